This design comes from an exercise in tuning for small area and a short achievable clock period on the open sky130 flow, not from production work.
At most, simulation tests tie the RTL to the original design; equivalence was not proved.
Order is by start time. A run may have started before the one above it ended, and the first run may already hold edits.
Not every run is shown, and edits may drop behaviour that the tests do not exercise.
For run 1, only the layout was checked, not whether the RTL still works.

## run.sh

```bash
#!/bin/bash
# synth_recipe.tcl (not shown) runs the flow's synth.tcl, then flattens the netlist and writes it again
# the make line also repeats each setting of config.mk as NAME=value (left out here)
make -C /OpenROAD-flow-scripts/flow DESIGN_CONFIG=/design/flow/config.mk WORK_HOME=/design/flow/orfs CLKGATE_MAP_FILE= SYNTH_SCRIPT=/design/flow/synth_recipe.tcl finish
```

## config.mk

```make
export PLATFORM = sky130hd
export DESIGN_NAME = datapath
export DESIGN_NICKNAME = datapath
export VERILOG_FILES = /design/flow/design.v
export SDC_FILE = /design/flow/constraint.sdc
export NUM_CORES = 4
export LEC_CHECK = 0
export CAP_MARGIN = 20
export CORE_MARGIN = 2
export CORE_UTILIZATION = 25
export PLACE_DENSITY = 0.35
export SLEW_MARGIN = 20
```

## constraint.sdc

```tcl
create_clock -name core_clock -period 125.0 [get_ports {Clock}]
set_input_delay 25.0000 -clock core_clock [delete_from_list [all_inputs] [get_ports {Clock}]]
set_output_delay 25.0000 -clock core_clock [all_outputs]
set_load 0.01 [all_outputs]
```

## design.v

```verilog
module dp_fa (
    input  logic a,
    input  logic b,
    input  logic c,
    output logic s,
    output logic co
);
    assign s  = a ^ b ^ c;
    assign co = (a & b) | (a & c) | (b & c);
endmodule
module dp_srt_sel (
    input  logic [6:0] est,
    input  logic [2:0] d,
    output logic       ge1,    
    output logic       ge2,    
    output logic       lem1,   
    output logic       lem2    
);
    logic signed [6:0] y;
    logic signed [6:0] m2, m1, m0, mm1;
    assign y = $signed(est);
    always_comb begin
        case (d)
            3'd0: begin m2 = 7'sd12; m1 = 7'sd4; m0 = -7'sd4; mm1 = -7'sd13; end
            3'd1: begin m2 = 7'sd14; m1 = 7'sd4; m0 = -7'sd5; mm1 = -7'sd15; end
            3'd2: begin m2 = 7'sd15; m1 = 7'sd4; m0 = -7'sd5; mm1 = -7'sd16; end
            3'd3: begin m2 = 7'sd16; m1 = 7'sd4; m0 = -7'sd6; mm1 = -7'sd18; end
            3'd4: begin m2 = 7'sd18; m1 = 7'sd6; m0 = -7'sd6; mm1 = -7'sd20; end
            3'd5: begin m2 = 7'sd19; m1 = 7'sd6; m0 = -7'sd7; mm1 = -7'sd21; end
            3'd6: begin m2 = 7'sd20; m1 = 7'sd6; m0 = -7'sd8; mm1 = -7'sd22; end
            default: begin m2 = 7'sd22; m1 = 7'sd7; m0 = -7'sd8; mm1 = -7'sd24; end
        endcase
    end
    assign ge2  = (y >= m2);
    assign ge1  = (y >= m1);
    assign lem1 = (y < m0);
    assign lem2 = (y < mm1);
endmodule
module datapath_alu (
    input  logic [4:0]  op,
    input  logic [31:0] a,
    input  logic [31:0] b,
    output logic [63:0] res
);
    localparam int W = 35;
    logic is_sub, is_and, is_or, is_shr, is_sra, is_shl, is_ror, is_rol, is_mul, is_div;
    logic is_neg, is_not;
    assign is_sub = (op == 5'b00100);
    assign is_and = (op == 5'b00101) || (op == 5'b01101);
    assign is_or  = (op == 5'b00110) || (op == 5'b01110);
    assign is_shr = (op == 5'b00111);
    assign is_sra = (op == 5'b01000);
    assign is_shl = (op == 5'b01001);
    assign is_ror = (op == 5'b01010);
    assign is_rol = (op == 5'b01011);
    assign is_mul = (op == 5'b01111);
    assign is_div = (op == 5'b10000);
    assign is_neg = (op == 5'b10001);
    assign is_not = (op == 5'b10010);
    logic sA, sB;
    assign sA = a[31];
    assign sB = b[31];
    logic [31:0] v;
    logic [5:0]  lz;
    logic        negpow2;
    logic [4:0]  s;
    logic [31:0] x32;
    logic [32:0] x;
    logic [2:0]  dtop;
    logic        b_zero;
    assign v = b ^ {32{sB}};
    always_comb begin
        lz = 6'd32;
        for (int i = 0; i < 32; i++)
            if (v[i]) lz = 6'(31 - i);
    end
    assign negpow2 = sB & ~|(~b[31:1] & b[30:0]);
    assign s       = 5'(lz - {5'd0, negpow2});
    assign x32     = negpow2 ? 32'h8000_0000 : (b << lz[4:0]);
    assign x       = is_mul ? {a[31], a} : {sB, x32};
    assign dtop    = negpow2 ? 3'd0 : (sB ? ~x32[30:28] : x32[30:28]);
    assign b_zero  = (b == 32'd0);
    logic [4:0]  sh, amt;
    logic [31:0] rot, therm, keep;
    logic [63:0] dbl;
    logic [31:0] a_lo, a_hi;
    assign sh  = b[4:0];
    assign amt = is_div ? s : ((is_shr | is_sra | is_ror) ? 5'(-sh) : sh);
    assign dbl = {a, a} << amt;
    assign rot = dbl[63:32];
    always_comb
        for (int i = 0; i < 32; i++) therm[i] = (5'(i) < amt);
    assign keep = therm | {32{sh == 5'd0}};
    assign a_lo = rot & ~therm;
    assign a_hi = (rot & therm) | ({32{sA}} & ~therm);
    logic [W-1:0] xe;        
    logic [W-1:0] x2e;       
    assign xe  = {{2{x[32]}}, x};
    assign x2e = {x[32], x, 1'b0};
    logic [W-1:0] S [0:16];
    logic [W-1:0] C [0:16];
    logic [16:1]  cout;
    logic [16:1]  rneg, rone, rtwo;
    localparam logic [31:0] MUL_INIT = 32'hAAAA_AAAC;
    assign S[0] = is_mul ? {3'b000, MUL_INIT} : {{3{a_hi[31]}}, a_hi};
    assign C[0] = '0;
    genvar j, i;
    generate
        for (j = 1; j <= 16; j = j + 1) begin : g_row
            logic [W-1:0] ys, yc, m, mj, cy;
            logic [1:0]   in2;
            logic [6:0]   est;
            logic         ge1, ge2, lem1, lem2;
            logic         dneg, done_, dtwo;
            logic         bneg, bone, btwo;
            logic         b2, b1, b0;
            assign in2 = is_mul ? 2'b00 : a_lo[33-2*j -: 2];
            assign ys  = {S[j-1][W-3:0], in2};
            assign yc  = {C[j-1][W-3:0], 2'b00};
            assign est = ys[W-1:W-7] + yc[W-1:W-7];
            dp_srt_sel u_sel (.est(est), .d(dtop), .ge1(ge1), .ge2(ge2), .lem1(lem1), .lem2(lem2));
            assign dneg  = sB ? lem1 : ge1;
            assign dtwo  = ge2 | lem2;
            assign done_ = (ge1 & ~ge2) | (lem1 & ~lem2);
            assign b2 = b[2*(16-j)+1];
            assign b1 = b[2*(16-j)];
            if (j == 16) begin : g_b0z
                assign b0 = 1'b0;
            end else begin : g_b0
                assign b0 = b[2*(16-j)-1];
            end
            assign bneg = b2 & ~(b1 & b0);
            assign bone = b1 ^ b0;
            assign btwo = (b2 & ~b1 & ~b0) | (~b2 & b1 & b0);
            assign rneg[j] = is_mul ? bneg : dneg;
            assign rone[j] = is_mul ? bone : done_;
            assign rtwo[j] = is_mul ? btwo : dtwo;
            assign mj = ({W{rone[j]}} & xe) | ({W{rtwo[j]}} & x2e);
            assign m  = (mj ^ {W{rneg[j]}}) ^ {1'b1, {(W-1){1'b0}}};
            for (i = 0; i < W; i = i + 1) begin : g_col
                dp_fa u_fa (.a(ys[i]), .b(yc[i]), .c(m[i]), .s(S[j][i]), .co(cy[i]));
            end
            assign C[j]    = {cy[W-2:0], rneg[j]};
            assign cout[j] = cy[W-1];
        end
    endgenerate
    logic [63:35] u1, u2, u3;
    generate
        for (j = 1; j <= 15; j = j + 1) begin : g_coll
            localparam int WB = 33 + 2*(16-j);
            assign u1[WB]   = S[j][33];
            assign u2[WB]   = C[j][33];
            if (WB + 1 <= 63) begin : g_hi
                assign u1[WB+1] = S[j][34];
                assign u2[WB+1] = C[j][34];
            end
        end
        for (j = 2; j <= 16; j = j + 1) begin : g_cout
            localparam int WC = 35 + 2*(16-j);
            assign u3[WC] = cout[j];
        end
        for (i = 36; i <= 62; i = i + 2) begin : g_u3z
            assign u3[i] = 1'b0;
        end
    endgenerate
    logic [63:35] us, uc;
    generate
        for (i = 35; i <= 63; i = i + 1) begin : g_ucsa
            logic co_;
            dp_fa u_fa (.a(u1[i]), .b(u2[i]), .c(u3[i]), .s(us[i]), .co(co_));
            if (i < 63) begin : g_c
                assign uc[i+1] = co_;
            end
        end
    endgenerate
    assign uc[35] = 1'b0;
    logic [W-1:0] sfin;
    assign sfin = S[16] ^ {is_div, {(W-1){1'b0}}};
    logic [63:0] psum;
    assign psum = {us, sfin} + {uc, C[16]};
    logic [W-1:0] rp, rpp, k2, c2s, c2c;
    logic         sgn_neg, rp_zero, need, dirpos;
    assign rp      = psum[W-1:0];
    assign dirpos  = sA ^ sB;
    assign k2      = dirpos ? ~xe : xe;
    generate
        for (i = 0; i < W; i = i + 1) begin : g_k2
            logic co_;
            dp_fa u_fa (.a(sfin[i]), .b(C[16][i]), .c(k2[i]), .s(c2s[i]), .co(co_));
            if (i < W-1) begin : g_c
                assign c2c[i+1] = co_;
            end
        end
    endgenerate
    assign c2c[0] = dirpos;
    assign rpp = c2s + c2c;
    assign rp_zero = (rp == '0);
    assign need    = sA ? (~rp[W-1] & ~rp_zero) : rp[W-1];
    logic [W-1:0] rsel;
    logic [31:0]  rem;
    assign rsel = need ? rpp : rp;
    assign rem  = 32'($signed(rsel) >>> s);
    logic [31:0] qp, qn, quo;
    logic [1:0]  qp_last;
    generate
        for (j = 1; j <= 16; j = j + 1) begin : g_q
            assign qp[33-2*j -: 2] = {rneg[j] & rtwo[j], rneg[j] & rone[j]};
            assign qn[33-2*j -: 2] = {~rneg[j] & rtwo[j], ~rneg[j] & rone[j]};
        end
    endgenerate
    assign qp_last = qp[1:0] + {1'b0, dirpos};
    assign quo = {qp[31:2], qp_last} + ~qn + {31'd0, (dirpos ? need : ~need)};
    logic [31:0] addx, addy, addr;
    logic        addc;
    assign addx = is_neg ? 32'd0 : a;
    assign addy = (is_sub | is_neg) ? ~b : b;
    assign addc = is_sub | is_neg;
    assign addr = addx + addy + {31'd0, addc};
    always_comb begin
        res = '0;
        if (is_mul)      res = psum;
        else if (is_div) res = b_zero ? {a, 32'hFFFF_FFFF} : {rem, quo};
        else if (is_and) res[31:0] = a & b;
        else if (is_or)  res[31:0] = a | b;
        else if (is_not) res[31:0] = ~b;
        else if (is_shl) res[31:0] = a_lo;
        else if (is_rol | is_ror) res[31:0] = rot;
        else if (is_shr) res[31:0] = rot & keep;
        else if (is_sra) res[31:0] = (rot & keep) | ({32{sA}} & ~keep);
        else             res[31:0] = addr;
    end
endmodule
module datapath (
    input  logic        PCout,
    input  logic        Zlowout,
    input  logic        Zhighout,
    input  logic        MDRout,
    input  logic        R2out,
    input  logic        R3out,
    input  logic        MARin,
    input  logic        Zin,
    input  logic        PCin,
    input  logic        MDRin,
    input  logic        IRin,
    input  logic        Yin,
    input  logic        LOin,
    input  logic        HIin,
    input  logic        IncPC,
    input  logic        Read,
    input  logic [4:0]  opcode,
    input  logic        R1in,
    input  logic        R2in,
    input  logic        R3in,
    input  logic        Clock,
    input  logic [31:0] Mdatain,
    input  logic        clear,
    input  logic        GRA,
    input  logic        GRB,
    input  logic        GRC,
    input  logic        Rin,
    input  logic        Rout,
    input  logic        BAout,
    input  logic        Write,
    input  logic        Cout,
    input  logic        InportOut,
    input  logic [31:0] InportIn,
    output logic [31:0] BusMuxOut
);
    logic [15:0][31:0] rf;
    logic [31:0] pc, mdr, y, inport, zhi, zlo;
    logic [26:0] ir;
    logic [31:0] bus;
    logic [31:0] c_sext;
    logic [63:0] alu_res;
    logic [3:0]  sel_idx;
    logic        unused;
    assign unused  = ^{MARin, LOin, HIin, Write};
    assign sel_idx = ({4{GRA}} & ir[26:23]) | ({4{GRB}} & ir[22:19]) | ({4{GRC}} & ir[18:15]);
    assign c_sext  = {{13{ir[18]}}, ir[18:0]};
    always_comb begin
        bus = '0;
        if (Rout)           bus = rf[sel_idx];
        else if (BAout)     bus = (sel_idx == 4'd0) ? 32'd0 : rf[sel_idx];
        else if (R2out)     bus = rf[2];
        else if (R3out)     bus = rf[3];
        else if (PCout)     bus = pc;
        else if (MDRout)    bus = mdr;
        else if (Zhighout)  bus = zhi;
        else if (Zlowout)   bus = zlo;
        else if (InportOut) bus = inport;
        else if (Cout)      bus = c_sext;
    end
    assign BusMuxOut = bus;
    datapath_alu u_alu (
        .op  (opcode),
        .a   (y),
        .b   (bus),
        .res (alu_res)
    );
    always_ff @(posedge Clock) begin
        if (clear) begin
            rf <= '0;
        end else begin
            if (Rin)  rf[sel_idx] <= bus;
            if (R1in) rf[1] <= bus;
            if (R2in) rf[2] <= bus;
            if (R3in) rf[3] <= bus;
        end
    end
    always_ff @(posedge Clock) begin
        if (clear) begin
            pc     <= '0;
            ir     <= '0;
            mdr    <= '0;
            y      <= '0;
            inport <= '0;
            zhi    <= '0;
            zlo    <= '0;
        end else begin
            inport <= InportIn;
            if (PCin)  pc  <= IncPC ? pc + 32'd1 : bus;
            if (IRin)  ir  <= bus[26:0];
            if (MDRin) mdr <= Read ? Mdatain : bus;
            if (Yin)   y   <= bus;
            if (Zin)   {zhi, zlo} <= alu_res;
        end
    end
endmodule
```

==> summary.txt, run 1 <==
Global route
  – Initial antenna violation count: 66
  – Number of global-route vias before repair: 82200
  – Largest net degree at the start of global routing: 183
  – GRT Overall Usage: 0.284
  – Grt ovf: 0
  – First-pass GRT wire length: 700000 µm

Worst setup path
  – R2R Path Start: ir[15]$_SDFFE_PP0P_
  – Critical path endpoint category: flop
  – Reg-to-reg endpoint: zlo[13]$_SDFFE_PP0P_
  – Critical-path maximum fanout: 101
  – Type of origin of the critical path: input pin
  – CP max-delay cell: xor2_1
  – WP data arrival: 111080 ps
  – R2R Setup Slk: just under 40000 ps
  – Critical path type: input pin to flop
  – Crit-path max cell delay: 900 ps
  – Most frequent CP cell: fa_1
  – R2R depth: 298
  – CP required: 125530 ps

Synth
  – Yosys cell types: around 130
  – Synth top area cells: dfxtp_1 (17%), fa_1 (13%), ha_1 (8.0%)
  – Cells after Synth: 10600
  – Yosys warnings: 7
  – Seq/Total Area, Yosys: 0.171
  – Top_reg_cell synth: dfxtp_1
  – Most common cell in the netlist: nor2_1
  – Number of flops mapped to enable cells by yosys: 0
  – Post-Synthesis Cell Area: 85800 µm²
  – Synth area leader: dfxtp_1
  – Commonest cells in the netlist: nor2_1 (1195), a22oi_1 (761), dfxtp_1 (731), clkbuf_1 (727), xnor2_1 (623)
  – Yosys reg bits: 731
  – Asr flop ratio synth: 0
  – Post-synth top area share: 0.171
  – Syn Area/Cell: about 8 µm²

Route
  – DRC viols: 0
  – Via count: ~86000
  – Routed Antenna Nets: 0
  – Post-DR wirelength/cell: 34.3 µm
  – Drt initial violations: slightly below 10000
  – WL final: 511000 µm
  – Via density: between 5 and 6
  – First drt pass iteration count: 6

Floorplan
  – Die area: around 350000 µm²
  – FP Rows: roughly 220
  – Core box area: roughly 340000 µm²
  – Boundary Pins: 131
  – Overall die width: 590 µm
  – Die Span Y: 590 µm
  – Initial Util: 0.251

Run status
  – Status: no timing/DRC/antenna violations

Clock tree
  – Resized Gates After CTS: 0
  – Clk sink count: 731
  – Skew-Pair Late Insertion Delay: between 700 and 800 ps
  – H-tree Lvls: 3
  – Max Root-Sink Buffers: 3
  – CTS root buffer: clkbuf_16
  – Clock transition at path regs: about 60 ps
  – CTS tree: built
  – Post-CTS setup buffers: 0
  – CTS buffer count: between 80 and 90
  – Hold_buf cts: 0

Flow run
  – Max-Cap Viols: 0

STA
  – Unrepaired setup endpoints after global routing: false
  – Final Max Slew Viols: 0
  – Max Freq: 9.05 MHz
  – Max transition margin: 0.110
  – Finish-stage setup viols: 0
  – Worst-Margin Slew: around 1300 ps
  – Endpoints failing hold: 0
  – Worst Hold Margin: 465 ps
  – Final Critical Period: ~110000 ps
  – Tcrit/Tclk final: 0.884
  – Skew final: 77.3 ps
  – Setup total negative slack: 0 ps

Finish
  – Share of cells above drive strength 1: 0.0808
  – Syn-to-layout area delta: 11.4%
  – Layout Cells excl Fill: 14900
  – Net count, final: 11500

Place
  – PortBufs: 126
  – Placed Cells: 14700
  – Gp weighted congestion: 0.978
  – Post-DP HPWL: 372000 µm

Worst hold path
  – Worst hold path class: flop to flop
  – Hold path endpoint: zlo[15]$_SDFFE_PP0P_
  – Hold path depth: 2
  – Worst hold path startpoint: zlo[15]$_SDFFE_PP0P_
## area by class of cell
cell class / instances / area [µm²]
diodes: 25 / 62.6
clock buffers: 121 / 2350
clock inverters: 22 / 290
fillers: 36800 / 247000
inverters: 622 / 2360
multi-input cells: 8302 / 65900
flip-flops and latches: 731 / 14600
well taps: 4557 / 5700
repair buffers: 530 / 4330
## critical path: cells and delay by family
| family | cells | cell delay (ps) |
|---|---|---|
| buffers and inverters | 41 | 12810 |
| muxes | 8 | 2870 |
| adders and majority gates | 62 | 25460 |
| AOI/OAI and AO/OA | 107 | 26250 |
| and+or+nand+nor | 47 | 7740 |
| xor gates and xnor gates | 34 | 9960 |
## routing by layer
layer	routed length [µm]	share of wire	track usage	vias to the layer above
met5	104	0.00020	0	-
met3	38200	0.075	0.0463	690
met1	230000	0.45	0.396	43900
met4	22000	0.043	0.108	16
met2	221000	0.43	0.437	3879
li1	-	-	-	37100
## per-stage QoR
step | worst slack, ps | instance area (µm²) | util
floorplan | 27050 | 85800 | -
global placement | 14620 | 92800 | 0.271
detailed placement | 14270 | 92900 | 0.271
CTS | 14650 | 95500 | 0.279
global route | 9590 | 95600 | 0.279
finish | 14450 | 95600 | 0.279
## worst max path at each step
stage / start / end / cells after the start
floorplan: GRB / zlo[27]$_SDFFE_PP0P_ / 318
global placement: GRB / zlo[13]$_SDFFE_PP0P_ / 294
detailed placement: GRB / zlo[13]$_SDFFE_PP0P_ / 299
CTS: GRB / zlo[13]$_SDFFE_PP0P_ / 297
global route: GRB / zlo[13]$_SDFFE_PP0P_ / 303
finish: GRB / zlo[13]$_SDFFE_PP0P_ / 299
## cell usage in the layout (no fill, tap or decap), types with 116 or more instances in the layout
cell             netlist  routed
a211oi_1             171     169
a21oi_1              554     538
a22oi_1              761     748
buf_4                 55     399
clkdlybuf4s50_1        0     116
dfxtp_1              731     731
fa_1                 562     562
ha_1                 549     546
inv_1                593     591
mux2i_1              551     548
nand2_1              599     594
nand3_1              124     123
nor2_1              1195    1178
nor3_1               139     131
o21ai_0              378     362
o22ai_1              415     414
xnor2_1              623     606
xor2_1               220     219
## cells by family after synthesis
| group | Yosys count | share of synthesized area |
|---|---|---|
| mux | 612 | 0.0726 |
| flops | 731 | 0.171 |
| fa+ha+maj | 1111 | 0.211 |
| buf+inv | 1590 | 0.0746 |
| compound gates | 3125 | 0.248 |
| xor+xnor | 844 | 0.0863 |
| simple gates | 2610 | 0.137 |
## state kept, by name, summed over array words and instances, names as in the netlist
signal  count
zhi        32
mdr        32
ir         27
zlo        32
inport     32
pc         32
rf        512
y          32
Power of run 1 is not shown: default switching activity piles up to over one toggle a cycle in this logic, so the estimate is an artifact.
==> run 2, diff against run 1 <==
==> design.v (replaced) <==
module dp_fa (
    input  logic a,
    input  logic b,
    input  logic c,
    output logic s,
    output logic co
);
    assign s  = a ^ b ^ c;
    assign co = (a & b) | (a & c) | (b & c);
endmodule
module dp_srt_sel (
    input  logic [6:0] est,
    input  logic [2:0] d,
    output logic       ge1,    
    output logic       ge2,    
    output logic       lem1,   
    output logic       lem2    
);
    logic signed [6:0] y;
    assign y = $signed(est);
    always_comb begin
        case (d)
            3'd0: begin ge2 = (y >= 7'sd12); ge1 = (y >= 7'sd4); lem1 = (y < -7'sd4); lem2 = (y < -7'sd13); end
            3'd1: begin ge2 = (y >= 7'sd14); ge1 = (y >= 7'sd4); lem1 = (y < -7'sd5); lem2 = (y < -7'sd15); end
            3'd2: begin ge2 = (y >= 7'sd15); ge1 = (y >= 7'sd4); lem1 = (y < -7'sd5); lem2 = (y < -7'sd16); end
            3'd3: begin ge2 = (y >= 7'sd16); ge1 = (y >= 7'sd4); lem1 = (y < -7'sd6); lem2 = (y < -7'sd18); end
            3'd4: begin ge2 = (y >= 7'sd18); ge1 = (y >= 7'sd6); lem1 = (y < -7'sd6); lem2 = (y < -7'sd20); end
            3'd5: begin ge2 = (y >= 7'sd19); ge1 = (y >= 7'sd6); lem1 = (y < -7'sd7); lem2 = (y < -7'sd21); end
            3'd6: begin ge2 = (y >= 7'sd20); ge1 = (y >= 7'sd6); lem1 = (y < -7'sd8); lem2 = (y < -7'sd22); end
            default: begin ge2 = (y >= 7'sd22); ge1 = (y >= 7'sd7); lem1 = (y < -7'sd8); lem2 = (y < -7'sd24); end
        endcase
    end
endmodule
module dp_est_add (
    input  logic [6:0] a,
    input  logic [6:0] b,
    output logic [6:0] y
);
    logic [6:0] g, t, p;
    logic [6:0] cy;
    assign g = a & b;
    assign t = a | b;
    assign p = a ^ b;
    assign cy[0] = 1'b0;
    assign cy[1] = g[0];
    assign cy[2] = g[1] | ((t[1] & a[0]) & b[0]);
    assign cy[3] = g[2] | (t[2] & g[1]) | (((t[2] & t[1]) & a[0]) & b[0]);
    assign cy[4] = g[3] | (t[3] & g[2]) | (t[3] & t[2] & g[1]) | ((((t[3] & t[2]) & t[1]) & a[0]) & b[0]);
    assign cy[5] = g[4] | (t[4] & g[3]) | (t[4] & t[3] & g[2]) | (t[4] & t[3] & t[2] & g[1])
                 | (((((t[4] & t[3]) & t[2]) & t[1]) & a[0]) & b[0]);
    assign cy[6] = g[5] | (t[5] & g[4]) | (t[5] & t[4] & g[3]) | (t[5] & t[4] & t[3] & g[2])
                 | (t[5] & t[4] & t[3] & t[2] & g[1])
                 | ((((((t[5] & t[4]) & t[3]) & t[2]) & t[1]) & a[0]) & b[0]);
    assign y = p ^ cy;
endmodule
module dp_row #(
    parameter bit FIRST = 1'b0
) (
    input  logic [34:0] s_prev,
    input  logic [34:0] c_prev,
    input  logic [1:0]  in2,
    input  logic [32:0] x,
    input  logic [2:0]  dtop,
    input  logic        sB,
    input  logic        is_mul,
    input  logic [2:0]  bb,
    output logic [34:0] s,
    output logic [34:0] c,
    output logic        cout,
    output logic        neg,
    output logic        one,
    output logic        two
);
    localparam int W = 35;
    localparam int TOP = 24;
    logic [W-1:0] ys, yc, m, cy, xe, x2e;
    logic [6:0]   est;
    logic         ge1, ge2, lem1, lem2;
    logic         dneg, done_, dtwo, bneg, bone, btwo;
    logic         p1, p2, n1, n2;
    assign xe  = {{2{x[32]}}, x};
    assign x2e = {x[32], x, 1'b0};
    assign ys  = {s_prev[W-3:0], in2};
    assign yc  = FIRST ? '0 : {c_prev[W-3:0], 2'b00};
    if (FIRST) begin : g_est1
        assign est = ys[W-1:W-7];
    end else begin : g_est
        dp_est_add u_est (.a(ys[W-1:W-7]), .b(yc[W-1:W-7]), .y(est));
    end
    dp_srt_sel u_sel (.est(est), .d(dtop), .ge1(ge1), .ge2(ge2), .lem1(lem1), .lem2(lem2));
    assign dneg  = sB ? lem1 : ge1;
    assign dtwo  = ge2 | lem2;
    assign done_ = (ge1 & ~ge2) | (lem1 & ~lem2);
    assign bneg = bb[2] & ~(bb[1] & bb[0]);
    assign bone = bb[1] ^ bb[0];
    assign btwo = (bb[2] & ~bb[1] & ~bb[0]) | (~bb[2] & bb[1] & bb[0]);
    assign neg = is_mul ? bneg : dneg;
    assign one = is_mul ? bone : done_;
    assign two = is_mul ? btwo : dtwo;
    assign p1  = ~neg & one;
    assign p2  = ~neg & two;
    assign n1  = neg & one;
    assign n2  = neg & two;
    genvar i;
    for (i = 0; i < W; i = i + 1) begin : g_col
        logic mm;
        if (i >= TOP) begin : g_fast
            assign mm = (p1 & xe[i]) | (p2 & x2e[i]) | (n1 & ~xe[i]) | (n2 & ~x2e[i]);
        end else begin : g_slow
            assign mm = neg ^ ((one & xe[i]) | (two & x2e[i]));
        end
        assign m[i] = (i == W-1) ? ~mm : mm;
        dp_fa u_fa (.a(ys[i]), .b(yc[i]), .c(m[i]), .s(s[i]), .co(cy[i]));
    end
    assign c    = {cy[W-2:0], neg};
    assign cout = cy[W-1];
endmodule
module datapath_alu_pre #(
    parameter int K = 8
) (
    input  logic [4:0]          op,
    input  logic [31:0]         a,
    input  logic [31:0]         b,
    output logic [1:0]          mode,
    output logic                bz,
    output logic                sa,
    output logic [4:0]          lzo,
    output logic [32:0]         xf,
    output logic [34:0]         sf,
    output logic [34:0]         cf,
    output logic [31-2*K:0]     tf,
    output logic [5*(K-1)-1:0]  df
);
    localparam int W = 35;
    logic is_sub, is_and, is_or, is_shr, is_sra, is_shl, is_ror, is_rol, is_mul, is_div;
    logic is_neg, is_not;
    assign is_sub = (op == 5'b00100);
    assign is_and = (op == 5'b00101) || (op == 5'b01101);
    assign is_or  = (op == 5'b00110) || (op == 5'b01110);
    assign is_shr = (op == 5'b00111);
    assign is_sra = (op == 5'b01000);
    assign is_shl = (op == 5'b01001);
    assign is_ror = (op == 5'b01010);
    assign is_rol = (op == 5'b01011);
    assign is_mul = (op == 5'b01111);
    assign is_div = (op == 5'b10000);
    assign is_neg = (op == 5'b10001);
    assign is_not = (op == 5'b10010);
    logic sA, sB;
    assign sA = a[31];
    assign sB = b[31];
    logic [31:0] v;
    logic [5:0]  lz;
    logic [31:0] x32, xs0, xs1, xs2, xs3;
    logic [32:0] x;
    logic [2:0]  dtop;
    logic        b_zero;
    assign v = b ^ {32{sB}};
    always_comb begin
        lz = 6'd32;
        for (int i = 0; i < 32; i++)
            if (v[i]) lz = 6'(31 - i);
    end
    assign xs0  = lz[4] ? {b[15:0], 16'd0} : b;
    assign xs1  = lz[3] ? {xs0[23:0], 8'd0} : xs0;
    assign xs2  = lz[2] ? {xs1[27:0], 4'd0} : xs1;
    assign xs3  = lz[1] ? {xs2[29:0], 2'd0} : xs2;
    assign x32  = lz[5] ? 32'd0 : (lz[0] ? {xs3[30:0], 1'b0} : xs3);
    assign x    = is_mul ? {a[31], a} : {sB, x32};
    assign dtop = sB ? ~x32[30:28] : x32[30:28];
    assign b_zero = (b == 32'd0);
    logic [4:0]  sh, amt;
    logic [5:0]  amt6;
    logic [31:0] rot, therm, keep, r0, r1, r2, r3;
    logic [31:0] a_lo, a_hi;
    assign sh   = b[4:0];
    assign amt6 = is_div ? lz : {1'b0, ((is_shr | is_sra | is_ror) ? 5'(-sh) : sh)};
    assign amt  = amt6[4:0];
    assign r0   = amt[4] ? {a[15:0], a[31:16]} : a;
    assign r1   = amt[3] ? {r0[23:0], r0[31:24]} : r0;
    assign r2   = amt[2] ? {r1[27:0], r1[31:28]} : r1;
    assign r3   = amt[1] ? {r2[29:0], r2[31:30]} : r2;
    assign rot  = amt[0] ? {r3[30:0], r3[31]} : r3;
    always_comb
        for (int i = 0; i < 32; i++) therm[i] = (6'(i) < amt6);
    assign keep = therm | {32{sh == 5'd0}};
    assign a_lo = rot & ~therm;
    assign a_hi = (rot & therm) | ({32{sA}} & ~therm);
    logic [W-1:0] S [0:K];
    logic [W-1:0] C [0:K];
    logic [K:1]   cout, rneg, rone, rtwo;
    localparam logic [31:0] MUL_INIT = 32'hAAAA_AAAC;
    assign S[0] = is_mul ? {3'b000, MUL_INIT} : {{3{a_hi[31]}}, a_hi};
    assign C[0] = '0;
    genvar j;
    generate
        for (j = 1; j <= K; j = j + 1) begin : g_row
            logic [1:0] in2;
            logic [2:0] bb;
            assign in2 = is_mul ? 2'b00 : a_lo[33-2*j -: 2];
            assign bb  = b[2*(16-j)+1 -: 3];
            dp_row #(.FIRST(j == 1)) u_row (
                .s_prev(S[j-1]), .c_prev(C[j-1]), .in2(in2), .x(x), .dtop(dtop), .sB(sB),
                .is_mul(is_mul), .bb(bb), .s(S[j]), .c(C[j]), .cout(cout[j]),
                .neg(rneg[j]), .one(rone[j]), .two(rtwo[j])
            );
        end
    endgenerate
    logic [31:0] addx, addy, addr, simple;
    logic        addc;
    assign addx = is_neg ? 32'd0 : a;
    assign addy = (is_sub | is_neg) ? ~b : b;
    assign addc = is_sub | is_neg;
    assign addr = addx + addy + {31'd0, addc};
    always_comb begin
        if (is_and)      simple = a & b;
        else if (is_or)  simple = a | b;
        else if (is_not) simple = ~b;
        else if (is_shl) simple = a_lo;
        else if (is_rol | is_ror) simple = rot;
        else if (is_shr) simple = rot & keep;
        else if (is_sra) simple = (rot & keep) | ({32{sA}} & ~keep);
        else             simple = addr;
    end
    logic [5*(K-1)-1:0] dmul, ddiv;
    generate
        for (j = 1; j <= K-1; j = j + 1) begin : g_dm
            assign dmul[5*(j-1) +: 5] = {cout[j+1], C[j][34:33], S[j][34:33]};
        end
        for (j = 1; j <= K; j = j + 1) begin : g_dd
            assign ddiv[3*(j-1) +: 3] = {rtwo[j], rone[j], rneg[j]};
        end
        if (5*(K-1) > 3*K) begin : g_ddz
            assign ddiv[5*(K-1)-1:3*K] = '0;
        end
    endgenerate
    assign mode = is_mul ? 2'd1 : (is_div ? 2'd2 : 2'd0);
    assign bz   = b_zero;
    assign sa   = sA;
    assign lzo  = lz[4:0];
    assign xf   = is_mul ? {a[31], a} : (is_div ? (b_zero ? {1'b0, a} : x) : {1'b0, simple});
    assign sf   = S[K];
    assign cf   = C[K];
    assign tf   = is_mul ? b[31-2*K:0] : a_lo[31-2*K:0];
    assign df   = is_mul ? dmul : ddiv;
endmodule
module datapath_alu_post #(
    parameter int K = 8
) (
    input  logic [1:0]          mode,
    input  logic                bz,
    input  logic                sa,
    input  logic [4:0]          lzo,
    input  logic [32:0]         xf,
    input  logic [34:0]         sf,
    input  logic [34:0]         cf,
    input  logic [31-2*K:0]     tf,
    input  logic [5*(K-1)-1:0]  df,
    output logic [63:0]         res
);
    localparam int W = 35;
    logic is_mul, is_div, sA, sB;
    logic [32:0]  x;
    logic [W-1:0] xe;
    logic [2:0]   dtop;
    assign is_mul = (mode == 2'd1);
    assign is_div = (mode == 2'd2);
    assign sA     = sa;
    assign x      = xf;
    assign sB     = x[32];
    assign xe     = {{2{x[32]}}, x};
    assign dtop   = sB ? ~x[30:28] : x[30:28];
    logic [W-1:0] S [K:16];
    logic [W-1:0] C [K:16];
    logic [16:K+1] cout, rneg, rone, rtwo;
    assign S[K] = sf;
    assign C[K] = cf;
    genvar j, i;
    generate
        for (j = K+1; j <= 16; j = j + 1) begin : g_row
            logic [1:0] in2;
            logic [2:0] bb;
            assign in2 = is_mul ? 2'b00 : tf[33-2*j -: 2];
            if (j == 16) begin : g_b0z
                assign bb = {tf[1], tf[0], 1'b0};
            end else begin : g_b0
                assign bb = tf[2*(16-j)+1 -: 3];
            end
            dp_row #(.FIRST(1'b0)) u_row (
                .s_prev(S[j-1]), .c_prev(C[j-1]), .in2(in2), .x(x), .dtop(dtop), .sB(sB),
                .is_mul(is_mul), .bb(bb), .s(S[j]), .c(C[j]), .cout(cout[j]),
                .neg(rneg[j]), .one(rone[j]), .two(rtwo[j])
            );
        end
    endgenerate
    logic [63:35] u1, u2, u3;
    generate
        for (j = 1; j <= 15; j = j + 1) begin : g_coll
            localparam int WB = 33 + 2*(16-j);
            logic [1:0] sd, cd;
            if (j <= K-1) begin : g_pre
                assign sd = df[5*(j-1) +: 2];
                assign cd = df[5*(j-1)+2 +: 2];
            end else begin : g_post
                assign sd = S[j][34:33];
                assign cd = C[j][34:33];
            end
            assign u1[WB] = sd[0];
            assign u2[WB] = cd[0];
            if (WB + 1 <= 63) begin : g_hi
                assign u1[WB+1] = sd[1];
                assign u2[WB+1] = cd[1];
            end
        end
        for (j = 2; j <= 16; j = j + 1) begin : g_cout
            localparam int WC = 35 + 2*(16-j);
            if (j <= K) begin : g_pre
                assign u3[WC] = df[5*(j-2)+4];
            end else begin : g_post
                assign u3[WC] = cout[j];
            end
        end
        for (i = 36; i <= 62; i = i + 2) begin : g_u3z
            assign u3[i] = 1'b0;
        end
    endgenerate
    logic [63:35] us, uc;
    generate
        for (i = 35; i <= 63; i = i + 1) begin : g_ucsa
            logic co_;
            dp_fa u_fa (.a(u1[i]), .b(u2[i]), .c(u3[i]), .s(us[i]), .co(co_));
            if (i < 63) begin : g_c
                assign uc[i+1] = co_;
            end
        end
    endgenerate
    assign uc[35] = 1'b0;
    logic [W-1:0] sfin;
    assign sfin = S[16] ^ {is_div, {(W-1){1'b0}}};
    logic [63:0] psum;
    assign psum = {us, sfin} + {uc, C[16]};
    logic [W-1:0] rp, rpp, k2, c2s, c2c;
    logic         rp_zero, need, dirpos;
    assign rp      = psum[W-1:0];
    assign dirpos  = sA ^ sB;
    assign k2      = dirpos ? ~xe : xe;
    generate
        for (i = 0; i < W; i = i + 1) begin : g_k2
            logic co_;
            dp_fa u_fa (.a(sfin[i]), .b(C[16][i]), .c(k2[i]), .s(c2s[i]), .co(co_));
            if (i < W-1) begin : g_c
                assign c2c[i+1] = co_;
            end
        end
    endgenerate
    assign c2c[0] = dirpos;
    assign rpp = c2s + c2c;
    assign rp_zero = (rp == '0);
    assign need    = sA ? (~rp[W-1] & ~rp_zero) : rp[W-1];
    logic [W-1:0] rsel;
    logic [31:0]  rem;
    assign rsel = need ? rpp : rp;
    assign rem  = 32'($signed(rsel) >>> lzo);
    logic [16:1]  qneg, qone, qtwo;
    logic [31:0]  qp, qn, quo;
    logic [1:0]   qp_last;
    generate
        for (j = 1; j <= 16; j = j + 1) begin : g_q
            if (j <= K) begin : g_pre
                assign {qtwo[j], qone[j], qneg[j]} = df[3*(j-1) +: 3];
            end else begin : g_post
                assign {qtwo[j], qone[j], qneg[j]} = {rtwo[j], rone[j], rneg[j]};
            end
            assign qp[33-2*j -: 2] = {qneg[j] & qtwo[j], qneg[j] & qone[j]};
            assign qn[33-2*j -: 2] = {~qneg[j] & qtwo[j], ~qneg[j] & qone[j]};
        end
    endgenerate
    assign qp_last = qp[1:0] + {1'b0, dirpos};
    assign quo = {qp[31:2], qp_last} + ~qn + {31'd0, (dirpos ? need : ~need)};
    always_comb begin
        if (is_mul)      res = psum;
        else if (is_div) res = bz ? {x[31:0], 32'hFFFF_FFFF} : {rem, quo};
        else             res = {32'd0, x[31:0]};
    end
endmodule
module datapath (
    input  logic        PCout,
    input  logic        Zlowout,
    input  logic        Zhighout,
    input  logic        MDRout,
    input  logic        R2out,
    input  logic        R3out,
    input  logic        MARin,
    input  logic        Zin,
    input  logic        PCin,
    input  logic        MDRin,
    input  logic        IRin,
    input  logic        Yin,
    input  logic        LOin,
    input  logic        HIin,
    input  logic        IncPC,
    input  logic        Read,
    input  logic [4:0]  opcode,
    input  logic        R1in,
    input  logic        R2in,
    input  logic        R3in,
    input  logic        Clock,
    input  logic [31:0] Mdatain,
    input  logic        clear,
    input  logic        GRA,
    input  logic        GRB,
    input  logic        GRC,
    input  logic        Rin,
    input  logic        Rout,
    input  logic        BAout,
    input  logic        Write,
    input  logic        Cout,
    input  logic        InportOut,
    input  logic [31:0] InportIn,
    output logic [31:0] BusMuxOut
);
    localparam int K  = 8;
    localparam int ZW = 2 + 1 + 1 + 5 + 33 + 35 + 35 + (32 - 2*K) + 5*(K-1);
    logic [15:0][31:0] rf;
    logic [31:0] pc, mdr, y, inport, zhi, zlo;
    logic [26:0] ir;
    logic [31:0] bus, bus_nz, zval;
    logic [31:0] c_sext;
    logic [3:0]  sel_idx;
    logic        zsel;
    logic        unused;
    logic [ZW-1:0] zst, zst_d;
    logic [63:0]   zres;
    assign unused  = ^{MARin, LOin, HIin, Write};
    assign sel_idx = ({4{GRA}} & ir[26:23]) | ({4{GRB}} & ir[22:19]) | ({4{GRC}} & ir[18:15]);
    assign c_sext  = {{13{ir[18]}}, ir[18:0]};
    always_comb begin
        bus_nz = '0;
        if (Rout)           bus_nz = rf[sel_idx];
        else if (BAout)     bus_nz = (sel_idx == 4'd0) ? 32'd0 : rf[sel_idx];
        else if (R2out)     bus_nz = rf[2];
        else if (R3out)     bus_nz = rf[3];
        else if (PCout)     bus_nz = pc;
        else if (MDRout)    bus_nz = mdr;
        else if (Zhighout)  bus_nz = '0;
        else if (Zlowout)   bus_nz = '0;
        else if (InportOut) bus_nz = inport;
        else if (Cout)      bus_nz = c_sext;
    end
    assign zsel = ~(Rout | BAout | R2out | R3out | PCout | MDRout) & (Zhighout | Zlowout);
    assign zval = Zhighout ? zhi : zlo;
    assign bus  = zsel ? zval : bus_nz;
    assign BusMuxOut = bus;
    logic [1:0]  p_mode;
    logic        p_bz, p_sa;
    logic [4:0]  p_lz;
    logic [32:0] p_xf;
    logic [34:0] p_sf, p_cf;
    logic [31-2*K:0] p_tf;
    logic [5*(K-1)-1:0] p_df;
    datapath_alu_pre #(.K(K)) u_pre (
        .op(opcode), .a(y), .b(bus),
        .mode(p_mode), .bz(p_bz), .sa(p_sa), .lzo(p_lz), .xf(p_xf), .sf(p_sf), .cf(p_cf),
        .tf(p_tf), .df(p_df)
    );
    assign zst_d = {p_mode, p_bz, p_sa, p_lz, p_xf, p_sf, p_cf, p_tf, p_df};
    datapath_alu_post #(.K(K)) u_post (
        .mode(zst[ZW-1 -: 2]), .bz(zst[ZW-3]), .sa(zst[ZW-4]), .lzo(zst[ZW-5 -: 5]),
        .xf(zst[ZW-10 -: 33]), .sf(zst[ZW-43 -: 35]), .cf(zst[ZW-78 -: 35]),
        .tf(zst[5*(K-1) +: (32-2*K)]), .df(zst[0 +: 5*(K-1)]),
        .res(zres)
    );
    assign zhi = zres[63:32];
    assign zlo = zres[31:0];
    logic [31:0] bus_c;
    logic [15:0] rf_we;
    logic [31:0] pc_d, mdr_d;
    assign bus_c = bus & {32{~clear}};
    always_comb begin
        for (int k = 0; k < 16; k++)
            rf_we[k] = clear | (Rin & (sel_idx == 4'(k)));
        rf_we[1] = rf_we[1] | R1in;
        rf_we[2] = rf_we[2] | R2in;
        rf_we[3] = rf_we[3] | R3in;
    end
    assign pc_d  = IncPC ? ((pc + 32'd1) & {32{~clear}}) : bus_c;
    assign mdr_d = Read ? (Mdatain & {32{~clear}}) : bus_c;
    always_ff @(posedge Clock) begin
        for (int k = 0; k < 16; k++)
            if (rf_we[k]) rf[k] <= bus_c;
    end
    always_ff @(posedge Clock) begin
        inport <= InportIn & {32{~clear}};
        if (PCin | clear)  pc  <= pc_d;
        if (IRin | clear)  ir  <= bus_c[26:0];
        if (MDRin | clear) mdr <= mdr_d;
        if (Yin | clear)   y   <= bus_c;
        if (Zin | clear)   zst <= zst_d & {ZW{~clear}};
    end
endmodule
--- a/config.mk
+++ b/config.mk
@@ -8,5 +8,6 @@
 export CAP_MARGIN = 20
 export CORE_MARGIN = 2
-export CORE_UTILIZATION = 25
-export PLACE_DENSITY = 0.35
+export CORE_UTILIZATION = 45
+export PLACE_DENSITY = 0.6
 export SLEW_MARGIN = 20
+export SYNTH_HIERARCHICAL = 1
==> summary.txt, run 2 <==
Place
  – Placed Cells: 12400
  – Post-DP HPWL: 273000 µm
  – PortBufs: ~130
  – Placed cell area: roughly 100000 µm²
  – Gp weighted congestion: 1.03

Finish
  – Area of the multi-input gates: 66500 µm²
  – Syn-to-layout area delta: 7.25%
  – Register area: 24600 µm²
  – Max FFs per register: 512
  – Fillers: ~20000
  – Net count, final: between 10000 and 15000
  – Share of cells above drive strength 1: 0.112
  – Most common cell after layout, fill and taps aside: edfxtp_1
  – Register bank with the most flops: rf
  – Fin area: 103000 µm²
  – Most frequent cells in the layout: edfxtp_1 (798), xnor2_1 (775), nand2_1 (729)
  – Top Registers: rf (512), zst (163)
  – Layout Cells excl Fill: 12600

Synth
  – Yosys warnings: 18
  – Cells after Synth: 9920
  – Post-Synthesis Cell Area: 95800 µm²
  – Syn Area/Cell: 9.66 µm²

Global route
  – First-pass GRT wire length: around 540000 µm
  – Grt ovf: 0
  – Number of global-route vias before repair: around 79000
  – Largest net degree at the start of global routing: 170
  – GRT Overall Usage: 0.329
  – Initial antenna violation count: 29

Route
  – First drt pass iteration count: 8
  – Routed Antenna Nets: 0
  – Post-DR wirelength/cell: 29.2 µm
  – Drt initial violations: slightly above 10000
  – DRC viols: 0
  – WL final: 369000 µm
  – Via count: 82000
  – Via density: 6.50

Worst setup path
  – WP data arrival: 75950 ps
  – CP required: 125430 ps
  – Type of origin of the critical path: flop
  – Critical-path maximum fanout: 96
  – CP max-delay cell: xnor2_1
  – Critical path type: flop to flop
  – Family with the most delay on the worst path: compound AO/OA/AOI/OAI gates
  – Most frequent CP cell: xnor2_1
  – Crit-path max cell delay: 790 ps
  – Critical path endpoint category: flop
  – CP bufs+invs: 30

STA
  – Setup total negative slack: 0 ps
  – Worst-Margin Slew: 1320 ps
  – Skew final: 95.2 ps
  – Unrepaired setup endpoints after global routing: false
  – Tcrit/Tclk final: 0.604
  – Endpoints failing hold: 0
  – Max transition margin: 0.112
  – Finish-stage setup viols: 0
  – Final Max Slew Viols: 0
  – Max Freq: 13.2 MHz
  – Final Critical Period: 75530 ps

Floorplan
  – Boundary Pins: ~130
  – Core box area: 212000 µm²
  – FP Rows: ~170
  – Die Span Y: about 470 µm
  – Initial Util: 0.452
  – Die area: approximately 220000 µm²
  – Overall die width: approximately 470 µm

Flow run
  – Max-Cap Viols: 0

Clock tree
  – Clock transition at path regs: 70 ps
  – CTS buffer count: about 90
  – H-tree Lvls: 3
  – Hold_buf cts: 0
  – CTS tree: built
  – Skew-Pair Late Insertion Delay: roughly 750 ps
  – Post-CTS setup buffers: 0
  – Clk sink count: 830
  – Resized Gates After CTS: 0
  – CTS root buffer: clkbuf_16
  – Max Root-Sink Buffers: 3

Run status
  – Status: no timing/DRC/antenna violations

Worst hold path
  – Worst hold path class: flop to flop
run 2: cell count changes in the layout (fill, tap and decap cells not counted), moves of 218 or more:
| cell | change |
|---|---|
| nor2_1 | -814 |
| edfxtp_1 | +798 |
| dfxtp_1 | -699 |
| a22oi_1 | -545 |
| a22oi_2 | +291 |
| ha_1 | -218 |
run 2: metal layers:
metal / vias to the layer above / track usage / part of all wire / wire [µm]
met1: 41200 / 0.464 / 0.43 / 158000
li1: 36000 / - / - / -
met5: - / 0 / 0.00025 / 92
met4: 14 / 0.148 / 0.052 / 19000
met3: 722 / 0.0561 / 0.087 / 32100
met2: 4089 / 0.495 / 0.43 / 160000
run 2: worst reg2reg max path: cells and delay by family, from the launching register on:
kind	cells	cell delay, ps
buffers and inverters	30	7580
muxes	17	4040
and+or+nand+nor	68	14900
adders and majority gates	34	13070
xor gates and xnor gates	27	13240
DFF	1	470
AOI/OAI and AO/OA	89	21880
run 2: cell type report:
type,count,area share
Sequential cell,830,0.239
Clock inverter,56,0.00705
Timing Repair Buffer,397,0.0322
Antenna cell,9,0.000219
Clock buffer,108,0.0231
Inverter,443,0.0170
Multi-Input combinational cell,7946,0.647
Tap cell,2821,0.0343
run 2: per-stage QoR:
| step | hold WS, ps | worst slack (ps) | util |
|---|---|---|---|
| global placement | 732 | 52920 | 0.470 |
| finish | 758 | 49470 | 0.485 |
| floorplan | 674 | 62790 | - |
| global route | 788 | 44700 | 0.485 |
| CTS | 749 | 50630 | 0.485 |
| detailed placement | 741 | 50890 | 0.470 |
run 2: path summary, 6_finish.rpt:
kind / startpoint / endpoint / slack (ps) / cells after the start
max reg2reg: zst[113]$_DFFE_PP_ / zst[109]$_DFFE_PP_ / 49470 / 265
min: pc[0]$_DFFE_PP_ / pc[0]$_DFFE_PP_ / 760 / 2
max: zst[113]$_DFFE_PP_ / zst[109]$_DFFE_PP_ / 49470 / 265
min reg2reg: pc[0]$_DFFE_PP_ / pc[0]$_DFFE_PP_ / 760 / 2
Power of run 2 is left out for the same reason.
==> run 3, diff against run 2 <==
--- a/design.v
+++ b/design.v
@@ -9,48 +9,60 @@
     assign co = (a & b) | (a & c) | (b & c);
 endmodule
-module dp_srt_sel (
-    input  logic [6:0] est,
+module dp_thr (
     input  logic [2:0] d,
-    output logic       ge1,    
-    output logic       ge2,    
-    output logic       lem1,   
-    output logic       lem2    
+    output logic [6:0] k2,
+    output logic [6:0] k1,
+    output logic [6:0] k0,
+    output logic [6:0] km1
 );
-    logic signed [6:0] y;
-    assign y = $signed(est);
+    logic signed [6:0] m2, m1, m0, mm1;
     always_comb begin
         case (d)
-            3'd0: begin ge2 = (y >= 7'sd12); ge1 = (y >= 7'sd4); lem1 = (y < -7'sd4); lem2 = (y < -7'sd13); end
-            3'd1: begin ge2 = (y >= 7'sd14); ge1 = (y >= 7'sd4); lem1 = (y < -7'sd5); lem2 = (y < -7'sd15); end
-            3'd2: begin ge2 = (y >= 7'sd15); ge1 = (y >= 7'sd4); lem1 = (y < -7'sd5); lem2 = (y < -7'sd16); end
-            3'd3: begin ge2 = (y >= 7'sd16); ge1 = (y >= 7'sd4); lem1 = (y < -7'sd6); lem2 = (y < -7'sd18); end
-            3'd4: begin ge2 = (y >= 7'sd18); ge1 = (y >= 7'sd6); lem1 = (y < -7'sd6); lem2 = (y < -7'sd20); end
-            3'd5: begin ge2 = (y >= 7'sd19); ge1 = (y >= 7'sd6); lem1 = (y < -7'sd7); lem2 = (y < -7'sd21); end
-            3'd6: begin ge2 = (y >= 7'sd20); ge1 = (y >= 7'sd6); lem1 = (y < -7'sd8); lem2 = (y < -7'sd22); end
-            default: begin ge2 = (y >= 7'sd22); ge1 = (y >= 7'sd7); lem1 = (y < -7'sd8); lem2 = (y < -7'sd24); end
+            3'd0: begin m2 = 7'sd12; m1 = 7'sd4; m0 = -7'sd4; mm1 = -7'sd13; end
+            3'd1: begin m2 = 7'sd14; m1 = 7'sd4; m0 = -7'sd5; mm1 = -7'sd15; end
+            3'd2: begin m2 = 7'sd15; m1 = 7'sd4; m0 = -7'sd5; mm1 = -7'sd16; end
+            3'd3: begin m2 = 7'sd16; m1 = 7'sd4; m0 = -7'sd6; mm1 = -7'sd18; end
+            3'd4: begin m2 = 7'sd18; m1 = 7'sd6; m0 = -7'sd6; mm1 = -7'sd20; end
+            3'd5: begin m2 = 7'sd19; m1 = 7'sd6; m0 = -7'sd7; mm1 = -7'sd21; end
+            3'd6: begin m2 = 7'sd20; m1 = 7'sd6; m0 = -7'sd8; mm1 = -7'sd22; end
+            default: begin m2 = 7'sd22; m1 = 7'sd7; m0 = -7'sd8; mm1 = -7'sd24; end
         endcase
     end
+    assign k2  = 7'(-m2);
+    assign k1  = 7'(-m1);
+    assign k0  = 7'(-m0);
+    assign km1 = 7'(-mm1);
 endmodule
-module dp_est_add (
+module dp_lt (
     input  logic [6:0] a,
     input  logic [6:0] b,
-    output logic [6:0] y
+    input  logic [6:0] k,
+    output logic       lt
 );
-    logic [6:0] g, t, p;
-    logic [6:0] cy;
-    assign g = a & b;
-    assign t = a | b;
-    assign p = a ^ b;
-    assign cy[0] = 1'b0;
-    assign cy[1] = g[0];
-    assign cy[2] = g[1] | ((t[1] & a[0]) & b[0]);
-    assign cy[3] = g[2] | (t[2] & g[1]) | (((t[2] & t[1]) & a[0]) & b[0]);
-    assign cy[4] = g[3] | (t[3] & g[2]) | (t[3] & t[2] & g[1]) | ((((t[3] & t[2]) & t[1]) & a[0]) & b[0]);
-    assign cy[5] = g[4] | (t[4] & g[3]) | (t[4] & t[3] & g[2]) | (t[4] & t[3] & t[2] & g[1])
-                 | (((((t[4] & t[3]) & t[2]) & t[1]) & a[0]) & b[0]);
-    assign cy[6] = g[5] | (t[5] & g[4]) | (t[5] & t[4] & g[3]) | (t[5] & t[4] & t[3] & g[2])
-                 | (t[5] & t[4] & t[3] & t[2] & g[1])
-                 | ((((((t[5] & t[4]) & t[3]) & t[2]) & t[1]) & a[0]) & b[0]);
-    assign y = p ^ cy;
+    logic [6:0] sa, ca, g, t;
+    logic       c6;
+    assign sa = a ^ b ^ k;
+    assign ca = {(a[5:0] & b[5:0]) | (a[5:0] & k[5:0]) | (b[5:0] & k[5:0]), 1'b0};
+    assign g  = sa & ca;
+    assign t  = sa | ca;
+    assign c6 = g[5] | (t[5] & g[4]) | (t[5] & t[4] & g[3]) | (t[5] & t[4] & t[3] & g[2])
+              | (t[5] & t[4] & t[3] & t[2] & g[1]);
+    assign lt = sa[6] ^ ca[6] ^ c6;
+endmodule
+module dp_digit (
+    input  logic is_mul,
+    input  logic bneg,
+    input  logic bone,
+    input  logic btwo,
+    input  logic dneg,
+    input  logic done_,
+    input  logic dtwo,
+    output logic neg,
+    output logic one,
+    output logic two
+);
+    assign neg = is_mul ? bneg : dneg;
+    assign one = is_mul ? bone : done_;
+    assign two = is_mul ? btwo : dtwo;
 endmodule
 module dp_row #(
@@ -61,5 +73,5 @@
     input  logic [1:0]  in2,
     input  logic [32:0] x,
-    input  logic [2:0]  dtop,
+    input  logic [27:0] thr,
     input  logic        sB,
     input  logic        is_mul,
@@ -75,5 +87,4 @@
     localparam int TOP = 24;
     logic [W-1:0] ys, yc, m, cy, xe, x2e;
-    logic [6:0]   est;
     logic         ge1, ge2, lem1, lem2;
     logic         dneg, done_, dtwo, bneg, bone, btwo;
@@ -83,10 +94,13 @@
     assign ys  = {s_prev[W-3:0], in2};
     assign yc  = FIRST ? '0 : {c_prev[W-3:0], 2'b00};
-    if (FIRST) begin : g_est1
-        assign est = ys[W-1:W-7];
-    end else begin : g_est
-        dp_est_add u_est (.a(ys[W-1:W-7]), .b(yc[W-1:W-7]), .y(est));
-    end
-    dp_srt_sel u_sel (.est(est), .d(dtop), .ge1(ge1), .ge2(ge2), .lem1(lem1), .lem2(lem2));
+    logic lt2, lt1, lt0, ltm1;
+    dp_lt u_lt2  (.a(ys[W-1:W-7]), .b(yc[W-1:W-7]), .k(thr[27:21]), .lt(lt2));
+    dp_lt u_lt1  (.a(ys[W-1:W-7]), .b(yc[W-1:W-7]), .k(thr[20:14]), .lt(lt1));
+    dp_lt u_lt0  (.a(ys[W-1:W-7]), .b(yc[W-1:W-7]), .k(thr[13:7]),  .lt(lt0));
+    dp_lt u_ltm1 (.a(ys[W-1:W-7]), .b(yc[W-1:W-7]), .k(thr[6:0]),   .lt(ltm1));
+    assign ge1  = ~lt1;
+    assign ge2  = ~lt1 & ~lt2;
+    assign lem1 = lt0;
+    assign lem2 = lt0 & ltm1;
     assign dneg  = sB ? lem1 : ge1;
     assign dtwo  = ge2 | lem2;
@@ -95,11 +109,13 @@
     assign bone = bb[1] ^ bb[0];
     assign btwo = (bb[2] & ~bb[1] & ~bb[0]) | (~bb[2] & bb[1] & bb[0]);
-    assign neg = is_mul ? bneg : dneg;
-    assign one = is_mul ? bone : done_;
-    assign two = is_mul ? btwo : dtwo;
-    assign p1  = ~neg & one;
-    assign p2  = ~neg & two;
-    assign n1  = neg & one;
-    assign n2  = neg & two;
+    logic fneg, fone, ftwo;
+    dp_digit u_dig_lo (.is_mul(is_mul), .bneg(bneg), .bone(bone), .btwo(btwo),
+                       .dneg(dneg), .done_(done_), .dtwo(dtwo), .neg(neg), .one(one), .two(two));
+    dp_digit u_dig_hi (.is_mul(is_mul), .bneg(bneg), .bone(bone), .btwo(btwo),
+                       .dneg(dneg), .done_(done_), .dtwo(dtwo), .neg(fneg), .one(fone), .two(ftwo));
+    assign p1  = ~fneg & fone;
+    assign p2  = ~fneg & ftwo;
+    assign n1  = fneg & fone;
+    assign n2  = fneg & ftwo;
     genvar i;
     for (i = 0; i < W; i = i + 1) begin : g_col
@@ -111,5 +127,10 @@
         end
         assign m[i] = (i == W-1) ? ~mm : mm;
-        dp_fa u_fa (.a(ys[i]), .b(yc[i]), .c(m[i]), .s(s[i]), .co(cy[i]));
+        if (FIRST) begin : g_ha
+            assign s[i]  = ys[i] ^ m[i];
+            assign cy[i] = ys[i] & m[i];
+        end else begin : g_fa
+            dp_fa u_fa (.a(ys[i]), .b(yc[i]), .c(m[i]), .s(s[i]), .co(cy[i]));
+        end
     end
     assign c    = {cy[W-2:0], neg};
@@ -154,5 +175,4 @@
     logic [31:0] x32, xs0, xs1, xs2, xs3;
     logic [32:0] x;
-    logic [2:0]  dtop;
     logic        b_zero;
     assign v = b ^ {32{sB}};
@@ -168,6 +188,9 @@
     assign x32  = lz[5] ? 32'd0 : (lz[0] ? {xs3[30:0], 1'b0} : xs3);
     assign x    = is_mul ? {a[31], a} : {sB, x32};
-    assign dtop = sB ? ~x32[30:28] : x32[30:28];
     assign b_zero = (b == 32'd0);
+    logic [2:0]  dtop;
+    logic [27:0] thr;
+    assign dtop = sB ? ~x32[30:28] : x32[30:28];
+    dp_thr u_thr (.d(dtop), .k2(thr[27:21]), .k1(thr[20:14]), .k0(thr[13:7]), .km1(thr[6:0]));
     logic [4:0]  sh, amt;
     logic [5:0]  amt6;
@@ -201,5 +224,5 @@
             assign bb  = b[2*(16-j)+1 -: 3];
             dp_row #(.FIRST(j == 1)) u_row (
-                .s_prev(S[j-1]), .c_prev(C[j-1]), .in2(in2), .x(x), .dtop(dtop), .sB(sB),
+                .s_prev(S[j-1]), .c_prev(C[j-1]), .in2(in2), .x(x), .thr(thr), .sB(sB),
                 .is_mul(is_mul), .bb(bb), .s(S[j]), .c(C[j]), .cout(cout[j]),
                 .neg(rneg[j]), .one(rone[j]), .two(rtwo[j])
@@ -263,5 +286,4 @@
     logic [32:0]  x;
     logic [W-1:0] xe;
-    logic [2:0]   dtop;
     assign is_mul = (mode == 2'd1);
     assign is_div = (mode == 2'd2);
@@ -270,5 +292,8 @@
     assign sB     = x[32];
     assign xe     = {{2{x[32]}}, x};
-    assign dtop   = sB ? ~x[30:28] : x[30:28];
+    logic [2:0]  dtop;
+    logic [27:0] thr;
+    assign dtop = x[32] ? ~x[30:28] : x[30:28];
+    dp_thr u_thr (.d(dtop), .k2(thr[27:21]), .k1(thr[20:14]), .k0(thr[13:7]), .km1(thr[6:0]));
     logic [W-1:0] S [K:16];
     logic [W-1:0] C [K:16];
@@ -288,5 +313,5 @@
             end
             dp_row #(.FIRST(1'b0)) u_row (
-                .s_prev(S[j-1]), .c_prev(C[j-1]), .in2(in2), .x(x), .dtop(dtop), .sB(sB),
+                .s_prev(S[j-1]), .c_prev(C[j-1]), .in2(in2), .x(x), .thr(thr), .sB(sB),
                 .is_mul(is_mul), .bb(bb), .s(S[j]), .c(C[j]), .cout(cout[j]),
                 .neg(rneg[j]), .one(rone[j]), .two(rtwo[j])
@@ -338,9 +363,12 @@
     logic [W-1:0] sfin;
     assign sfin = S[16] ^ {is_div, {(W-1){1'b0}}};
+    logic [W-1:0] rp;
+    logic         rp_co;
+    assign {rp_co, rp} = {1'b0, sfin} + {1'b0, C[16]};
     logic [63:0] psum;
-    assign psum = {us, sfin} + {uc, C[16]};
-    logic [W-1:0] rp, rpp, k2, c2s, c2c;
+    assign psum[W-1:0] = rp;
+    assign psum[63:W]  = us + uc + {28'd0, rp_co};
+    logic [W-1:0] rpp, k2, c2s, c2c;
     logic         rp_zero, need, dirpos;
-    assign rp      = psum[W-1:0];
     assign dirpos  = sA ^ sB;
     assign k2      = dirpos ? ~xe : xe;
@@ -356,5 +384,5 @@
     assign c2c[0] = dirpos;
     assign rpp = c2s + c2c;
-    assign rp_zero = (rp == '0);
+    assign rp_zero = ((sfin ^ C[16]) == {(sfin[W-2:0] | C[16][W-2:0]), 1'b0});
     assign need    = sA ? (~rp[W-1] & ~rp_zero) : rp[W-1];
     logic [W-1:0] rsel;
@@ -363,5 +391,5 @@
     assign rem  = 32'($signed(rsel) >>> lzo);
     logic [16:1]  qneg, qone, qtwo;
-    logic [31:0]  qp, qn, quo;
+    logic [31:0]  qp, qn, qsum, quo, qinc;
     logic [1:0]   qp_last;
     generate
@@ -377,5 +405,10 @@
     endgenerate
     assign qp_last = qp[1:0] + {1'b0, dirpos};
-    assign quo = {qp[31:2], qp_last} + ~qn + {31'd0, (dirpos ? need : ~need)};
+    assign qsum    = {qp[31:2], qp_last} + ~qn;
+    always_comb begin
+        qinc[0] = 1'b1;
+        for (int k = 1; k < 32; k++) qinc[k] = qinc[k-1] & qsum[k-1];
+    end
+    assign quo = qsum ^ (qinc & {32{dirpos ? need : ~need}});
     always_comb begin
         if (is_mul)      res = psum;
==> flow/run.sh (new file) <==
#!/bin/bash
set -euo pipefail
bash standard.sh SETUP_SLACK_MARGIN=65 TNS_END_PERCENT=10 finish > standard.log 2>&1
==> standard.sh (new file) <==
#!/bin/bash
# synth_recipe.tcl (not shown) runs the flow's synth.tcl, then flattens the netlist and writes it again
# the make line also repeats each setting of config.mk as NAME=value (left out here)
make -C /OpenROAD-flow-scripts/flow DESIGN_CONFIG=/design/flow/config.mk WORK_HOME=/design/flow/orfs CLKGATE_MAP_FILE= SYNTH_SCRIPT=/design/flow/synth_recipe.tcl "${@:-finish}"
--- a/config.mk
+++ b/config.mk
@@ -8,6 +8,6 @@
 export CAP_MARGIN = 20
 export CORE_MARGIN = 2
-export CORE_UTILIZATION = 45
-export PLACE_DENSITY = 0.6
+export CORE_UTILIZATION = 50
+export PLACE_DENSITY = 0.65
 export SLEW_MARGIN = 20
 export SYNTH_HIERARCHICAL = 1
removed: run.sh
==> summary.txt, run 3 <==
Run status
  – Status: no timing/DRC/antenna violations

Worst setup path
  – R2R depth: ~250
  – CP required: 125430 ps
  – Reg-to-reg endpoint: zst[90]$_DFFE_PP_
  – R2R Setup Slk: roughly 65000 ps
  – Most frequent CP cell: fa_2
  – Crit-path max cell delay: about 740 ps
  – Critical path type: flop to flop
  – Critical path endpoint category: flop
  – Type of origin of the critical path: flop
  – CP max-delay cell: fa_2
  – WP data arrival: 60020 ps
  – Critical-path maximum fanout: 24
  – R2R Path Start: zst[153]$_DFFE_PP_

Finish
  – Most common cell after layout, fill and taps aside: inv_1
  – Max FFs per register: 512
  – Most frequent cells in the layout: inv_1 (1216), edfxtp_1 (798), xnor2_1 (702)
  – Net count, final: 12700
  – Fin area: 120000 µm²
  – Syn-to-layout area delta: 14.1%
  – Register bank with the most flops: rf
  – Fillers: 18200
  – Top Registers: rf (512), zst (163)
  – Final core utilization: 0.574
  – Share of cells above drive strength 1: 0.183

Route
  – First drt pass iteration count: 9
  – Routed Antenna Nets: 0
  – DRC viols: 0
  – WL final: 466000 µm
  – Via count: about 97000
  – Via density: 6.75
  – Post-DR wirelength/cell: 32.4 µm
  – Drt initial violations: about 13000

STA
  – Finish-stage setup viols: 0
  – Setup total negative slack: 0 ps
  – Max transition margin: 0.149
  – Skew final: 86.9 ps
  – Unrepaired setup endpoints after global routing: true
  – Endpoints failing hold: 0
  – Final Critical Period: 59590 ps
  – Setup ws final: 65410 ps
  – Worst-Margin Slew: approximately 1300 ps
  – Final Max Slew Viols: 0
  – Tcrit/Tclk final: 0.477
  – Max Freq: 16.8 MHz

Synth
  – Syn Area/Cell: 9.39 µm²
  – Cells after Synth: around 11000
  – Post-Synthesis Cell Area: 106000 µm²
  – Yosys warnings: 18

Place
  – Gp weighted congestion: 1.12
  – PortBufs: 126
  – Post-DP HPWL: 339000 µm
  – Placed cell area: 110000 µm²
  – Dpl ws: 56140 ps

Clock tree
  – H-tree Lvls: 3
  – CTS root buffer: clkbuf_16
  – Max Root-Sink Buffers: 3
  – Clk sink count: 830
  – Clock transition at path regs: around 70 ps
  – CTS tree: built
  – CTS buffer count: 85
  – Skew-Pair Late Insertion Delay: 780 ps

Floorplan
  – Overall die width: 463 µm
  – Die area: 215000 µm²
  – FP Rows: 168
  – Die Span Y: 463 µm
  – Core box area: 210000 µm²
  – Boundary Pins: 131
  – Initial Util: 0.503

Worst hold path
  – Hold path endpoint: pc[0]$_DFFE_PP_
  – Worst hold path startpoint: pc[0]$_DFFE_PP_
  – Hold path depth: 2
  – Worst hold path class: flop to flop

Global route
  – GRT Overall Usage: 0.413
  – Initial antenna violation count: 40
  – Grt ovf: 0
  – First-pass GRT wire length: 649000 µm
  – Largest net degree at the start of global routing: 174
  – Number of global-route vias before repair: 91600

Flow run
  – Max-Cap Viols: 0
## run 3: critical path: cells and delay by family (launching register included)
family                   cells  cell delay (ps)
AO/OA/AOI/OAI              117            20530
adder cells (fa/ha/maj)     36            20160
AND/OR/NAND/NOR             18             2380
flip-flops                   1              460
XOR/XNOR                    21             4670
buffers and inverters       38             4850
multiplexers                18             5950
## run 3: worst max path at each step
stage | startpoint | endpoint | slack (ps) | cells after the start
2_1_floorplan | zst[153]$_DFFE_PP_ | zst[102]$_DFFE_PP_ | 69170 | 256
3_3_place_gp | zst[151]$_DFFE_PP_ | zst[89]$_DFFE_PP_ | 57080 | 236
3_5_place_dp | zst[151]$_DFFE_PP_ | zst[109]$_DFFE_PP_ | 56140 | 242
4_1_cts | zst[153]$_DFFE_PP_ | zst[106]$_DFFE_PP_ | 65010 | 247
5_1_grt | zst[153]$_DFFE_PP_ | zst[87]$_DFFE_PP_ | 64060 | 256
6_report | zst[153]$_DFFE_PP_ | zst[90]$_DFFE_PP_ | 65410 | 248
## run 3: metal layers
| metal | up-vias | part of all wire | GRT usage |
|---|---|---|---|
| met5 | - | 0.00030 | 0 |
| met4 | 24 | 0.097 | 0.312 |
| met3 | 1720 | 0.12 | 0.110 |
| met2 | 6368 | 0.43 | 0.619 |
| met1 | 48300 | 0.36 | 0.510 |
| li1 | 40500 | - | - |
## run 3: repair_timing
action / CTS / global route
hold buffers: 0 / 0
gates cloned: 44 / 40
pin swaps: 55 / 355
setup buffers: 99 / 196
gates resized for setup: 391 / 645
endpoints found under the setup margin: 122 / 114
## run 3: metrics by stage
stage          hold WS [ps]  instances
3_3_place_gp            720      13800
6_report                753      14400
3_5_place_dp            731      13800
5_1_grt                 791      14400
4_1_cts                 740      14100
2_1_floorplan           625      11300
## run 3: layout make-up
cell class	instances	area [µm²]	share of cell area
multi-input cells	8588	78500	0.652
flip-flops and latches	830	24600	0.204
repair buffers	712	6190	0.0514
inverters	1255	4780	0.0397
well taps	2805	3510	0.0291
clock buffers	100	2180	0.0181
clock inverters	57	619	0.00514
diodes	27	67.6	0.000561
Power of run 3 is left out for the same reason.
==> run 4, diff against run 3 <==
==> flow/run.sh (replaced) <==
#!/bin/bash
set -euo pipefail
bash standard.sh SETUP_SLACK_MARGIN=68 TNS_END_PERCENT=10 finish > standard.log 2>&1
--- a/config.mk
+++ b/config.mk
@@ -8,6 +8,6 @@
 export CAP_MARGIN = 20
 export CORE_MARGIN = 2
-export CORE_UTILIZATION = 50
-export PLACE_DENSITY = 0.65
+export CORE_UTILIZATION = 58
+export PLACE_DENSITY = 0.72
 export SLEW_MARGIN = 20
 export SYNTH_HIERARCHICAL = 1
==> summary.txt, run 4 <==
Worst setup path
  – Most frequent CP cell: fa_2
  – Crit-path max cell delay: 710 ps
  – Critical path endpoint category: flop
  – Type of origin of the critical path: flop
  – WP data arrival: 59030 ps
  – CP required: 125410 ps
  – CP max-delay cell: fa_2
  – Critical-path maximum fanout: 10
  – Critical path type: flop to flop

Clock tree
  – CTS root buffer: clkbuf_16
  – Max Root-Sink Buffers: 3
  – CTS tree: built
  – Clk sink count: 830
  – Skew-Pair Late Insertion Delay: 710 ps
  – CTS buffer count: 89
  – H-tree Lvls: 3
  – Clock transition at path regs: 60 ps

STA
  – Max transition margin: 0.113
  – Worst Hold Margin: 762 ps
  – Finish-stage setup viols: 0
  – Tcrit/Tclk final: 0.469
  – Setup total negative slack: 0 ps
  – Skew final: 62.3 ps
  – Worst-Margin Slew: 1320 ps
  – Endpoints failing hold: 0
  – Unrepaired setup endpoints after global routing: true
  – Final Critical Period: just under 60000 ps
  – Max Freq: ~17 MHz
  – Final Max Slew Viols: 0

Global route
  – GRT Overall Usage: 0.450
  – Initial antenna violation count: 41
  – Grt ovf: 0
  – Number of global-route vias before repair: 93000
  – First-pass GRT wire length: 622000 µm
  – Largest net degree at the start of global routing: approximately 180

Worst hold path
  – Worst hold path class: flop to flop

Floorplan
  – FP Rows: 156
  – Initial Util: 0.584
  – Boundary Pins: 131
  – Die Span Y: between 400 and 500 µm
  – Die area: roughly 190000 µm²
  – Overall die width: 431 µm
  – Core box area: 181000 µm²

Finish
  – Net count, final: between 10000 and 15000
  – Syn-to-layout area delta: 16.2%
  – Final core utilization: 0.678
  – Most frequent cells in the layout: inv_1 (1159), edfxtp_1 (798), xnor2_1 (688)
  – Register bank with the most flops: rf
  – Share of cells above drive strength 1: 0.215
  – Max FFs per register: approximately 510
  – Top Registers: rf (512), zst (163)
  – Most common cell after layout, fill and taps aside: inv_1

Route
  – Routed Antenna Nets: 0
  – DRC viols: 0
  – Drt initial violations: roughly 15000
  – Via density: 6.99
  – WL final: 440000 µm
  – First drt pass iteration count: 19
  – Post-DR wirelength/cell: between 30 and 40 µm
  – Via count: a little under 100k

Flow run
  – Max-Cap Viols: 0

Place
  – Gp weighted congestion: approximately 1.1
  – Post-DP HPWL: 306000 µm
  – PortBufs: approximately 130

Synth
  – Yosys warnings: 18
  – Post-Synthesis Cell Area: approximately 110000 µm²
  – Cells after Synth: 11200
  – Syn Area/Cell: 9.39 µm²

Run status
  – Status: no timing/DRC/antenna violations
run 4: critical path: cells and delay by family (launching register included):
family | cells | cell delay, ps
xor gates and xnor gates | 23 | 4910
and+or+nand+nor | 23 | 2790
adders and majority gates | 37 | 19730
muxes | 18 | 6390
AOI/OAI and AO/OA | 113 | 18580
buffers and inverters | 44 | 5370
DFF | 1 | 430
run 4: timing repair:
item                                    in CTS  in global routing
cloned                                      77                 13
endpoints found under the setup margin     125                114
gates resized for setup                    822                640
pin swaps                                  355                444
hold buffers                                 0                  0
setup buffers                              249                183
run 4: metal layers:
layer	track usage	share of wire	vias to the layer above
li1	-	-	40800
met3	0.122	0.13	1895
met2	0.666	0.42	7371
met5	0	0.00042	-
met4	0.261	0.077	28
met1	0.595	0.37	48200
run 4: path summary, 6_finish.rpt:
| path | cells past startpoint | endpoint | startpoint | slack (ps) |
|---|---|---|---|---|
| worst min-delay path | 2 | pc[0]$_DFFE_PP_ | pc[0]$_DFFE_PP_ | 760 |
| worst max-delay path | 258 | zst[103]$_DFFE_PP_ | zst[153]$_DFFE_PP_ | 66380 |
| worst min register to register | 2 | pc[0]$_DFFE_PP_ | pc[0]$_DFFE_PP_ | 760 |
| worst max register to register | 258 | zst[103]$_DFFE_PP_ | zst[153]$_DFFE_PP_ | 66380 |
run 4: cell type report:
type	count	area [µm²]
fillers	13700	58100
well taps	2370	2970
repair buffers	833	7240
multi-input cells	8588	79900
repair inverters	1	5.00
flip-flops and latches	830	24600
clock buffers	116	2410
diodes	19	47.5
clock inverters	51	611
inverters	1255	4780
run 4: per-stage QoR:
stage	instances	setup WS, ps	area [µm²]
6_report	14100	66380	123000
5_1_grt	14100	65290	123000
4_1_cts	13800	67740	118000
3_5_place_dp	13400	55300	109000
3_3_place_gp	13400	57070	109000
2_1_floorplan	11300	69170	106000
Power of run 4 is left out for the same reason.
==> run 5, diff against run 4 <==
==> flow/run.sh (replaced) <==
#!/bin/bash
set -euo pipefail
bash standard.sh SETUP_SLACK_MARGIN=65 TNS_END_PERCENT=10 SKIP_PIN_SWAP=1 finish > standard.log 2>&1
--- a/config.mk
+++ b/config.mk
@@ -8,6 +8,6 @@
 export CAP_MARGIN = 20
 export CORE_MARGIN = 2
-export CORE_UTILIZATION = 58
-export PLACE_DENSITY = 0.72
+export CORE_UTILIZATION = 50
+export PLACE_DENSITY = 0.65
 export SLEW_MARGIN = 20
 export SYNTH_HIERARCHICAL = 1
==> summary.txt, run 5 <==
STA
  – Finish-stage setup viols: 0
  – Setup total negative slack: 0 ps
  – Final Critical Period: just under 60000 ps
  – Final Max Slew Viols: 0
  – Unrepaired setup endpoints after global routing: false
  – Endpoints failing hold: 0
  – Tcrit/Tclk final: 0.474
  – Max Freq: 16.9 MHz
  – Worst-Margin Slew: 1380 ps
  – Skew final: 83.7 ps
  – Max transition margin: 0.0819

Floorplan
  – Core box area: approximately 210000 µm²
  – Boundary Pins: ~130
  – Die area: around 210000 µm²
  – Initial Util: 0.503
  – Overall die width: 463 µm
  – Die Span Y: around 460 µm
  – FP Rows: roughly 170

Route
  – Post-DR wirelength/cell: 32.4 µm
  – Via count: 97200
  – DRC viols: 0
  – First drt pass iteration count: 10
  – Drt initial violations: around 13000
  – Routed Antenna Nets: 0
  – WL final: 466000 µm
  – Via density: ~6.8

Synth
  – Cells after Synth: 11200
  – Post-Synthesis Cell Area: 106000 µm²
  – Yosys warnings: 18
  – Syn Area/Cell: 9.39 µm²

Global route
  – Initial antenna violation count: 41
  – Grt ovf: 0
  – Number of global-route vias before repair: 91300
  – Largest net degree at the start of global routing: 174
  – First-pass GRT wire length: around 650000 µm
  – GRT Overall Usage: 0.413

Place
  – Placed cell area: around 110000 µm²
  – Gp weighted congestion: around 1.1
  – Placed Cells: 13800
  – Post-DP HPWL: 339000 µm
  – PortBufs: 126

Clock tree
  – CTS tree: built
  – Hold_buf cts: 0
  – Clk sink count: 830
  – CTS buffer count: 85
  – Skew-Pair Late Insertion Delay: 780 ps
  – H-tree Lvls: 3
  – Clock transition at path regs: around 70 ps
  – Max Root-Sink Buffers: 3
  – CTS root buffer: clkbuf_16

Finish
  – Net count, final: around 13000
  – Most frequent cells in the layout: inv_1 (1214), edfxtp_1 (798), xnor2_1 (708)
  – Max FFs per register: 512
  – Syn-to-layout area delta: 13.7%
  – Most common cell after layout, fill and taps aside: inv_1
  – Layout Cells excl Fill: 14400
  – Share of cells above drive strength 1: 0.177
  – Register bank with the most flops: rf
  – Top Registers: rf (512), zst (163)
  – Fin area: between 100000 and 150000 µm²

Run status
  – Status: no timing/DRC/antenna violations

Worst setup path
  – R2R depth: 246
  – Type of origin of the critical path: flop
  – Crit-path max cell delay: 710 ps
  – R2R Setup Slk: roughly 66000 ps
  – Critical-path maximum fanout: 18
  – CP max-delay cell: xnor2_1
  – Critical path endpoint category: flop
  – Reg-to-reg endpoint: zst[115]$_DFFE_PP_
  – R2R Path Start: zst[153]$_DFFE_PP_
  – CP required: 125490 ps
  – Most frequent CP cell: fa_2
  – Critical path type: flop to flop
  – WP data arrival: 59750 ps
  – Worst setup path startpoint: zst[153]$_DFFE_PP_

Worst hold path
  – Worst hold path class: flop to flop
  – Hold path endpoint: pc[0]$_DFFE_PP_
  – Worst hold path startpoint: pc[0]$_DFFE_PP_
  – Hold path depth: 2

Flow run
  – Max-Cap Viols: 0
## run 5: repair_timing
action                     4_1_cts  5_1_grt
gates cloned                    36       50
setup buffers                   87      216
gates resized for setup        355      576
setup endpoints to repair      122      114
## run 5: metrics by stage
stage	utilization	setup slack [ps]	hold slack, ps
floorplan	-	69170	625
CTS	0.548	65000	740
detailed placement	0.522	56140	731
global route	0.572	64280	791
global placement	0.522	57080	720
finish	0.572	65740	770
## run 5: critical path: cells and delay by family (launching register included)
kind,cells,cell delay [ps]
simple gates,18,2300
xor+xnor,21,5290
flops,1,470
buf+inv,40,4790
fa+ha+maj,37,20180
compound gates,111,18800
mux,19,6870
## run 5: routing by layer
| metal | global-route usage | vias up | share of wire |
|---|---|---|---|
| met5 | 0 | - | 0.00073 |
| met4 | 0.311 | 30 | 0.095 |
| met3 | 0.107 | 1716 | 0.12 |
| met2 | 0.618 | 6538 | 0.43 |
| met1 | 0.512 | 48400 | 0.36 |
| li1 | - | 40600 | - |
## run 5: cell type report
class | count | area (µm²)
Antenna cell | 30 | 75.1
Timing Repair Buffer | 720 | 6280
Fill cell | 18300 | 89800
Tap cell | 2805 | 3510
Inverter | 1255 | 4780
Sequential cell | 830 | 24600
Clock buffer | 100 | 2180
Clock inverter | 57 | 619
Multi-Input combinational cell | 8588 | 77900
## run 5: worst max-delay path by stage
| stage | endpoint | cells after the start |
|---|---|---|
| detailed placement | zst[109]$_DFFE_PP_ | 242 |
| global placement | zst[89]$_DFFE_PP_ | 236 |
| CTS | zst[87]$_DFFE_PP_ | 249 |
| finish | zst[115]$_DFFE_PP_ | 246 |
| floorplan | zst[102]$_DFFE_PP_ | 256 |
| global route | zst[115]$_DFFE_PP_ | 249 |
Power of run 5 is left out for the same reason.

## afterwards: timing with drivers on the ports
In the flow no input, the clock included, has a driving cell. The finished layouts below were timed again as built, in two steps. Step 1 (the two cells are an assumption about what drives the block):
set clk [get_ports {Clock}]
set_driving_cell -lib_cell sky130_fd_sc_hd__clkbuf_16 $clk
set_driving_cell -lib_cell sky130_fd_sc_hd__buf_2 [delete_from_list [all_inputs] $clk]
Step 2 adds t to the input delays and takes it off the output delays; t is the mean of the earliest and latest rising clock arrival at the registers after step 1. Input paths then give back, and output paths get back, about the clock's delay inside the block. Slacks: no drivers / after step 1 / after step 2; pairs: no drivers / after step 1.
run | t, ns | setup WS [ns] | latest minus earliest clock arrival (ns) | worst slew at a driven data input, ns
run 1 | 0.776 | 14.453 / 14.521 / 13.745 | 0.077 / 0.078 | 0.32
run 2 | 0.790 | 49.472 / 49.472 / 49.472 | 0.095 / 0.095 | 0.07
run 3 | 0.833 | 65.411 / 65.411 / 65.411 | 0.087 / 0.088 | 0.47
run 4 | 0.775 | 66.382 / 66.382 / 66.382 | 0.062 / 0.062 | 0.14
run 5 | 0.828 | 65.742 / 65.742 / 65.742 | 0.084 / 0.085 | 0.39
After both steps setup and hold are still met in every run listed. For run 1, which loses most, drivers alone change the setup slack by +0.068 ns; drivers and shift together by -0.708 ns.
